Background: an optimization exercise with open tools, aiming at small area, a short achievable clock period and few clock cycles per item. Do not read the settings as production practice.
Only simulation tests tie the RTL to the original design; equivalence was not proved.
Order is by start time. A run may have started before the one above it ended, and the first run may already hold edits.
The series may have gaps, and a smaller design here may also do less where the tests do not look.
Power figures rest on the tool's default switching activity, not on a simulated workload.

`design/flow/design.v`:
```
`default_nettype none
package adpl_pkg;
    localparam int DIVIDEND_W = 64;
    localparam int DIVISOR_W  = 33;
    localparam int MUL_W      = 32;
    localparam logic [2:0] REG_MAX_ACCEL      = 3'd0;
    localparam logic [2:0] REG_MAX_DECEL      = 3'd1;
    localparam logic [2:0] REG_ARRIVAL_WINDOW = 3'd2;
    localparam logic [2:0] REG_MAX_SPEED      = 3'd3;
    localparam logic [2:0] REG_REGULATOR_GAIN = 3'd4;
    localparam logic [30:0] RST_MAX_ACCEL      = 31'd65536;
    localparam logic [31:0] RST_MAX_DECEL      = 32'hFFFF_0000;
    localparam logic [30:0] RST_ARRIVAL_WINDOW = 31'd65536;
    localparam logic [30:0] RST_MAX_SPEED      = 31'd65536;
    localparam logic [30:0] RST_REGULATOR_GAIN = 31'd65536;
    localparam logic [33:0] STEP_LIMIT = 34'h2_0000_0000;
    localparam logic [31:0] S32_MAX    = 32'h7FFF_FFFF;
    localparam logic [31:0] S32_MIN    = 32'h8000_0000;
    typedef struct packed {
        logic busy;
        logic done;
    } div_stat_t;
endpackage
`default_nettype wire
`default_nettype none
module adpl_mul #(
    parameter int A_W = adpl_pkg::MUL_W,
    parameter int B_W = adpl_pkg::MUL_W
) (
    input  wire logic               clk,
    input  wire logic               en,
    input  wire logic [A_W-1:0]     a,
    input  wire logic [B_W-1:0]     b,
    output logic      [A_W+B_W-1:0] prod
);
    logic [A_W+B_W-1:0] prod_reg;
    always_ff @(posedge clk)
    begin
        if (en)
        begin
            prod_reg <= (A_W+B_W)'(a) * (A_W+B_W)'(b);
        end
    end
    assign prod = prod_reg;
endmodule
`default_nettype wire
`default_nettype none
module adpl_div #(
    parameter int DIVIDEND_W = adpl_pkg::DIVIDEND_W,
    parameter int DIVISOR_W  = adpl_pkg::DIVISOR_W
) (
    input  wire logic                  clk,
    input  wire logic                  rst_n,
    input  wire logic                  start,
    input  wire logic [DIVIDEND_W-1:0] dividend,
    input  wire logic [DIVISOR_W-1:0]  divisor,
    output logic      [DIVIDEND_W-1:0] quotient,
    output adpl_pkg::div_stat_t        stat
);
    localparam int CNT_W = $clog2(DIVIDEND_W);
    logic                  busy_reg, busy_next;
    logic                  done_reg, done_next;
    logic [CNT_W-1:0]      cnt_reg, cnt_next;
    logic [DIVISOR_W-1:0]  den_reg, den_next;
    logic [DIVISOR_W-1:0]  rem_reg, rem_next;
    logic [DIVIDEND_W-1:0] quo_reg, quo_next;
    logic [DIVISOR_W:0]    shifted;
    logic                  fits;
    always_comb
    begin
        shifted   = {rem_reg, quo_reg[DIVIDEND_W-1]};
        fits      = shifted >= {1'b0, den_reg};
        busy_next = busy_reg;
        done_next = 1'b0;
        cnt_next  = cnt_reg;
        den_next  = den_reg;
        rem_next  = rem_reg;
        quo_next  = quo_reg;
        if (start)
        begin
            busy_next = 1'b1;
            cnt_next  = CNT_W'(DIVIDEND_W - 1);
            den_next  = divisor;
            rem_next  = '0;
            quo_next  = dividend;
        end
        else if (busy_reg)
        begin
            rem_next = fits ? DIVISOR_W'(shifted - {1'b0, den_reg}) : shifted[DIVISOR_W-1:0];
            quo_next = {quo_reg[DIVIDEND_W-2:0], fits};
            cnt_next = cnt_reg - 1'b1;
            if (cnt_reg == '0)
            begin
                busy_next = 1'b0;
                done_next = 1'b1;
            end
        end
    end
    always_ff @(posedge clk or negedge rst_n)
    begin
        if (!rst_n)
        begin
            busy_reg <= 1'b0;
            done_reg <= 1'b0;
        end
        else
        begin
            busy_reg <= busy_next;
            done_reg <= done_next;
        end
    end
    always_ff @(posedge clk)
    begin
        cnt_reg <= cnt_next;
        den_reg <= den_next;
        rem_reg <= rem_next;
        quo_reg <= quo_next;
    end
    assign quotient  = quo_reg;
    assign stat.busy = busy_reg;
    assign stat.done = done_reg;
endmodule
`default_nettype wire
`default_nettype none
module accel_decel_position_limiter (
    input  wire logic        clk,
    input  wire logic        rst_n,
    input  wire logic        psel,
    input  wire logic        penable,
    input  wire logic        pwrite,
    input  wire logic [4:0]  paddr,
    input  wire logic [31:0] pwdata,
    output logic      [31:0] prdata,
    output logic             pready,
    input  wire logic        item_valid,
    output logic             item_ready,
    input  wire logic [31:0] target_position,
    input  wire logic [31:0] measured_position,
    input  wire logic [31:0] measured_speed,
    input  wire logic [30:0] tick_period,
    output logic             result_valid,
    input  wire logic        result_ready,
    output logic      [31:0] limited_position
);
    typedef enum logic [3:0] {
        S_IDLE, S_PREP, S_CHK, S_SQ, S_DSTOP, S_DCAP, S_MACC, S_DINC,
        S_MDEC, S_DDEC, S_ACC, S_CAP, S_DEC, S_CLAMP, S_OUT
    } state_t;
    function automatic logic [31:0] sat32(input logic [35:0] v);
        logic signed [35:0] sv;
        sv = $signed(v);
        if (sv > $signed({4'b0000, adpl_pkg::S32_MAX}))
        begin
            sat32 = adpl_pkg::S32_MAX;
        end
        else if (sv < $signed({4'b1111, adpl_pkg::S32_MIN}))
        begin
            sat32 = adpl_pkg::S32_MIN;
        end
        else
        begin
            sat32 = v[31:0];
        end
    endfunction
    state_t state_reg, state_next;
    logic [30:0] max_accel_reg, arrival_window_reg, max_speed_reg, regulator_gain_reg;
    logic [31:0] max_decel_reg;
    logic [31:0] tgt_reg, tgt_next;
    logic [31:0] meas_reg, meas_next;
    logic [31:0] spd_reg, spd_next;
    logic [30:0] dt_reg, dt_next;
    logic [32:0] eabs_reg, eabs_next;
    logic        back_reg, back_next;
    logic [31:0] sabs_reg, sabs_next;
    logic [46:0] cap_reg, cap_next;
    logic [33:0] step_reg, step_next;
    logic [31:0] sp_reg, sp_next;
    logic [31:0] out_pos_reg, out_pos_next;
    logic        out_valid_reg, out_valid_next;
    logic [32:0] err;
    logic [31:0] dmag;
    logic [30:0] gain_eff;
    logic        sp_pos;
    logic [35:0] sum;
    logic        load_out;
    logic        cfg_wr;
    logic                  mul_en;
    logic [adpl_pkg::MUL_W-1:0]      mul_a, mul_b;
    logic [2*adpl_pkg::MUL_W-1:0]    mul_prod;
    logic                  div_start;
    logic [adpl_pkg::DIVIDEND_W-1:0] div_dividend, div_quot;
    logic [adpl_pkg::DIVISOR_W-1:0]  div_divisor;
    adpl_pkg::div_stat_t             div_stat;
    adpl_mul #(
        .A_W (adpl_pkg::MUL_W),
        .B_W (adpl_pkg::MUL_W)
    ) u_mul (
        .clk  (clk),
        .en   (mul_en),
        .a    (mul_a),
        .b    (mul_b),
        .prod (mul_prod)
    );
    adpl_div #(
        .DIVIDEND_W (adpl_pkg::DIVIDEND_W),
        .DIVISOR_W  (adpl_pkg::DIVISOR_W)
    ) u_div (
        .clk      (clk),
        .rst_n    (rst_n),
        .start    (div_start),
        .dividend (div_dividend),
        .divisor  (div_divisor),
        .quotient (div_quot),
        .stat     (div_stat)
    );
    assign pready = 1'b1;
    assign cfg_wr = psel && penable && pwrite;
    always_comb
    begin
        case (paddr[4:2])
            adpl_pkg::REG_MAX_ACCEL:      prdata = {1'b0, max_accel_reg};
            adpl_pkg::REG_MAX_DECEL:      prdata = max_decel_reg;
            adpl_pkg::REG_ARRIVAL_WINDOW: prdata = {1'b0, arrival_window_reg};
            adpl_pkg::REG_MAX_SPEED:      prdata = {1'b0, max_speed_reg};
            adpl_pkg::REG_REGULATOR_GAIN: prdata = {1'b0, regulator_gain_reg};
            default:            prdata = '0;
        endcase
    end
    always_ff @(posedge clk or negedge rst_n)
    begin
        if (!rst_n)
        begin
            max_accel_reg      <= adpl_pkg::RST_MAX_ACCEL;
            max_decel_reg      <= adpl_pkg::RST_MAX_DECEL;
            arrival_window_reg <= adpl_pkg::RST_ARRIVAL_WINDOW;
            max_speed_reg      <= adpl_pkg::RST_MAX_SPEED;
            regulator_gain_reg <= adpl_pkg::RST_REGULATOR_GAIN;
        end
        else if (cfg_wr)
        begin
            case (paddr[4:2])
                adpl_pkg::REG_MAX_ACCEL:      max_accel_reg      <= pwdata[30:0];
                adpl_pkg::REG_MAX_DECEL:      max_decel_reg      <= pwdata;
                adpl_pkg::REG_ARRIVAL_WINDOW: arrival_window_reg <= pwdata[30:0];
                adpl_pkg::REG_MAX_SPEED:      max_speed_reg      <= pwdata[30:0];
                adpl_pkg::REG_REGULATOR_GAIN: regulator_gain_reg <= pwdata[30:0];
                default:            ;
            endcase
        end
    end
    assign dmag     = max_decel_reg[31] ? (~max_decel_reg + 32'd1) : 32'd1;
    assign gain_eff = (regulator_gain_reg == '0) ? 31'd1 : regulator_gain_reg;
    assign err    = {tgt_reg[31], tgt_reg} - {meas_reg[31], meas_reg};
    assign sp_pos = !sp_reg[31] && (sp_reg != '0);
    assign item_ready       = (state_reg == S_IDLE);
    assign result_valid     = out_valid_reg;
    assign limited_position = out_pos_reg;
    always_comb
    begin
        state_next     = state_reg;
        tgt_next       = tgt_reg;
        meas_next      = meas_reg;
        spd_next       = spd_reg;
        dt_next        = dt_reg;
        eabs_next      = eabs_reg;
        back_next      = back_reg;
        sabs_next      = sabs_reg;
        cap_next       = cap_reg;
        step_next      = step_reg;
        sp_next        = sp_reg;
        out_pos_next   = out_pos_reg;
        out_valid_next = out_valid_reg && !result_ready;
        load_out       = 1'b0;
        sum            = '0;
        mul_en         = 1'b0;
        mul_a          = sabs_reg;
        mul_b          = sabs_reg;
        div_start      = 1'b0;
        div_dividend   = mul_prod;
        div_divisor    = {1'b0, 1'b0, gain_eff};
        case (state_reg)
            S_IDLE:
            begin
                if (item_valid)
                begin
                    tgt_next   = target_position;
                    meas_next  = measured_position;
                    spd_next   = measured_speed;
                    dt_next    = tick_period;
                    state_next = S_PREP;
                end
            end
            S_PREP:
            begin
                back_next  = err[32];
                eabs_next  = err[32] ? (~err + 33'd1) : err;
                sabs_next  = spd_reg[31] ? (~spd_reg + 32'd1) : spd_reg;
                state_next = S_CHK;
            end
            S_CHK:
            begin
                if (eabs_reg < {2'b00, arrival_window_reg})
                begin
                    sp_next    = (eabs_reg[32:31] != 2'b00) ? adpl_pkg::S32_MAX : eabs_reg[31:0];
                    state_next = S_CLAMP;
                end
                else
                begin
                    mul_en     = 1'b1;
                    state_next = S_SQ;
                end
            end
            S_SQ:
            begin
                div_start   = 1'b1;
                div_divisor = {dmag, 1'b0};
                state_next  = S_DSTOP;
            end
            S_DSTOP:
            begin
                if (div_stat.done)
                begin
                    if ({31'd0, eabs_reg} > div_quot)
                    begin
                        div_start    = 1'b1;
                        div_dividend = {17'd0, max_speed_reg, 16'd0};
                        state_next   = S_DCAP;
                    end
                    else
                    begin
                        mul_en     = 1'b1;
                        mul_a      = dmag;
                        mul_b      = {1'b0, dt_reg};
                        state_next = S_MDEC;
                    end
                end
            end
            S_DCAP:
            begin
                if (div_stat.done)
                begin
                    cap_next   = div_quot[46:0];
                    mul_en     = 1'b1;
                    mul_a      = {1'b0, max_accel_reg};
                    mul_b      = {1'b0, dt_reg};
                    state_next = S_MACC;
                end
            end
            S_MACC:
            begin
                div_start  = 1'b1;
                state_next = S_DINC;
            end
            S_DINC:
            begin
                if (div_stat.done)
                begin
                    step_next  = (div_quot > {30'd0, adpl_pkg::STEP_LIMIT}) ? adpl_pkg::STEP_LIMIT
                                                                       : div_quot[33:0];
                    state_next = S_ACC;
                end
            end
            S_MDEC:
            begin
                div_start  = 1'b1;
                state_next = S_DDEC;
            end
            S_DDEC:
            begin
                if (div_stat.done)
                begin
                    step_next  = (div_quot > {30'd0, adpl_pkg::STEP_LIMIT}) ? adpl_pkg::STEP_LIMIT
                                                                       : div_quot[33:0];
                    state_next = S_DEC;
                end
            end
            S_ACC:
            begin
                sum        = {{4{sp_reg[31]}}, sp_reg} + {2'b00, step_reg};
                sp_next    = sat32(sum);
                state_next = S_CAP;
            end
            S_CAP:
            begin
                if (sp_pos && ({16'd0, sp_reg[30:0]} > cap_reg))
                begin
                    sp_next = {1'b0, cap_reg[30:0]};
                end
                state_next = S_CLAMP;
            end
            S_DEC:
            begin
                sum        = {{4{sp_reg[31]}}, sp_reg} - {2'b00, step_reg};
                sp_next    = sat32(sum);
                state_next = S_CLAMP;
            end
            S_CLAMP:
            begin
                if (sp_pos && ({2'b00, sp_reg[30:0]} > eabs_reg))
                begin
                    sp_next = eabs_reg[31:0];
                end
                state_next = S_OUT;
            end
            S_OUT:
            begin
                if (!out_valid_reg || result_ready)
                begin
                    load_out   = 1'b1;
                    state_next = S_IDLE;
                end
                if (back_reg)
                begin
                    sum = {{4{meas_reg[31]}}, meas_reg} - {{4{sp_reg[31]}}, sp_reg};
                end
                else
                begin
                    sum = {{4{meas_reg[31]}}, meas_reg} + {{4{sp_reg[31]}}, sp_reg};
                end
                if (load_out)
                begin
                    out_pos_next   = sat32(sum);
                    out_valid_next = 1'b1;
                end
            end
            default:
            begin
                state_next = S_IDLE;
            end
        endcase
    end
    always_ff @(posedge clk or negedge rst_n)
    begin
        if (!rst_n)
        begin
            state_reg     <= S_IDLE;
            sp_reg        <= '0;
            out_valid_reg <= 1'b0;
        end
        else
        begin
            state_reg     <= state_next;
            sp_reg        <= sp_next;
            out_valid_reg <= out_valid_next;
        end
    end
    always_ff @(posedge clk)
    begin
        tgt_reg     <= tgt_next;
        meas_reg    <= meas_next;
        spd_reg     <= spd_next;
        dt_reg      <= dt_next;
        eabs_reg    <= eabs_next;
        back_reg    <= back_next;
        sabs_reg    <= sabs_next;
        cap_reg     <= cap_next;
        step_reg    <= step_next;
        out_pos_reg <= out_pos_next;
    end
endmodule
`default_nettype wire
```
`design/flow/config.mk`:
```
export PLATFORM = sky130hd
export DESIGN_NAME = accel_decel_position_limiter
export DESIGN_NICKNAME = accel_decel_position_limiter
export VERILOG_FILES = /design/flow/design.v
export SDC_FILE = /design/flow/constraint.sdc
export NUM_CORES = 4
export LEC_CHECK = 0
export CAP_MARGIN = 20
export CORE_MARGIN = 2
export CORE_UTILIZATION = 40
export SLEW_MARGIN = 20
```
`design/flow/run.sh`:
```
#!/bin/bash
# synth_recipe.tcl (not shown) runs the flow's synth.tcl, then flattens the netlist and writes it again
# the make line also repeats each setting of config.mk as NAME=value (left out here)
make -C /OpenROAD-flow-scripts/flow DESIGN_CONFIG=/design/flow/config.mk WORK_HOME=/design/flow/orfs CLKGATE_MAP_FILE= SYNTH_SCRIPT=/design/flow/synth_recipe.tcl finish
```
`design/flow/constraint.sdc`:
```
create_clock -name core_clock -period 13.0 [get_ports {clk}]
set_input_delay 2.6000 -clock core_clock [delete_from_list [all_inputs] [get_ports {clk}]]
set_output_delay 2.6000 -clock core_clock [all_outputs]
set_load 0.01 [all_outputs]
```
==> results of run 1 <==
cell usage in the layout (no fill, tap or decap), types with 44 or more instances in the layout:
master / n
sky130_fd_sc_hd__a211oi_1: 72
sky130_fd_sc_hd__a21o_1: 129
sky130_fd_sc_hd__a21oi_1: 389
sky130_fd_sc_hd__a22oi_1: 95
sky130_fd_sc_hd__a31oi_1: 62
sky130_fd_sc_hd__and2_1: 71
sky130_fd_sc_hd__and3_1: 44
sky130_fd_sc_hd__buf_4: 328
sky130_fd_sc_hd__clkbuf_16: 84
sky130_fd_sc_hd__clkdlybuf4s50_1: 231
sky130_fd_sc_hd__dfrtp_1: 173
sky130_fd_sc_hd__edfxtp_1: 467
sky130_fd_sc_hd__fa_1: 901
sky130_fd_sc_hd__ha_1: 561
sky130_fd_sc_hd__inv_1: 1248
sky130_fd_sc_hd__mux2_2: 136
sky130_fd_sc_hd__mux2i_1: 98
sky130_fd_sc_hd__nand2_1: 1044
sky130_fd_sc_hd__nand2b_1: 53
sky130_fd_sc_hd__nand3_1: 82
sky130_fd_sc_hd__nand4_1: 49
sky130_fd_sc_hd__nor2_1: 845
sky130_fd_sc_hd__nor2b_1: 49
sky130_fd_sc_hd__nor3_1: 79
sky130_fd_sc_hd__nor4_1: 55
sky130_fd_sc_hd__o21ai_0: 311
sky130_fd_sc_hd__o22ai_1: 60
sky130_fd_sc_hd__xnor2_1: 198
sky130_fd_sc_hd__xor2_1: 81
logic make-up (layout without fill, tap and decap cells):
| kind of cell | after synthesis | count (layout) |
|---|---|---|
| compound gates | 1484 | 1484 |
| xor+xnor | 279 | 279 |
| fa+ha+maj | 1468 | 1468 |
| buf+inv | 1641 | 1992 |
| flops | 701 | 701 |
| mux | 252 | 252 |
| other cells | 1 | 3 |
| simple gates | 2500 | 2500 |
routing by layer:
metal  global-route usage  vias to the layer above  part of all wire
met5                    0                        -           0.00018
met1                0.367                    32100              0.39
met3               0.0465                      773             0.074
li1                     -                    28200                 -
met2                0.473                     2864              0.46
met4                0.187                        8             0.077
area by class of cell:
| cell class | count | area (um2) |
|---|---|---|
| antenna | 2 | 5.00 |
| clock buffer | 101 | 2200 |
| clock inverter | 53 | 699 |
| fill | 18300 | 103000 |
| inverter | 1253 | 4700 |
| multi-input combinational | 5984 | 51000 |
| sequential | 701 | 19700 |
| tap | 2511 | 3140 |
| timing repair buffer | 585 | 5250 |
worst max-delay path, delay by kind of cell (launching register included):
kind	cells	cell delay [ns]
buf+inv	4	0.39
compound gates	16	4.90
flops	1	0.56
simple gates	4	1.44
xor+xnor	1	0.10
fa+ha+maj	10	5.00
report_power, final:
part | switching, mW | internal, mW | leakage, nW
combinational | 0.762 | 0.619 | 30.9
sequential | 0.297 | 2.67 | 7.07
clock | 1.06 | 1.48 | 1.41
worst max-delay path by stage:
stage | start | to | cells past startpoint
floorplan | eabs_reg[9]$_DFFE_PP_ | u_mul.prod_reg[51]$_DFFE_PP_ | 39
global placement | eabs_reg[9]$_DFFE_PP_ | u_mul.prod_reg[62]$_DFFE_PP_ | 37
detailed placement | u_div.quo_reg[25]$_DFFE_PP_ | u_mul.prod_reg[60]$_DFFE_PP_ | 38
CTS | eabs_reg[9]$_DFFE_PP_ | u_mul.prod_reg[62]$_DFFE_PP_ | 37
global route | u_div.quo_reg[25]$_DFFE_PP_ | u_mul.prod_reg[60]$_DFFE_PP_ | 38
finish | eabs_reg[9]$_DFFE_PP_ | u_mul.prod_reg[62]$_DFFE_PP_ | 35
repair_timing:
item | 4_1_cts | 5_1_grt
setup endpoints to repair | 0 | 5
gates resized for setup | 0 | 4
setup buffers | 0 | 0
==> flow_summary.json, run 1 <==
{
  "post_drt_via_cell_ratio": 5.71,
  "numCtsBuffers": 83,
  "firstDrtPassIters": 7,
  "destination_of_the_worst_register_to_register_timing_path": "u_mul.prod_reg[62]$_DFFE_PP_",
  "number_of_design_rule_violations_left_after_detail_routing": 0,
  "dpl-instance-area_um2": 83800,
  "ff2ff_path_depth": 35,
  "min_period_ns": 12.72,
  "fp.dieH_um": 442,
  "post_synthesis_share_of_cell_area_spent_on_full_adders_half_adders_and_majority_gates": 0.328,
  "io_pins": 238,
  "crit-reg2reg-launch": "eabs_reg[9]$_DFFE_PP_",
  "netlist_top_cells_area": "sky130_fd_sc_hd__fa_1 24%, sky130_fd_sc_hd__edfxtp_1 18%, sky130_fd_sc_hd__ha_1 9.2%",
  "endpoint_kind": "flip-flop",
  "crit_required_ns": 13.46,
  "route.detailed.wl_per_inst_um": 25.8,
  "syn_inst": 8326,
  "unrepaired_setup_endpoints_after_global_routing": "false",
  "design.final.nets": 10200,
  "std_cell_rows": 160,
  "area_of_the_die_um2": 195000,
  "path_max_fanout": 23,
  "min_to": "u_div.rem_reg[32]$_SDFFE_PP0P_",
  "gp_congestion": 1.01,
  "finalWorstSetupSlack_ns": 0.281,
  "report.final.slew_viol_count": 0,
  "synth.top_cells.by_count": "1,250 x sky130_fd_sc_hd__inv_1, 1,045 x sky130_fd_sc_hd__nand2_1, 901 x sky130_fd_sc_hd__fa_1, 851 x sky130_fd_sc_hd__nor2_1, 561 x sky130_fd_sc_hd__ha_1",
  "report.power.total_mw": 6.89,
  "die_x_um": 442,
  "max_clock_freq_ghz": 0.0786,
  "ys_dominant_reg_cell": "sky130_fd_sc_hd__edfxtp_1",
  "critPathSlowestCell": "sky130_fd_sc_hd__o22ai_1",
  "drtAntennaViolNets": 0,
  "detail_route.wirelength_mm": 289,
  "cts-root-buf": "sky130_fd_sc_hd__clkbuf_16",
  "critical-path-max-stage-delay_ns": 0.81,
  "synth_edf_count": 467,
  "fin_setup_tns_ns": 0,
  "timing.critical_path.from_type": "flip-flop",
  "criticalPathCategory": "reg2reg",
  "grt_util_all_layers": 0.293,
  "dpl_worst_slack_ns": 0.334,
  "first_global_vias": 64300,
  "cts_hold_repair.buffers": 0,
  "post_synth_instance_area_um2": 76600,
  "crit_arrival_ns": 13.18,
  "synth_seq_area_share": 0.257,
  "clock_tree_from_tritoncts": "done",
  "routed-via-count": 63900,
  "grt_pass1_wl_mm": 426,
  "worstHoldStart": "u_div.rem_reg[32]$_SDFFE_PP0P_",
  "cts_max_path_buffers": 3,
  "share_of_the_cycle_needed_by_the_critical_path_after_routing": 0.978,
  "number_of_placed_instances_taps_included": 11000,
  "clock_sink_count": 701,
  "slew_at_the_pin_with_the_worst_max_slew_slack_ns": 1.15,
  "finalSetupViolations": 0,
  "placeableCoreArea_um2": 190000,
  "utilization": 0.456,
  "numPortBuffers": 234,
  "post_route_cells_drive_above_1_share": 0.0878,
  "finalHoldViolCount": 0,
  "grt_max_degree": 75,
  "cp_common_cell": "sky130_fd_sc_hd__fa_1",
  "power.static_leakage_nw": 39.4,
  "outcome": "complete, no violations",
  "postSynth.asyncResetShare": 0.278,
  "fin_hold_ws_ns": 0.484,
  "timing.hold.worst.class": "reg2reg",
  "synth-compound-area-share": 0.125,
  "path_clk_slew_ns": 0.07,
  "synth_warnings": 3,
  "hold_path_depth": 2,
  "maxCapViolCount": 0,
  "synth_xor_xnor_area_share": 0.0319,
  "peakVddDrop_mv": 0.114,
  "worst-r2r-setup-slack_ns": 0.28,
  "h_tree_lvls": 3,
  "final_area_um2": 86700,
  "netlist.area_leader.share": 0.235,
  "area.growth.synth_to_final_pct": 13.2,
  "dr.first_iter.drc_count": 6090,
  "power.density_nw_per_um2": 79.4,
  "synth_area_leader_cell": "sky130_fd_sc_hd__fa_1",
  "finalNonFillerCells": 11200,
  "grt_antenna_before_repair": 10,
  "dp_hpwl_mm": 229,
  "postSynthRegisterBits": 701,
  "grt_overflow_total": 0,
  "synth.mux.area_fraction": 0.0353,
  "remaining_max_slew_budget_at_the_tightest_pin": 0.234,
  "post_synth.cell_area_avg_um2": 9.20,
  "worstSkewPairLatency_ns": 0.74,
  "yosys.area_share.simple": 0.142,
  "synth.most_common_cell": "sky130_fd_sc_hd__inv_1",
  "floorplan.initialDensity": 0.403,
  "distinct_cells_synth": 105,
  "skew_ns": 0.0790,
  "main_combinational_cell_family_by_area_after_synthesis": "adder cells"
}
Testbench counts, summed over its fixed seeds: cycles 1,082,858, items 6,400.
==> run 2: too many edits to list; what changed since run 1 <==
design/flow/design.v: 461 -> 15487 lines; modules unchanged: 0
  accel_decel_position_limiter: edited, 336 -> 15485 lines, shown in part
  removed: adpl_mul, adpl_div
  code outside the modules changed too, not shown
==> module accel_decel_position_limiter as of run 2, first 48 of 15485 lines <==
module accel_decel_position_limiter (
    input  wire logic        clk,
    input  wire logic        rst_n,
    input  wire logic        psel,
    input  wire logic        penable,
    input  wire logic        pwrite,
    input  wire logic [4:0]  paddr,
    input  wire logic [31:0] pwdata,
    output logic      [31:0] prdata,
    output logic             pready,
    input  wire logic        item_valid,
    output logic             item_ready,
    input  wire logic [31:0] target_position,
    input  wire logic [31:0] measured_position,
    input  wire logic [31:0] measured_speed,
    input  wire logic [30:0] tick_period,
    output logic             result_valid,
    input  wire logic        result_ready,
    output logic      [31:0] limited_position
);
    logic [30:0] max_accel_reg, arrival_window_reg, max_speed_reg, regulator_gain_reg;
    logic [31:0] max_decel_reg;
    logic [31:0] prdata_reg;
    logic        cfg_wr;
    logic [31:0] dmag;
    logic [30:0] gain;
    logic [30:0] cap_reg;
    assign cfg_wr = psel && penable && pwrite;
    assign pready = 1'b1;
    assign prdata = prdata_reg;
    always_ff @(posedge clk)
    begin
        case (paddr[4:2])
            3'd0:    prdata_reg <= {1'b0, max_accel_reg};
            3'd1:    prdata_reg <= max_decel_reg;
            3'd2:    prdata_reg <= {1'b0, arrival_window_reg};
            3'd3:    prdata_reg <= {1'b0, max_speed_reg};
            3'd4:    prdata_reg <= {1'b0, regulator_gain_reg};
            default: prdata_reg <= 32'd0;
        endcase
    end
    always_ff @(posedge clk or negedge rst_n)
    begin
        if (!rst_n)
        begin
            max_accel_reg      <= 31'd65536;
            max_decel_reg      <= 32'hFFFF_0000;
            arrival_window_reg <= 31'd65536;
==> flow_summary.json, run 2 <==
{
  "path_clk_slew_ns": 0.07,
  "layout.cells.most_common": "sky130_fd_sc_hd__inv_1",
  "report.final.slew_viol_count": 0,
  "firstDrtPassIters": 6,
  "maxCapViolCount": 0,
  "slew_at_the_pin_with_the_worst_max_slew_slack_ns": 1.37,
  "finalHoldViolCount": 0,
  "skew_ns": 0.114,
  "utilization": 0.442,
  "min_period_ns": 12.29,
  "design.final.nets": 25200,
  "floorplan.initialDensity": 0.402,
  "critPathSlowestCell": "sky130_fd_sc_hd__a311oi_4",
  "top_register": "s3_p",
  "post_cts_buffers": 0,
  "unrepaired_setup_endpoints_after_global_routing": "false",
  "drtAntennaViolNets": 0,
  "post_drt_via_cell_ratio": 5.48,
  "dpl-instance-area_um2": 210000,
  "cts-root-buf": "sky130_fd_sc_hd__clkbuf_16",
  "grt_pass1_wl_mm": 957,
  "finalSetupViolations": 0,
  "most-common-layout-cells": "2,773 x sky130_fd_sc_hd__inv_1, 2,352 x sky130_fd_sc_hd__fa_1, 1,999 x sky130_fd_sc_hd__dfxtp_1, 1,728 x sky130_fd_sc_hd__nand2_1, 1,436 x sky130_fd_sc_hd__ha_1",
  "grt_antenna_before_repair": 117,
  "placeableCoreArea_um2": 494000,
  "postSynth.asyncResetShare": 0.104,
  "area_of_the_die_um2": 502000,
  "detail_route.wirelength_mm": 636,
  "first_global_vias": 154000,
  "timing.hold.worst.class": "reg2reg",
  "share_of_the_cycle_needed_by_the_critical_path_after_routing": 0.946,
  "synth_edf_count": 32,
  "syn_inst": 21200,
  "path_delay_family": "compound AO/OA/AOI/OAI gates",
  "grt_util_all_layers": 0.250,
  "crit_required_ns": 13.79,
  "max_clock_freq_ghz": 0.0813,
  "dp_hpwl_mm": 459,
  "cp_common_cell": "sky130_fd_sc_hd__buf_4",
  "remaining_max_slew_budget_at_the_tightest_pin": 0.0866,
  "crit_arrival_ns": 13.08,
  "die_x_um": 708,
  "dpl_worst_slack_ns": 0.804,
  "cts-resized-gates": 0,
  "netlist_top_cells_area": "sky130_fd_sc_hd__fa_1 24%, sky130_fd_sc_hd__dfxtp_1 20%, sky130_fd_sc_hd__ha_1 9.1%",
  "fin_setup_tns_ns": 0,
  "grt_max_degree": 247,
  "route.detailed.wl_per_inst_um": 22.7,
  "dr.first_iter.drc_count": 13700,
  "critical-path-max-stage-delay_ns": 0.85,
  "timing.critical_path.from_type": "flip-flop",
  "largest_reg_flops": 62,
  "post_synth_instance_area_um2": 198000,
  "numCtsBuffers": 236,
  "final_area_um2": 218000,
  "gp_congestion": 0.953,
  "clock_tree_from_tritoncts": "done",
  "grt_overflow_total": 0,
  "h_tree_lvls": 4,
  "std_cell_rows": 258,
  "cts_hold_repair.buffers": 0,
  "synth_warnings": 23,
  "synth_seq_area_share": 0.239,
  "synth_area_leader_cell": "sky130_fd_sc_hd__fa_1",
  "routed-via-count": 154000,
  "outcome": "complete, no violations",
  "criticalPathCategory": "reg2reg",
  "clock_sink_count": 2296,
  "post_route_cells_drive_above_1_share": 0.0823,
  "synth.top_cells.by_count": "2,803 x sky130_fd_sc_hd__inv_1, 2,352 x sky130_fd_sc_hd__fa_1, 2,026 x sky130_fd_sc_hd__dfxtp_1, 1,728 x sky130_fd_sc_hd__nand2_1, 1,437 x sky130_fd_sc_hd__ha_1",
  "synth.most_common_cell": "sky130_fd_sc_hd__inv_1",
  "endpoint_kind": "flip-flop",
  "cts_max_path_buffers": 4,
  "post_synth.cell_area_avg_um2": 9.37,
  "finalWorstSetupSlack_ns": 0.707,
  "ys_dominant_reg_cell": "sky130_fd_sc_hd__dfxtp_1",
  "io_pins": 238,
  "number_of_design_rule_violations_left_after_detail_routing": 0,
  "distinct_cells_synth": 114,
  "postSynthRegisterBits": 2296,
  "netlist.area_leader.share": 0.237,
  "critical_path_buf_inv_count": 7,
  "worstSkewPairLatency_ns": 0.98,
  "area.growth.synth_to_final_pct": 10.1,
  "fp.dieH_um": 708,
  "path_max_fanout": 51,
  "numPortBuffers": 234
}
[run 2: cell types whose count changed after synthesis, moves of 683 or more]
cell | before | now
sky130_fd_sc_hd__a21oi_1 | 390 | 1134
sky130_fd_sc_hd__and2_1 | 72 | 1229
sky130_fd_sc_hd__dfxtp_1 | 39 | 2026
sky130_fd_sc_hd__fa_1 | 901 | 2352
sky130_fd_sc_hd__ha_1 | 561 | 1437
sky130_fd_sc_hd__inv_1 | 1250 | 2803
sky130_fd_sc_hd__nand2_1 | 1045 | 1728
[run 2: routing by layer]
| metal | global-route usage | vias to the layer above | share of wire |
|---|---|---|---|
| met5 | 0 | - | 0.00036 |
| met4 | 0.118 | 32 | 0.053 |
| met3 | 0.0626 | 1636 | 0.10 |
| met2 | 0.381 | 6838 | 0.43 |
| met1 | 0.332 | 75100 | 0.42 |
| li1 | - | 70100 | - |
[run 2: kinds of logic after synthesis]
| logic type | Yosys count | synth area share |
|---|---|---|
| AND/OR/NAND/NOR | 5571 | 0.143 |
| AO/OA/AOI/OAI | 3973 | 0.128 |
| adder cells (fa/ha/maj) | 3794 | 0.328 |
| buffers and inverters | 3681 | 0.0701 |
| flip-flops | 2296 | 0.239 |
| XOR/XNOR | 1021 | 0.0451 |
| multiplexers | 826 | 0.0463 |
| other | 1 | 0.0000189 |
[run 2: worst reg2reg max path: cells and delay by family (launching register included)]
kind | cells | cell delay, ns
AO/OA/AOI/OAI | 21 | 6.07
adder cells (fa/ha/maj) | 4 | 1.32
buffers and inverters | 7 | 1.74
flip-flops | 1 | 0.42
multiplexers | 2 | 0.70
AND/OR/NAND/NOR | 8 | 1.97
[run 2: worst paths after layout]
kind	from	to	slack (ns)	cells after the start
worst max-delay path	regulator_gain_reg[27]$_DFFE_PN0P_	d8_r[3]$_DFF_P_	0.71	42
worst min-delay path	s2_m[31]$_DFF_P_	s3_m[31]$_DFF_P_	0.25	0
worst max register to register	regulator_gain_reg[27]$_DFFE_PN0P_	d8_r[3]$_DFF_P_	0.71	42
worst min register to register	s2_m[31]$_DFF_P_	s3_m[31]$_DFF_P_	0.25	0
max in group asynchronous	rst_n	max_speed_reg[25]$_DFFE_PN0P_	9.13	3
min in group asynchronous	rst_n	sp_reg[7]$_DFFE_PN0P_	1.63	1
[run 2: area by class of cell]
cell class | instances | area (um2)
Antenna cell | 139 | 348
Inverter | 2813 | 10600
Timing Repair Buffer | 667 | 5900
Sequential cell | 2296 | 47500
Clock inverter | 129 | 1580
Multi-Input combinational cell | 15200 | 138000
Clock buffer | 310 | 6700
Tap cell | 6500 | 8130
Fill cell | 47400 | 276000
[run 2: stage by stage]
step,hold WS (ns),std cells
6_report,0.249,28000
5_1_grt,0.241,28000
4_1_cts,0.229,27900
3_5_place_dp,0.312,27500
3_3_place_gp,0.310,27500
2_1_floorplan,0.310,21200
Testbench counts for the RTL of run 2, summed over its fixed seeds: cycles 7,488, items 6,400.
Power of run 2 is left out: the tool's default activity adds up to more than one toggle a clock period on the data nets, which glitch-free logic cannot reach.
==> run 3: too many edits to list; what changed since run 2 <==
design/flow/design.v: 15487 -> 15739 lines; modules unchanged: 0
  accel_decel_position_limiter: edited, 15485 -> 15737 lines, shown in part
==> module accel_decel_position_limiter, changes in run 3, first 58 of 6332 lines <==
@@ -23,7 +23,4 @@
     logic [31:0] prdata_reg;
     logic        cfg_wr;
-    logic [31:0] dmag;
-    logic [30:0] gain;
-    logic [30:0] cap_reg;
     assign cfg_wr = psel && penable && pwrite;
     assign pready = 1'b1;
@@ -62,6 +59,55 @@
         end
     end
+    logic [31:0] dmag, dmag_r;
+    logic [30:0] gain, gain_r;
+    logic [4:0]  glz, glz_r;
+    logic [30:0] gnorm, gnorm_r;
+    logic [32:0] g3;
+    logic [7:0]  th2, th1, th0, thm1;
+    logic [7:0]  th2_r, th1_r, th0_r, thm1_r;
     assign dmag = max_decel_reg[31] ? (32'd0 - max_decel_reg) : 32'd1;
     assign gain = (regulator_gain_reg == 31'd0) ? 31'd1 : regulator_gain_reg;
+    always_comb
+    begin
+        glz = 5'd0;
+        for (int i = 0; i < 31; i++)
+        begin
+            if (gain[i])
+            begin
+                glz = 5'(30 - i);
+            end
+        end
+    end
+    assign gnorm = gain << glz;
+    assign g3    = {2'b00, gnorm} + {1'b0, gnorm, 1'b0};
+    assign th2   = {2'b00, g3[32:27]};
+    assign th1   = {4'b0000, gnorm[30:27]};
+    assign th0   = 8'd0 - {4'b0000, gnorm[30:27]} - {7'd0, (gnorm[26:0] != 27'd0)};
+    assign thm1  = 8'd0 - {2'b00, g3[32:27]} - {7'd0, (g3[26:0] != 27'd0)};
+    always_ff @(posedge clk or negedge rst_n)
+    begin
+        if (!rst_n)
+        begin
+            dmag_r  <= 32'd65536;
+            gain_r  <= 31'd65536;
+            glz_r   <= 5'd14;
+            gnorm_r <= 31'h4000_0000;
+            th2_r   <= 8'd24;
+            th1_r   <= 8'd8;
+            th0_r   <= 8'hF8;
+            thm1_r  <= 8'hE8;
+        end
+        else
+        begin
+            dmag_r  <= dmag;
+            gain_r  <= gain;
+            glz_r   <= glz;
+            gnorm_r <= gnorm;
+            th2_r   <= th2;
+            th1_r   <= th1;
--- a/design/flow/config.mk
+++ b/design/flow/config.mk
@@ -6,6 +6,7 @@
 export NUM_CORES = 4
 export LEC_CHECK = 0
+export ABC_AREA = 1
 export CAP_MARGIN = 20
 export CORE_MARGIN = 2
-export CORE_UTILIZATION = 40
+export CORE_UTILIZATION = 50
 export SLEW_MARGIN = 20
==> flow_summary.json, run 3 <==
{
  "netlist.area_leader.share": 0.288,
  "postSynthRegisterBits": 2561,
  "clock_sink_count": 2561,
  "detail_route.wirelength_mm": 696,
  "post_cts_buffers": 0,
  "grt_antenna_before_repair": 40,
  "max_clock_freq_ghz": 0.0882,
  "top_register": "s2_ps",
  "cts_hold_repair.buffers": 0,
  "netlist_top_cells_area": "sky130_fd_sc_hd__fa_1 29%, sky130_fd_sc_hd__dfxtp_1 22%, sky130_fd_sc_hd__inv_1 9.4%",
  "worstSkewPairLatency_ns": 0.95,
  "floorplan.initialDensity": 0.503,
  "largest_reg_flops": 63,
  "std_cell_rows": 231,
  "finalHoldViolCount": 0,
  "finalNonFillerCells": 28200,
  "cts-resized-gates": 0,
  "endpoint_kind": "flip-flop",
  "synth_seq_area_share": 0.267,
  "synth.most_common_cell": "sky130_fd_sc_hd__inv_1",
  "number_of_design_rule_violations_left_after_detail_routing": 0,
  "grt_pass1_wl_mm": 1030,
  "gp_congestion": 1.02,
  "maxCapViolCount": 0,
  "fin_setup_tns_ns": 0,
  "timing.critical_path.from_type": "flip-flop",
  "io_pins": 238,
  "remaining_max_slew_budget_at_the_tightest_pin": 0.203,
  "placeableCoreArea_um2": 396000,
  "synth_edf_count": 32,
  "share_of_the_cycle_needed_by_the_critical_path_after_routing": 0.872,
  "postSynth.asyncResetShare": 0.126,
  "firstDrtPassIters": 7,
  "post_drt_via_cell_ratio": 5.43,
  "clock_tree_from_tritoncts": "done",
  "first_global_vias": 155000,
  "h_tree_lvls": 5,
  "critPathSlowestCell": "sky130_fd_sc_hd__a22oi_1",
  "cts-root-buf": "sky130_fd_sc_hd__clkbuf_16",
  "most-common-layout-cells": "4,958 x sky130_fd_sc_hd__inv_1, 3,704 x sky130_fd_sc_hd__nand2_1, 2,868 x sky130_fd_sc_hd__fa_1, 2,172 x sky130_fd_sc_hd__dfxtp_1, 1,411 x sky130_fd_sc_hd__o21ai_0",
  "post_route_cells_drive_above_1_share": 0.0493,
  "crit_arrival_ns": 12.11,
  "grt_max_degree": 140,
  "cts_max_path_buffers": 4,
  "routed-via-count": 153000,
  "area_of_the_die_um2": 403000,
  "route.detailed.wl_per_inst_um": 24.7,
  "syn_inst": 22900,
  "number_of_placed_instances_taps_included": 27600,
  "die_x_um": 635,
  "skew_ns": 0.0734,
  "min_period_ns": 11.33,
  "path_delay_family": "simple AND/OR/NAND/NOR gates",
  "synth_area_leader_cell": "sky130_fd_sc_hd__fa_1",
  "outcome": "complete, no violations",
  "layout.cells.most_common": "sky130_fd_sc_hd__inv_1",
  "dp_hpwl_mm": 522,
  "synth_warnings": 1,
  "crit_required_ns": 13.78,
  "area.growth.synth_to_final_pct": 8.83,
  "ys_dominant_reg_cell": "sky130_fd_sc_hd__dfxtp_1",
  "dr.first_iter.drc_count": 15300,
  "design.final.nets": 26900,
  "path_max_fanout": 31,
  "utilization": 0.547,
  "timing.hold.worst.class": "reg2reg",
  "finalSetupViolations": 0,
  "cp_common_cell": "sky130_fd_sc_hd__nand3_1",
  "grt_overflow_total": 0,
  "post_synth.cell_area_avg_um2": 8.71,
  "unrepaired_setup_endpoints_after_global_routing": "false",
  "numCtsBuffers": 270,
  "synth.top_cells.by_count": "4,970 x sky130_fd_sc_hd__inv_1, 3,712 x sky130_fd_sc_hd__nand2_1, 2,868 x sky130_fd_sc_hd__fa_1, 2,206 x sky130_fd_sc_hd__dfxtp_1, 1,423 x sky130_fd_sc_hd__o21ai_0",
  "path_clk_slew_ns": 0.06,
  "distinct_cells_synth": 83,
  "post_synth_instance_area_um2": 199000,
  "numPortBuffers": 234,
  "grt_util_all_layers": 0.345,
  "drtAntennaViolNets": 0,
  "criticalPathCategory": "reg2reg",
  "critical_path_buf_inv_count": 5,
  "critical-path-max-stage-delay_ns": 0.57,
  "report.final.slew_viol_count": 0,
  "fp.dieH_um": 635,
  "slew_at_the_pin_with_the_worst_max_slew_slack_ns": 1.19
}
[run 3: cell types whose count changed after synthesis, moves of 527 or more]
cell and change:
sky130_fd_sc_hd__xnor2_1 -527, sky130_fd_sc_hd__nand2_1 +1984, sky130_fd_sc_hd__and2_1 -1216, sky130_fd_sc_hd__and3_1 -620, sky130_fd_sc_hd__inv_1 +2167, sky130_fd_sc_hd__o21ai_0 +544, sky130_fd_sc_hd__nand3_1 +733, sky130_fd_sc_hd__mux2_2 -609
[run 3: cells by family after synthesis]
family	after synthesis	share of synthesized area
flops	2561	0.267
mux	68	0.00342
other cells	2	0.0000377
fa+ha+maj	4043	0.362
simple gates	6232	0.127
compound gates	2785	0.0787
xor+xnor	1016	0.0449
buf+inv	6153	0.116
[run 3: final cells by class]
| type | instances | area, um2 |
|---|---|---|
| Antenna cell | 34 | 85.1 |
| Clock buffer | 364 | 7680 |
| Clock inverter | 124 | 1430 |
| Fill cell | 36400 | 179000 |
| Inverter | 5041 | 18900 |
| Multi-Input combinational cell | 14200 | 123000 |
| Sequential cell | 2561 | 53400 |
| Tap cell | 5242 | 6560 |
| Timing Repair Buffer | 640 | 5480 |
[run 3: per-stage QoR]
step	area [um2]	hold slack [ns]	worst slack (ns)
floorplan	199000	0.310	3.66
global placement	207000	0.310	1.72
detailed placement	207000	0.312	1.78
CTS	217000	0.285	1.70
global route	217000	0.294	0.639
finish	217000	0.299	1.67
[run 3: worst paths after layout]
path / cells past startpoint / startpoint / endpoint / slack [ns]
setup / recovery: 56 / d7_ws[24]$_DFF_P_ / cap_reg[20]$_DFFE_PN0P_ / 1.67
hold / removal: 0 / s0_dt[19]$_SDFF_PP0_ / s1_dt[19]$_DFF_P_ / 0.30
setup reg to reg: 56 / d7_ws[24]$_DFF_P_ / cap_reg[20]$_DFFE_PN0P_ / 1.67
hold reg to reg: 0 / s0_dt[19]$_SDFF_PP0_ / s1_dt[19]$_DFF_P_ / 0.30
max in group asynchronous: 3 / rst_n / dmag_r[4]$_DFF_PN0_ / 9.10
min in group asynchronous: 1 / rst_n / sp_reg[28]$_DFFE_PN0P_ / 1.65
[run 3: routing by layer]
layer | global-route usage | vias to the layer above | part of all wire
met2 | 0.529 | 7641 | 0.43
met4 | 0.229 | 26 | 0.081
met1 | 0.439 | 74400 | 0.39
met3 | 0.0794 | 2104 | 0.098
li1 | - | 68600 | -
met5 | 0 | - | 0.00025
Testbench counts for the RTL of run 3, summed over its fixed seeds: cycles 7,296, items 6,400.
Power of run 3 is left out for the same reason.
--- run 4: outline of the changes from run 3 ---
design/flow/design.v: 15739 -> 13178 lines; modules unchanged: 0
  accel_decel_position_limiter: edited, 15737 -> 13176 lines, shown in part
==> module accel_decel_position_limiter, changes in run 4, first 55 of 9319 lines <==
@@ -64,4 +64,16 @@
     logic [30:0] gnorm, gnorm_r;
     logic [32:0] g3;
+    logic [16:0] bd_one, bd_two, bd_neg, bd_one_r, bd_two_r, bd_neg_r;
+    logic [34:0] dext;
+    assign dext = {2'b00, dmag, 1'b0};
+    always_comb
+    begin
+        for (int i = 0; i < 17; i++)
+        begin
+            bd_one[i] = dext[2 * i + 1] ^ dext[2 * i];
+            bd_two[i] = dext[2 * i + 2] ? (!dext[2 * i + 1] && !dext[2 * i]) : (dext[2 * i + 1] && dext[2 * i]);
+            bd_neg[i] = dext[2 * i + 2] && !(dext[2 * i + 1] && dext[2 * i]);
+        end
+    end
     logic [7:0]  th2, th1, th0, thm1;
     logic [7:0]  th2_r, th1_r, th0_r, thm1_r;
@@ -85,28 +97,17 @@
     assign th0   = 8'd0 - {4'b0000, gnorm[30:27]} - {7'd0, (gnorm[26:0] != 27'd0)};
     assign thm1  = 8'd0 - {2'b00, g3[32:27]} - {7'd0, (g3[26:0] != 27'd0)};
-    always_ff @(posedge clk or negedge rst_n)
+    always_ff @(posedge clk)
     begin
-        if (!rst_n)
-        begin
-            dmag_r  <= 32'd65536;
-            gain_r  <= 31'd65536;
-            glz_r   <= 5'd14;
-            gnorm_r <= 31'h4000_0000;
-            th2_r   <= 8'd24;
-            th1_r   <= 8'd8;
-            th0_r   <= 8'hF8;
-            thm1_r  <= 8'hE8;
-        end
-        else
-        begin
-            dmag_r  <= dmag;
-            gain_r  <= gain;
-            glz_r   <= glz;
-            gnorm_r <= gnorm;
-            th2_r   <= th2;
-            th1_r   <= th1;
-            th0_r   <= th0;
-            thm1_r  <= thm1;
-        end
+        dmag_r   <= dmag;
+        bd_one_r <= bd_one;
+        bd_two_r <= bd_two;
+        bd_neg_r <= bd_neg;
+        gain_r   <= gain;
+        glz_r    <= glz;
+        gnorm_r  <= gnorm;
+        th2_r    <= th2;
+        th1_r    <= th1;
+        th0_r    <= th0;
--- a/design/flow/config.mk
+++ b/design/flow/config.mk
@@ -9,4 +9,5 @@
 export CAP_MARGIN = 20
 export CORE_MARGIN = 2
-export CORE_UTILIZATION = 50
+export CORE_UTILIZATION = 55
+export SETUP_SLACK_MARGIN = 5
 export SLEW_MARGIN = 20
==> flow_summary.json, run 4 <==
{
  "dp_hpwl_mm": 470,
  "detail_route.wirelength_mm": 659,
  "min_period_ns": 8.00,
  "endpoint_kind": "flip-flop",
  "remaining_max_slew_budget_at_the_tightest_pin": 0.136,
  "synth_seq_area_share": 0.279,
  "routed-via-count": 153000,
  "report.final.slew_viol_count": 0,
  "dr.first_iter.drc_count": 14700,
  "io_pins": 238,
  "distinct_cells_synth": 84,
  "synth_edf_count": 32,
  "timing.critical_path.from_type": "flip-flop",
  "fin_setup_tns_ns": 0,
  "top_register": "s2_ps",
  "route.detailed.wl_per_inst_um": 24.6,
  "post_synth.cell_area_avg_um2": 8.87,
  "die_x_um": 596,
  "grt_antenna_before_repair": 26,
  "synth.top_cells.by_count": "3,935 x sky130_fd_sc_hd__inv_1, 2,724 x sky130_fd_sc_hd__nand2_1, 2,417 x sky130_fd_sc_hd__fa_1, 2,340 x sky130_fd_sc_hd__dfxtp_1, 1,394 x sky130_fd_sc_hd__xor2_1",
  "grt_util_all_layers": 0.360,
  "clock_tree_from_tritoncts": "done",
  "utilization": 0.625,
  "placeableCoreArea_um2": 349000,
  "floorplan.initialDensity": 0.552,
  "h_tree_lvls": 5,
  "grt_overflow_total": 0,
  "area.growth.synth_to_final_pct": 13.1,
  "drtAntennaViolNets": 0,
  "first_global_vias": 151000,
  "skew_ns": 0.0716,
  "fp.dieH_um": 596,
  "dpl_worst_slack_ns": 3.64,
  "design.final.nets": 25700,
  "crit_required_ns": 13.68,
  "area_of_the_die_um2": 355000,
  "numCtsBuffers": 276,
  "synth_warnings": 1,
  "share_of_the_cycle_needed_by_the_critical_path_after_routing": 0.615,
  "crit_arrival_ns": 8.67,
  "grt_pass1_wl_mm": 956,
  "max_clock_freq_ghz": 0.125,
  "numPortBuffers": 234,
  "finalHoldViolCount": 0,
  "cts-root-buf": "sky130_fd_sc_hd__clkbuf_16",
  "std_cell_rows": 217,
  "finalWorstSetupSlack_ns": 5.00,
  "timing.hold.worst.class": "reg2reg",
  "synth_area_leader_cell": "sky130_fd_sc_hd__fa_1",
  "most-common-layout-cells": "3,839 x sky130_fd_sc_hd__inv_1, 2,704 x sky130_fd_sc_hd__nand2_1, 2,389 x sky130_fd_sc_hd__fa_1, 2,261 x sky130_fd_sc_hd__dfxtp_1, 1,356 x sky130_fd_sc_hd__nor2_1",
  "synth.most_common_cell": "sky130_fd_sc_hd__inv_1",
  "post_route_cells_drive_above_1_share": 0.0908,
  "worstSkewPairLatency_ns": 0.94,
  "syn_inst": 21700,
  "cts_max_path_buffers": 4,
  "clock_sink_count": 2607,
  "netlist_top_cells_area": "sky130_fd_sc_hd__fa_1 25%, sky130_fd_sc_hd__dfxtp_1 24%, sky130_fd_sc_hd__ha_1 8.1%",
  "finalSetupViolations": 0,
  "post_synth_instance_area_um2": 193000,
  "number_of_design_rule_violations_left_after_detail_routing": 0,
  "firstDrtPassIters": 6,
  "postSynthRegisterBits": 2607,
  "ff2ff_path_depth": 26,
  "outcome": "complete, no violations",
  "post_drt_via_cell_ratio": 5.70,
  "layout.cells.most_common": "sky130_fd_sc_hd__inv_1",
  "maxCapViolCount": 0,
  "path_max_fanout": 59,
  "grt_max_degree": 108,
  "largest_reg_flops": 63,
  "gp_congestion": 1.00,
  "criticalPathCategory": "reg2reg",
  "netlist.area_leader.share": 0.251,
  "postSynth.asyncResetShare": 0.0901,
  "unrepaired_setup_endpoints_after_global_routing": "true",
  "slew_at_the_pin_with_the_worst_max_slew_slack_ns": 1.28,
  "hold_path_depth": 0,
  "ys_dominant_reg_cell": "sky130_fd_sc_hd__dfxtp_1",
  "path_clk_slew_ns": 0.08
}
-- run 4: cell count changes after synthesis, sizes merged, moves of 108 or more --
cell / change
clkbuf: -118
inv: -1012
nand2: -986
dfxtp: +134
fa: -451
buf: +113
nor2: +108
xor2: +563
o22ai: +523
-- run 4: metal layers --
| metal | vias to the layer above | GRT usage | routed length (um) |
|---|---|---|---|
| met4 | 10 | 0.179 | 44200 |
| li1 | 68200 | - | - |
| met5 | - | 0.000811 | 97 |
| met2 | 7929 | 0.545 | 283000 |
| met3 | 2147 | 0.0944 | 71900 |
| met1 | 74200 | 0.477 | 260000 |
-- run 4: kinds of logic (layout without fill, tap and decap cells) --
family | after synthesis | count (layout) | synth area share
AND/OR/NAND/NOR | 5432 | 5449 | 0.117
buffers and inverters | 5127 | 5525 | 0.100
adder cells (fa/ha/maj) | 3666 | 3666 | 0.332
AO/OA/AOI/OAI | 3264 | 3267 | 0.0979
flip-flops | 2607 | 2607 | 0.279
XOR/XNOR | 1552 | 1552 | 0.0706
multiplexers | 64 | 64 | 0.00335
other | 2 | 22 | 0.0000390
-- run 4: final timing paths --
| path | start | end | slack [ns] |
|---|---|---|---|
| hold / removal | d0_m[5]$_DFF_P_ | d1_m[5]$_DFF_P_ | 0.27 |
| setup reg to reg | s1_acc$_DFF_P_ | s2_pc[59]$_DFF_P_ | 5.00 |
| min in group asynchronous | rst_n | max_decel_reg[13]$_DFFE_PN0P_ | 1.71 |
| max in group asynchronous | rst_n | k_v$_DFF_PN0_ | 9.24 |
| setup / recovery | s1_acc$_DFF_P_ | s2_pc[59]$_DFF_P_ | 5.00 |
| hold reg to reg | d0_m[5]$_DFF_P_ | d1_m[5]$_DFF_P_ | 0.27 |
-- run 4: repair_timing --
item | CTS | global route
resized for setup | 342 | 699
endpoints found under the setup margin | 645 | 607
pin swaps | 63 | 285
hold buffers | 0 | 0
setup buffers | 136 | 180
gates cloned | 29 | 36
endpoints found under the hold margin | 0 | 0
-- run 4: critical path, stage by stage, from the launching register on --
cell and delay [ns]:
sky130_fd_sc_hd__dfxtp_4 0.48, sky130_fd_sc_hd__clkinv_1 0.14, sky130_fd_sc_hd__buf_12 0.23, sky130_fd_sc_hd__nand2_1 0.18, sky130_fd_sc_hd__o211ai_1 0.16, sky130_fd_sc_hd__o21ai_4 0.08, sky130_fd_sc_hd__buf_4 0.41, sky130_fd_sc_hd__clkinvlp_4 0.35
sky130_fd_sc_hd__buf_4 0.24, sky130_fd_sc_hd__buf_4 0.13, sky130_fd_sc_hd__nand2_1 0.07, sky130_fd_sc_hd__fa_1 0.47, sky130_fd_sc_hd__fa_1 0.55, sky130_fd_sc_hd__inv_1 0.05, sky130_fd_sc_hd__fa_1 0.54, sky130_fd_sc_hd__inv_1 0.07
sky130_fd_sc_hd__fa_1 0.48, sky130_fd_sc_hd__fa_1 0.53, sky130_fd_sc_hd__fa_1 0.55, sky130_fd_sc_hd__inv_1 0.05, sky130_fd_sc_hd__fa_1 0.49, sky130_fd_sc_hd__nand2_1 0.10, sky130_fd_sc_hd__o21ai_0 0.13, sky130_fd_sc_hd__o21ai_0 0.29
sky130_fd_sc_hd__o21ai_0 0.19, sky130_fd_sc_hd__o21ai_0 0.50, sky130_fd_sc_hd__o21ai_0 0.24
-- run 4: layout make-up --
| class | count | area [um2] |
|---|---|---|
| clock inverters | 117 | 1730 |
| inverters | 4027 | 15400 |
| diodes | 16 | 40.0 |
| fillers | 30200 | 131000 |
| repair inverters | 1 | 8.76 |
| repair buffers | 994 | 10200 |
| multi-input cells | 14000 | 123000 |
| well taps | 4599 | 5750 |
| clock buffers | 386 | 7970 |
| flip-flops and latches | 2607 | 53900 |
-- run 4: through the flow --
stage,cells,hold WS (ns),area (um2)
global placement,25800,0.310,200000
global route,26700,0.270,218000
floorplan,21700,0.310,193000
detailed placement,25800,0.312,200000
CTS,26500,0.266,213000
finish,26800,0.272,218000
Testbench counts for the RTL of run 4, summed over its fixed seeds: cycles 7,296, items 6,400.
Power of run 4 is left out for the same reason.
==> run 5, diff against run 4 <==
--- a/design/flow/design.v
+++ b/design/flow/design.v
@@ -22,18 +22,16 @@
     logic [30:0] max_accel_reg, arrival_window_reg, max_speed_reg, regulator_gain_reg;
     logic [31:0] max_decel_reg;
-    logic [31:0] prdata_reg;
     logic        cfg_wr;
     assign cfg_wr = psel && penable && pwrite;
     assign pready = 1'b1;
-    assign prdata = prdata_reg;
-    always_ff @(posedge clk)
+    always_comb
     begin
         case (paddr[4:2])
-            3'd0:    prdata_reg <= {1'b0, max_accel_reg};
-            3'd1:    prdata_reg <= max_decel_reg;
-            3'd2:    prdata_reg <= {1'b0, arrival_window_reg};
-            3'd3:    prdata_reg <= {1'b0, max_speed_reg};
-            3'd4:    prdata_reg <= {1'b0, regulator_gain_reg};
-            default: prdata_reg <= 32'd0;
+            3'd0:    prdata = {1'b0, max_accel_reg};
+            3'd1:    prdata = max_decel_reg;
+            3'd2:    prdata = {1'b0, arrival_window_reg};
+            3'd3:    prdata = {1'b0, max_speed_reg};
+            3'd4:    prdata = {1'b0, regulator_gain_reg};
+            default: prdata = 32'd0;
         endcase
     end
@@ -93,8 +91,8 @@
     end
     assign gnorm = gain << glz;
-    assign g3    = {2'b00, gnorm} + {1'b0, gnorm, 1'b0};
+    assign g3    = {2'b00, gnorm_r} + {1'b0, gnorm_r, 1'b0};
     assign th2   = {2'b00, g3[32:27]};
-    assign th1   = {4'b0000, gnorm[30:27]};
-    assign th0   = 8'd0 - {4'b0000, gnorm[30:27]} - {7'd0, (gnorm[26:0] != 27'd0)};
+    assign th1   = {4'b0000, gnorm_r[30:27]};
+    assign th0   = 8'd0 - {4'b0000, gnorm_r[30:27]} - {7'd0, (gnorm_r[26:0] != 27'd0)};
     assign thm1  = 8'd0 - {2'b00, g3[32:27]} - {7'd0, (g3[26:0] != 27'd0)};
     always_ff @(posedge clk)
@@ -12647,5 +12645,6 @@
     assign d0_0_y   = d0_0_pos ? ~{2'b00, d0_0_mag} : {2'b00, d0_0_mag};
     assign d0_0_s   = d0_0_vs ^ d0_0_vc ^ d0_0_y;
-    assign d0_0_c   = {((d0_0_vs[32:0] & d0_0_vc[32:0]) | (d0_0_vs[32:0] & d0_0_y[32:0]) | (d0_0_vc[32:0] & d0_0_y[32:0])), d0_0_pos};
+    assign d0_0_c   = {(((d0_0_vs[32:22] ^ d0_0_vc[32:22]) & d0_0_y[32:22]) | (~(d0_0_vs[32:22] ^ d0_0_vc[32:22]) & d0_0_vs[32:22])),
+                      ((d0_0_vs[21:0] & d0_0_vc[21:0]) | (d0_0_vs[21:0] & d0_0_y[21:0]) | (d0_0_vc[21:0] & d0_0_y[21:0])), d0_0_pos};
     logic [31:0] d0_0_ws, d0_0_wc;
     assign d0_0_ws = d0_0_s[31:0];
@@ -12668,5 +12667,6 @@
     assign d0_1_y   = d0_1_pos ? ~{2'b00, d0_1_mag} : {2'b00, d0_1_mag};
     assign d0_1_s   = d0_1_vs ^ d0_1_vc ^ d0_1_y;
-    assign d0_1_c   = {((d0_1_vs[32:0] & d0_1_vc[32:0]) | (d0_1_vs[32:0] & d0_1_y[32:0]) | (d0_1_vc[32:0] & d0_1_y[32:0])), d0_1_pos};
+    assign d0_1_c   = {(((d0_1_vs[32:22] ^ d0_1_vc[32:22]) & d0_1_y[32:22]) | (~(d0_1_vs[32:22] ^ d0_1_vc[32:22]) & d0_1_vs[32:22])),
+                      ((d0_1_vs[21:0] & d0_1_vc[21:0]) | (d0_1_vs[21:0] & d0_1_y[21:0]) | (d0_1_vc[21:0] & d0_1_y[21:0])), d0_1_pos};
     logic [31:0] d0_1_ws, d0_1_wc;
     assign d0_1_ws = d0_1_s[31:0];
@@ -12705,5 +12705,6 @@
     assign d1_0_y   = d1_0_pos ? ~{2'b00, d1_0_mag} : {2'b00, d1_0_mag};
     assign d1_0_s   = d1_0_vs ^ d1_0_vc ^ d1_0_y;
-    assign d1_0_c   = {((d1_0_vs[32:0] & d1_0_vc[32:0]) | (d1_0_vs[32:0] & d1_0_y[32:0]) | (d1_0_vc[32:0] & d1_0_y[32:0])), d1_0_pos};
+    assign d1_0_c   = {(((d1_0_vs[32:22] ^ d1_0_vc[32:22]) & d1_0_y[32:22]) | (~(d1_0_vs[32:22] ^ d1_0_vc[32:22]) & d1_0_vs[32:22])),
+                      ((d1_0_vs[21:0] & d1_0_vc[21:0]) | (d1_0_vs[21:0] & d1_0_y[21:0]) | (d1_0_vc[21:0] & d1_0_y[21:0])), d1_0_pos};
     logic [31:0] d1_0_ws, d1_0_wc;
     assign d1_0_ws = d1_0_s[31:0];
@@ -12726,5 +12727,6 @@
     assign d1_1_y   = d1_1_pos ? ~{2'b00, d1_1_mag} : {2'b00, d1_1_mag};
     assign d1_1_s   = d1_1_vs ^ d1_1_vc ^ d1_1_y;
-    assign d1_1_c   = {((d1_1_vs[32:0] & d1_1_vc[32:0]) | (d1_1_vs[32:0] & d1_1_y[32:0]) | (d1_1_vc[32:0] & d1_1_y[32:0])), d1_1_pos};
+    assign d1_1_c   = {(((d1_1_vs[32:22] ^ d1_1_vc[32:22]) & d1_1_y[32:22]) | (~(d1_1_vs[32:22] ^ d1_1_vc[32:22]) & d1_1_vs[32:22])),
+                      ((d1_1_vs[21:0] & d1_1_vc[21:0]) | (d1_1_vs[21:0] & d1_1_y[21:0]) | (d1_1_vc[21:0] & d1_1_y[21:0])), d1_1_pos};
     logic [31:0] d1_1_ws, d1_1_wc;
     assign d1_1_ws = d1_1_s[31:0];
@@ -12761,5 +12763,6 @@
     assign d2_0_y   = d2_0_pos ? ~{2'b00, d2_0_mag} : {2'b00, d2_0_mag};
     assign d2_0_s   = d2_0_vs ^ d2_0_vc ^ d2_0_y;
-    assign d2_0_c   = {((d2_0_vs[32:0] & d2_0_vc[32:0]) | (d2_0_vs[32:0] & d2_0_y[32:0]) | (d2_0_vc[32:0] & d2_0_y[32:0])), d2_0_pos};
+    assign d2_0_c   = {(((d2_0_vs[32:22] ^ d2_0_vc[32:22]) & d2_0_y[32:22]) | (~(d2_0_vs[32:22] ^ d2_0_vc[32:22]) & d2_0_vs[32:22])),
+                      ((d2_0_vs[21:0] & d2_0_vc[21:0]) | (d2_0_vs[21:0] & d2_0_y[21:0]) | (d2_0_vc[21:0] & d2_0_y[21:0])), d2_0_pos};
     logic [31:0] d2_0_ws, d2_0_wc;
     assign d2_0_ws = d2_0_s[31:0];
@@ -12782,5 +12785,6 @@
     assign d2_1_y   = d2_1_pos ? ~{2'b00, d2_1_mag} : {2'b00, d2_1_mag};
     assign d2_1_s   = d2_1_vs ^ d2_1_vc ^ d2_1_y;
-    assign d2_1_c   = {((d2_1_vs[32:0] & d2_1_vc[32:0]) | (d2_1_vs[32:0] & d2_1_y[32:0]) | (d2_1_vc[32:0] & d2_1_y[32:0])), d2_1_pos};
+    assign d2_1_c   = {(((d2_1_vs[32:22] ^ d2_1_vc[32:22]) & d2_1_y[32:22]) | (~(d2_1_vs[32:22] ^ d2_1_vc[32:22]) & d2_1_vs[32:22])),
+                      ((d2_1_vs[21:0] & d2_1_vc[21:0]) | (d2_1_vs[21:0] & d2_1_y[21:0]) | (d2_1_vc[21:0] & d2_1_y[21:0])), d2_1_pos};
     logic [31:0] d2_1_ws, d2_1_wc;
     assign d2_1_ws = d2_1_s[31:0];
@@ -12817,5 +12821,6 @@
     assign d3_0_y   = d3_0_pos ? ~{2'b00, d3_0_mag} : {2'b00, d3_0_mag};
     assign d3_0_s   = d3_0_vs ^ d3_0_vc ^ d3_0_y;
-    assign d3_0_c   = {((d3_0_vs[32:0] & d3_0_vc[32:0]) | (d3_0_vs[32:0] & d3_0_y[32:0]) | (d3_0_vc[32:0] & d3_0_y[32:0])), d3_0_pos};
+    assign d3_0_c   = {(((d3_0_vs[32:22] ^ d3_0_vc[32:22]) & d3_0_y[32:22]) | (~(d3_0_vs[32:22] ^ d3_0_vc[32:22]) & d3_0_vs[32:22])),
+                      ((d3_0_vs[21:0] & d3_0_vc[21:0]) | (d3_0_vs[21:0] & d3_0_y[21:0]) | (d3_0_vc[21:0] & d3_0_y[21:0])), d3_0_pos};
     logic [31:0] d3_0_ws, d3_0_wc;
     assign d3_0_ws = d3_0_s[31:0];
@@ -12838,5 +12843,6 @@
     assign d3_1_y   = d3_1_pos ? ~{2'b00, d3_1_mag} : {2'b00, d3_1_mag};
     assign d3_1_s   = d3_1_vs ^ d3_1_vc ^ d3_1_y;
-    assign d3_1_c   = {((d3_1_vs[32:0] & d3_1_vc[32:0]) | (d3_1_vs[32:0] & d3_1_y[32:0]) | (d3_1_vc[32:0] & d3_1_y[32:0])), d3_1_pos};
+    assign d3_1_c   = {(((d3_1_vs[32:22] ^ d3_1_vc[32:22]) & d3_1_y[32:22]) | (~(d3_1_vs[32:22] ^ d3_1_vc[32:22]) & d3_1_vs[32:22])),
+                      ((d3_1_vs[21:0] & d3_1_vc[21:0]) | (d3_1_vs[21:0] & d3_1_y[21:0]) | (d3_1_vc[21:0] & d3_1_y[21:0])), d3_1_pos};
     logic [31:0] d3_1_ws, d3_1_wc;
     assign d3_1_ws = d3_1_s[31:0];
@@ -12873,5 +12879,6 @@
     assign d4_0_y   = d4_0_pos ? ~{2'b00, d4_0_mag} : {2'b00, d4_0_mag};
     assign d4_0_s   = d4_0_vs ^ d4_0_vc ^ d4_0_y;
-    assign d4_0_c   = {((d4_0_vs[32:0] & d4_0_vc[32:0]) | (d4_0_vs[32:0] & d4_0_y[32:0]) | (d4_0_vc[32:0] & d4_0_y[32:0])), d4_0_pos};
+    assign d4_0_c   = {(((d4_0_vs[32:22] ^ d4_0_vc[32:22]) & d4_0_y[32:22]) | (~(d4_0_vs[32:22] ^ d4_0_vc[32:22]) & d4_0_vs[32:22])),
+                      ((d4_0_vs[21:0] & d4_0_vc[21:0]) | (d4_0_vs[21:0] & d4_0_y[21:0]) | (d4_0_vc[21:0] & d4_0_y[21:0])), d4_0_pos};
     logic [31:0] d4_0_ws, d4_0_wc;
     assign d4_0_ws = d4_0_s[31:0];
@@ -12894,5 +12901,6 @@
     assign d4_1_y   = d4_1_pos ? ~{2'b00, d4_1_mag} : {2'b00, d4_1_mag};
     assign d4_1_s   = d4_1_vs ^ d4_1_vc ^ d4_1_y;
-    assign d4_1_c   = {((d4_1_vs[32:0] & d4_1_vc[32:0]) | (d4_1_vs[32:0] & d4_1_y[32:0]) | (d4_1_vc[32:0] & d4_1_y[32:0])), d4_1_pos};
+    assign d4_1_c   = {(((d4_1_vs[32:22] ^ d4_1_vc[32:22]) & d4_1_y[32:22]) | (~(d4_1_vs[32:22] ^ d4_1_vc[32:22]) & d4_1_vs[32:22])),
+                      ((d4_1_vs[21:0] & d4_1_vc[21:0]) | (d4_1_vs[21:0] & d4_1_y[21:0]) | (d4_1_vc[21:0] & d4_1_y[21:0])), d4_1_pos};
     logic [31:0] d4_1_ws, d4_1_wc;
     assign d4_1_ws = d4_1_s[31:0];
@@ -12929,5 +12937,6 @@
     assign d5_0_y   = d5_0_pos ? ~{2'b00, d5_0_mag} : {2'b00, d5_0_mag};
     assign d5_0_s   = d5_0_vs ^ d5_0_vc ^ d5_0_y;
-    assign d5_0_c   = {((d5_0_vs[32:0] & d5_0_vc[32:0]) | (d5_0_vs[32:0] & d5_0_y[32:0]) | (d5_0_vc[32:0] & d5_0_y[32:0])), d5_0_pos};
+    assign d5_0_c   = {(((d5_0_vs[32:22] ^ d5_0_vc[32:22]) & d5_0_y[32:22]) | (~(d5_0_vs[32:22] ^ d5_0_vc[32:22]) & d5_0_vs[32:22])),
+                      ((d5_0_vs[21:0] & d5_0_vc[21:0]) | (d5_0_vs[21:0] & d5_0_y[21:0]) | (d5_0_vc[21:0] & d5_0_y[21:0])), d5_0_pos};
     logic [31:0] d5_0_ws, d5_0_wc;
     assign d5_0_ws = d5_0_s[31:0];
@@ -12950,5 +12959,6 @@
     assign d5_1_y   = d5_1_pos ? ~{2'b00, d5_1_mag} : {2'b00, d5_1_mag};
     assign d5_1_s   = d5_1_vs ^ d5_1_vc ^ d5_1_y;
-    assign d5_1_c   = {((d5_1_vs[32:0] & d5_1_vc[32:0]) | (d5_1_vs[32:0] & d5_1_y[32:0]) | (d5_1_vc[32:0] & d5_1_y[32:0])), d5_1_pos};
+    assign d5_1_c   = {(((d5_1_vs[32:22] ^ d5_1_vc[32:22]) & d5_1_y[32:22]) | (~(d5_1_vs[32:22] ^ d5_1_vc[32:22]) & d5_1_vs[32:22])),
+                      ((d5_1_vs[21:0] & d5_1_vc[21:0]) | (d5_1_vs[21:0] & d5_1_y[21:0]) | (d5_1_vc[21:0] & d5_1_y[21:0])), d5_1_pos};
     logic [31:0] d5_1_ws, d5_1_wc;
     assign d5_1_ws = d5_1_s[31:0];
@@ -12985,5 +12995,6 @@
     assign d6_0_y   = d6_0_pos ? ~{2'b00, d6_0_mag} : {2'b00, d6_0_mag};
     assign d6_0_s   = d6_0_vs ^ d6_0_vc ^ d6_0_y;
-    assign d6_0_c   = {((d6_0_vs[32:0] & d6_0_vc[32:0]) | (d6_0_vs[32:0] & d6_0_y[32:0]) | (d6_0_vc[32:0] & d6_0_y[32:0])), d6_0_pos};
+    assign d6_0_c   = {(((d6_0_vs[32:22] ^ d6_0_vc[32:22]) & d6_0_y[32:22]) | (~(d6_0_vs[32:22] ^ d6_0_vc[32:22]) & d6_0_vs[32:22])),
+                      ((d6_0_vs[21:0] & d6_0_vc[21:0]) | (d6_0_vs[21:0] & d6_0_y[21:0]) | (d6_0_vc[21:0] & d6_0_y[21:0])), d6_0_pos};
     logic [31:0] d6_0_ws, d6_0_wc;
     assign d6_0_ws = d6_0_s[31:0];
@@ -13006,5 +13017,6 @@
     assign d6_1_y   = d6_1_pos ? ~{2'b00, d6_1_mag} : {2'b00, d6_1_mag};
     assign d6_1_s   = d6_1_vs ^ d6_1_vc ^ d6_1_y;
-    assign d6_1_c   = {((d6_1_vs[32:0] & d6_1_vc[32:0]) | (d6_1_vs[32:0] & d6_1_y[32:0]) | (d6_1_vc[32:0] & d6_1_y[32:0])), d6_1_pos};
+    assign d6_1_c   = {(((d6_1_vs[32:22] ^ d6_1_vc[32:22]) & d6_1_y[32:22]) | (~(d6_1_vs[32:22] ^ d6_1_vc[32:22]) & d6_1_vs[32:22])),
+                      ((d6_1_vs[21:0] & d6_1_vc[21:0]) | (d6_1_vs[21:0] & d6_1_y[21:0]) | (d6_1_vc[21:0] & d6_1_y[21:0])), d6_1_pos};
     logic [31:0] d6_1_ws, d6_1_wc;
     assign d6_1_ws = d6_1_s[31:0];
@@ -13041,5 +13053,6 @@
     assign d7_0_y   = d7_0_pos ? ~{2'b00, d7_0_mag} : {2'b00, d7_0_mag};
     assign d7_0_s   = d7_0_vs ^ d7_0_vc ^ d7_0_y;
-    assign d7_0_c   = {((d7_0_vs[32:0] & d7_0_vc[32:0]) | (d7_0_vs[32:0] & d7_0_y[32:0]) | (d7_0_vc[32:0] & d7_0_y[32:0])), d7_0_pos};
+    assign d7_0_c   = {(((d7_0_vs[32:22] ^ d7_0_vc[32:22]) & d7_0_y[32:22]) | (~(d7_0_vs[32:22] ^ d7_0_vc[32:22]) & d7_0_vs[32:22])),
+                      ((d7_0_vs[21:0] & d7_0_vc[21:0]) | (d7_0_vs[21:0] & d7_0_y[21:0]) | (d7_0_vc[21:0] & d7_0_y[21:0])), d7_0_pos};
     logic [31:0] d7_0_ws, d7_0_wc;
     assign d7_0_ws = d7_0_s[31:0];
@@ -13062,5 +13075,6 @@
     assign d7_1_y   = d7_1_pos ? ~{2'b00, d7_1_mag} : {2'b00, d7_1_mag};
     assign d7_1_s   = d7_1_vs ^ d7_1_vc ^ d7_1_y;
-    assign d7_1_c   = {((d7_1_vs[32:0] & d7_1_vc[32:0]) | (d7_1_vs[32:0] & d7_1_y[32:0]) | (d7_1_vc[32:0] & d7_1_y[32:0])), d7_1_pos};
+    assign d7_1_c   = {(((d7_1_vs[32:22] ^ d7_1_vc[32:22]) & d7_1_y[32:22]) | (~(d7_1_vs[32:22] ^ d7_1_vc[32:22]) & d7_1_vs[32:22])),
+                      ((d7_1_vs[21:0] & d7_1_vc[21:0]) | (d7_1_vs[21:0] & d7_1_y[21:0]) | (d7_1_vc[21:0] & d7_1_y[21:0])), d7_1_pos};
     logic [31:0] d7_1_ws, d7_1_wc;
     assign d7_1_ws = d7_1_s[31:0];
@@ -13097,5 +13111,6 @@
     assign df_0_y   = df_0_pos ? ~{2'b00, df_0_mag} : {2'b00, df_0_mag};
     assign df_0_s   = df_0_vs ^ df_0_vc ^ df_0_y;
-    assign df_0_c   = {((df_0_vs[32:0] & df_0_vc[32:0]) | (df_0_vs[32:0] & df_0_y[32:0]) | (df_0_vc[32:0] & df_0_y[32:0])), df_0_pos};
+    assign df_0_c   = {(((df_0_vs[32:22] ^ df_0_vc[32:22]) & df_0_y[32:22]) | (~(df_0_vs[32:22] ^ df_0_vc[32:22]) & df_0_vs[32:22])),
+                      ((df_0_vs[21:0] & df_0_vc[21:0]) | (df_0_vs[21:0] & df_0_y[21:0]) | (df_0_vc[21:0] & df_0_y[21:0])), df_0_pos};
     logic [31:0] df_0_ws, df_0_wc;
     assign df_0_ws = df_0_s[31:0];
--- a/design/flow/config.mk
+++ b/design/flow/config.mk
@@ -9,5 +9,6 @@
 export CAP_MARGIN = 20
 export CORE_MARGIN = 2
-export CORE_UTILIZATION = 55
+export CORE_UTILIZATION = 50
+export CTS_BUF_LIST = sky130_fd_sc_hd__clkbuf_8
 export SETUP_SLACK_MARGIN = 5
 export SLEW_MARGIN = 20
==> flow_summary.json, run 5 <==
{
  "outcome": "complete, no violations",
  "grt_overflow_total": 0,
  "top_register": "s2_ps",
  "clock_tree_from_tritoncts": "done",
  "most-common-layout-cells": "4,575 x sky130_fd_sc_hd__nand2_1, 4,121 x sky130_fd_sc_hd__inv_1, 2,274 x sky130_fd_sc_hd__dfxtp_1, 2,261 x sky130_fd_sc_hd__fa_1, 1,693 x sky130_fd_sc_hd__nor2_1",
  "report.final.slew_viol_count": 0,
  "critical-path-max-stage-delay_ns": 0.63,
  "detail_route.wirelength_mm": 694,
  "number_of_placed_instances_taps_included": 28900,
  "design.final.nets": 28000,
  "floorplan.initialDensity": 0.503,
  "min_to": "d4_qn[6]$_DFF_P_",
  "ys_dominant_reg_cell": "sky130_fd_sc_hd__dfxtp_1",
  "io_pins": 238,
  "finalNonFillerCells": 29900,
  "drtAntennaViolNets": 0,
  "worstSkewPairLatency_ns": 1.18,
  "gp_congestion": 0.967,
  "synth_edf_count": 32,
  "cts-root-buf": "sky130_fd_sc_hd__clkbuf_8",
  "utilization": 0.554,
  "criticalPathCategory": "in2out",
  "dr.first_iter.drc_count": 15900,
  "numCtsBuffers": 414,
  "path_delay_family": "buffers and inverters",
  "fin_setup_tns_ns": 0,
  "remaining_max_slew_budget_at_the_tightest_pin": 0.225,
  "hold_path_depth": 0,
  "number_of_design_rule_violations_left_after_detail_routing": 0,
  "crit_arrival_ns": 5.57,
  "unrepaired_setup_endpoints_after_global_routing": "true",
  "critPathSlowestCell": "sky130_fd_sc_hd__clkdlybuf4s50_1",
  "post_synth.cell_area_avg_um2": 8.24,
  "critical_path_buf_inv_count": 5,
  "route.detailed.wl_per_inst_um": 23.2,
  "routed-via-count": 164000,
  "synth_warnings": 1,
  "grt_max_degree": 102,
  "cp_common_cell": "sky130_fd_sc_hd__clkdlybuf4s50_1",
  "layout.cells.most_common": "sky130_fd_sc_hd__nand2_1",
  "worst-r2r-setup-slack_ns": 5.11,
  "slew_at_the_pin_with_the_worst_max_slew_slack_ns": 1.15,
  "distinct_cells_synth": 86,
  "die_x_um": 636,
  "timing.critical_path.from_type": "primary input",
  "skew_ns": 0.162,
  "finalSetupViolations": 0,
  "dp_hpwl_mm": 506,
  "destination_of_the_worst_register_to_register_timing_path": "s2_ps[59]$_DFF_P_",
  "crit_path_cells": "clkdlybuf4s50_1 -> inv_1 -> nand2_2 -> clkinv_1 -> buf_4 -> a221oi_1 -> o21ai_1 -> clkdlybuf4s50_1",
  "h_tree_lvls": 5,
  "netlist.area_leader.share": 0.232,
  "fp.dieH_um": 636,
  "finalHoldViolCount": 0,
  "max_clock_freq_ghz": 0.122,
  "share_of_the_cycle_needed_by_the_critical_path_after_routing": 0.629,
  "path_max_fanout": 27,
  "post_synth_instance_area_um2": 199000,
  "first_global_vias": 161000,
  "clock_sink_count": 2579,
  "path_clk_slew_ns": 0.07,
  "synth_seq_area_share": 0.266,
  "cts_max_path_buffers": 4,
  "syn_inst": 24200,
  "grt_pass1_wl_mm": 1020,
  "fin_hold_ws_ns": 0.263,
  "crit_required_ns": 10.40,
  "area_of_the_die_um2": 404000,
  "netlist_top_cells_area": "sky130_fd_sc_hd__dfxtp_1 23%, sky130_fd_sc_hd__fa_1 23%, sky130_fd_sc_hd__nand2_1 8.6%",
  "postSynth.asyncResetShare": 0.0911,
  "firstDrtPassIters": 9,
  "endpoint_kind": "primary output",
  "synth_area_leader_cell": "sky130_fd_sc_hd__dfxtp_1",
  "std_cell_rows": 231,
  "synth.most_common_cell": "sky130_fd_sc_hd__nand2_1",
  "area.growth.synth_to_final_pct": 10.2,
  "timing.hold.worst.class": "reg2reg",
  "synth.top_cells.by_count": "4,595 x sky130_fd_sc_hd__nand2_1, 4,070 x sky130_fd_sc_hd__inv_1, 2,312 x sky130_fd_sc_hd__dfxtp_1, 2,264 x sky130_fd_sc_hd__fa_1, 1,701 x sky130_fd_sc_hd__nor2_1",
  "worstHoldStart": "d3_qn[2]$_DFF_P_",
  "grt_antenna_before_repair": 47,
  "cts_hold_repair.buffers": 0,
  "min_period_ns": 8.17,
  "post_route_cells_drive_above_1_share": 0.0730,
  "numPortBuffers": 234,
  "ff2ff_path_depth": 27,
  "grt_util_all_layers": 0.333,
  "maxCapViolCount": 0,
  "placeableCoreArea_um2": 397000,
  "post_drt_via_cell_ratio": 5.50,
  "largest_reg_flops": 63,
  "crit-reg2reg-launch": "s1_k$_DFF_P_",
  "postSynthRegisterBits": 2579,
  "fillers": 37000
}
run 5: cell types whose count changed after synthesis, moves of 78 or more:
cell,previous run,this run
sky130_fd_sc_hd__inv_1,3935,4070
sky130_fd_sc_hd__nand2_1,2724,4595
sky130_fd_sc_hd__nor2_1,1384,1701
sky130_fd_sc_hd__nand2_2,5,122
sky130_fd_sc_hd__nand3_1,947,1435
sky130_fd_sc_hd__fa_1,2417,2264
sky130_fd_sc_hd__clkbuf_1,888,810
sky130_fd_sc_hd__o21ai_0,1302,1092
run 5: through the flow:
stage / cell area [um2] / worst slack (ns)
after floorplan: 199000 / 5.79
after CTS: 217000 / 4.87
after global placement: 207000 / 3.49
final: 220000 / 4.83
after global routing: 220000 / 4.87
after detailed placement: 207000 / 3.66
run 5: worst max path at each step:
stage | from | slack [ns] | to | cells past startpoint
2_1_floorplan | bd_neg_r[5]$_DFF_P_ | 5.79 | s1_acc$_DFF_P_ | 24
3_3_place_gp | d7_ws[24]$_DFF_P_ | 3.49 | cap_reg[19]$_DFFE_PN0P_ | 39
3_5_place_dp | s1_acc$_DFF_P_ | 3.66 | s2_ps[36]$_DFF_P_ | 24
4_1_cts | paddr[4] | 4.87 | prdata[22] | 6
5_1_grt | paddr[4] | 4.87 | prdata[23] | 6
6_report | paddr[4] | 4.83 | prdata[15] | 8
run 5: kinds of logic after synthesis:
kind of cell | after synthesis | synth area share
adder cells (fa/ha/maj) | 3515 | 0.306
multiplexers | 68 | 0.00344
XOR/XNOR | 1502 | 0.0660
flip-flops | 2579 | 0.266
buffers and inverters | 5287 | 0.102
other | 1 | 0.0000188
AO/OA/AOI/OAI | 2950 | 0.0843
AND/OR/NAND/NOR | 8301 | 0.172
run 5: final cells by class:
| cell class | instances | area [um2] | area share |
|---|---|---|---|
| repair buffers | 779 | 7280 | 0.0331 |
| inverters | 4152 | 15800 | 0.0721 |
| clock inverters | 232 | 2070 | 0.00943 |
| diodes | 30 | 75.1 | 0.000341 |
| clock buffers | 510 | 7020 | 0.0319 |
| multi-input cells | 16400 | 128000 | 0.581 |
| well taps | 5242 | 6560 | 0.0298 |
| flip-flops and latches | 2579 | 53200 | 0.242 |
| repair inverters | 4 | 27.5 | 0.000125 |
run 5: what timing repair did:
item | 4_1_cts | 5_1_grt
setup buffers | 32 | 96
cloned | 8 | 31
pin swaps | 8 | 53
gates resized for setup | 195 | 328
endpoints found under the setup margin | 606 | 574
run 5: per-layer routing:
| layer | GRT usage | share of wire | vias to the layer above |
|---|---|---|---|
| met5 | 0.00165 | 0.00035 | - |
| met4 | 0.167 | 0.060 | 14 |
| met3 | 0.0704 | 0.092 | 1874 |
| met2 | 0.516 | 0.44 | 7582 |
| met1 | 0.440 | 0.41 | 79200 |
| li1 | - | - | 75500 |
Testbench counts for the RTL of run 5, summed over its fixed seeds: cycles 7,296, items 6,400.
Power of run 5 is left out for the same reason.
==> run 6, diff against run 5 <==
==> design/flow/flow/run.sh (new file) <==
#!/bin/bash
# The standard layout (standard synthesis, floorplan, placement, CTS, routing), with timing
# repair after CTS and global routing aiming at 6 ns of setup slack instead of config.mk's
# ceiling of 5 ns. Constraints and clock period are the standard flow's own (constraint.sdc, config.mk).
# make's full output goes to layout.log here; each ORFS step keeps its own log under orfs/logs.
set -euo pipefail
bash standard.sh finish SETUP_SLACK_MARGIN=6 > layout.log 2>&1
==> design/flow/standard.sh (new file) <==
#!/bin/bash
# synth_recipe.tcl (not shown) runs the flow's synth.tcl, then flattens the netlist and writes it again
# the make line also repeats each setting of config.mk as NAME=value (left out here)
make -C /OpenROAD-flow-scripts/flow DESIGN_CONFIG=/design/flow/config.mk WORK_HOME=/design/flow/orfs CLKGATE_MAP_FILE= SYNTH_SCRIPT=/design/flow/synth_recipe.tcl "${@:-finish}"
--- a/design/flow/config.mk
+++ b/design/flow/config.mk
@@ -10,5 +10,3 @@
 export CORE_MARGIN = 2
 export CORE_UTILIZATION = 50
-export CTS_BUF_LIST = sky130_fd_sc_hd__clkbuf_8
-export SETUP_SLACK_MARGIN = 5
 export SLEW_MARGIN = 20
removed: design/flow/run.sh
==> flow_summary.json, run 6 <==
{
  "post_route_cells_drive_above_1_share": 0.140,
  "crit_required_ns": 13.80,
  "firstDrtPassIters": 7,
  "remaining_max_slew_budget_at_the_tightest_pin": 0.107,
  "detail_route.wirelength_mm": 735,
  "first_global_vias": 165000,
  "share_of_the_cycle_needed_by_the_critical_path_after_routing": 0.572,
  "worstSkewPairLatency_ns": 0.95,
  "synth.top_cells.by_count": "4,595 x sky130_fd_sc_hd__nand2_1, 4,070 x sky130_fd_sc_hd__inv_1, 2,312 x sky130_fd_sc_hd__dfxtp_1, 2,264 x sky130_fd_sc_hd__fa_1, 1,701 x sky130_fd_sc_hd__nor2_1",
  "ys_dominant_reg_cell": "sky130_fd_sc_hd__dfxtp_1",
  "slew_at_the_pin_with_the_worst_max_slew_slack_ns": 1.34,
  "criticalPathCategory": "reg2reg",
  "design.final.nets": 28300,
  "clock_sink_count": 2579,
  "worstHoldStart": "d6_qp[16]$_DFF_P_",
  "distinct_cells_synth": 86,
  "worst-r2r-setup-slack_ns": 5.56,
  "cts-root-buf": "sky130_fd_sc_hd__clkbuf_16",
  "syn_inst": 24200,
  "finalNonFillerCells": 30100,
  "utilization": 0.593,
  "post_drt_via_cell_ratio": 5.59,
  "max_clock_freq_ghz": 0.134,
  "synth.most_common_cell": "sky130_fd_sc_hd__nand2_1",
  "ff2ff_path_depth": 24,
  "hold_path_depth": 0,
  "fp.dieH_um": 636,
  "synth_edf_count": 32,
  "synth_warnings": 1,
  "dp_hpwl_mm": 506,
  "unrepaired_setup_endpoints_after_global_routing": "true",
  "synth_seq_area_share": 0.266,
  "clock_tree_from_tritoncts": "done",
  "min_period_ns": 7.44,
  "post_synth.cell_area_avg_um2": 8.24,
  "number_of_placed_instances_taps_included": 28900,
  "finalSetupViolations": 0,
  "postSynth.asyncResetShare": 0.0911,
  "drtAntennaViolNets": 0,
  "netlist_top_cells_area": "sky130_fd_sc_hd__dfxtp_1 23%, sky130_fd_sc_hd__fa_1 23%, sky130_fd_sc_hd__nand2_1 8.6%",
  "dr.first_iter.drc_count": 16600,
  "synth_area_leader_cell": "sky130_fd_sc_hd__dfxtp_1",
  "h_tree_lvls": 5,
  "numPortBuffers": 234,
  "std_cell_rows": 231,
  "area.growth.synth_to_final_pct": 17.9,
  "route.detailed.wl_per_inst_um": 24.4,
  "postSynthRegisterBits": 2579,
  "gp_congestion": 0.967,
  "grt_overflow_total": 0,
  "report.final.slew_viol_count": 0,
  "cts_max_path_buffers": 4,
  "path_max_fanout": 32,
  "floorplan.initialDensity": 0.503,
  "top_register": "s2_ps",
  "grt_pass1_wl_mm": 1060,
  "grt_util_all_layers": 0.350,
  "timing.hold.worst.class": "reg2reg",
  "grt_max_degree": 157,
  "crit_arrival_ns": 8.24,
  "crit-reg2reg-launch": "s0_e[14]$_DFF_P_",
  "placeableCoreArea_um2": 397000,
  "netlist.area_leader.share": 0.232,
  "endpoint_kind": "flip-flop",
  "outcome": "complete, no violations",
  "timing.critical_path.from_type": "flip-flop",
  "min_to": "d7_qp[20]$_DFF_P_",
  "path_clk_slew_ns": 0.07,
  "cts_hold_repair.buffers": 0,
  "finalHoldViolCount": 0,
  "largest_reg_flops": 63,
  "skew_ns": 0.0682,
  "die_x_um": 636,
  "routed-via-count": 169000,
  "most-common-layout-cells": "4,289 x sky130_fd_sc_hd__nand2_1, 3,922 x sky130_fd_sc_hd__inv_1, 2,241 x sky130_fd_sc_hd__dfxtp_1, 2,151 x sky130_fd_sc_hd__fa_1, 1,603 x sky130_fd_sc_hd__nor2_1",
  "area_of_the_die_um2": 404000,
  "destination_of_the_worst_register_to_register_timing_path": "s1_acc$_DFF_P_",
  "maxCapViolCount": 0,
  "post_synth_instance_area_um2": 199000,
  "number_of_design_rule_violations_left_after_detail_routing": 0,
  "grt_antenna_before_repair": 68,
  "io_pins": 238,
  "layout.cells.most_common": "sky130_fd_sc_hd__nand2_1",
  "numCtsBuffers": 278,
  "fin_setup_tns_ns": 0
}
## run 6: cells by family (layout without fill, tap and decap cells)
kind of cell,Yosys count,in the layout,share of synthesized area
and+or+nand+nor,8301,8324,0.172
buffers and inverters,5287,5915,0.102
adders and majority gates,3515,3515,0.306
AOI/OAI and AO/OA,2950,2950,0.0843
DFF,2579,2579,0.266
xor gates and xnor gates,1502,1502,0.0660
muxes,68,68,0.00344
other,1,35,0.0000188
## run 6: worst max-delay path by stage
stage	startpoint	endpoint	slack, ns	depth (start not counted)
6_report	s0_e[14]$_DFF_P_	s1_acc$_DFF_P_	5.56	24
3_5_place_dp	d7_ws[24]$_DFF_P_	cap_reg[18]$_DFFE_PN0P_	3.60	40
4_1_cts	s0_e[17]$_DFF_P_	s1_acc$_DFF_P_	5.61	24
3_3_place_gp	d7_ws[24]$_DFF_P_	cap_reg[13]$_DFFE_PN0P_	3.62	40
5_1_grt	s0_e[18]$_DFF_P_	s1_acc$_DFF_P_	5.39	24
2_1_floorplan	bd_neg_r[3]$_DFF_P_	s1_acc$_DFF_P_	5.98	23
## run 6: area by class of cell
cell class                 instances  area, um2
fill                           35200     161000
timing repair inverter            13        121
multi-input combinational      16400     136000
antenna                           33       82.6
clock buffer                     387       8030
tap                             5242       6560
timing repair buffer            1252      13700
inverter                        4152      16000
clock inverter                   111       1290
sequential                      2579      53300
## run 6: through the flow
step           instance area, um2  setup slack, ns  hold WS, ns
3_3_place_gp               207000             3.62        0.310
5_1_grt                    235000             5.39        0.291
4_1_cts                    225000             5.61        0.288
6_report                   235000             5.56        0.295
3_5_place_dp               207000             3.60        0.312
2_1_floorplan              199000             5.98        0.310
## run 6: critical path: stages, from the launching register on
cell,delay [ns]
sky130_fd_sc_hd__dfxtp_4,0.40
sky130_fd_sc_hd__clkinv_1,0.11
sky130_fd_sc_hd__buf_6,0.20
sky130_fd_sc_hd__o22ai_2,0.26
sky130_fd_sc_hd__xor2_2,0.19
sky130_fd_sc_hd__fa_1,0.46
sky130_fd_sc_hd__fa_2,0.59
sky130_fd_sc_hd__inv_2,0.06
sky130_fd_sc_hd__fa_2,0.56
sky130_fd_sc_hd__inv_2,0.04
sky130_fd_sc_hd__fa_2,0.45
sky130_fd_sc_hd__fa_2,0.56
sky130_fd_sc_hd__inv_2,0.04
sky130_fd_sc_hd__fa_1,0.55
sky130_fd_sc_hd__fa_1,0.45
sky130_fd_sc_hd__fa_1,0.46
sky130_fd_sc_hd__ha_1,0.33
sky130_fd_sc_hd__nand4_1,0.18
sky130_fd_sc_hd__nor3_4,0.08
sky130_fd_sc_hd__buf_4,0.15
sky130_fd_sc_hd__a2111oi_4,0.40
sky130_fd_sc_hd__nand3_4,0.21
sky130_fd_sc_hd__a41oi_2,0.24
sky130_fd_sc_hd__nand2_2,0.09
sky130_fd_sc_hd__xor2_2,0.16
## run 6: routing by layer
layer  wire length [um]  GRT usage  part of all wire
met5                332   0.000354           0.00045
met4              56100      0.207             0.076
met3              71000     0.0753             0.097
met2             317000      0.537              0.43
met1             290000      0.455              0.39
## run 6: timing repair
item / CTS / global route
gates cloned: 75 / 42
endpoints found under the setup margin: 704 / 739
setup buffers: 276 / 267
pin swaps: 278 / 704
gates resized for setup: 1195 / 1651
Power of run 6 is left out for the same reason.
==> run 7, diff against run 6 <==
--- a/design/flow/design.v
+++ b/design/flow/design.v
@@ -22,16 +22,18 @@
     logic [30:0] max_accel_reg, arrival_window_reg, max_speed_reg, regulator_gain_reg;
     logic [31:0] max_decel_reg;
+    logic [31:0] prdata_reg;
     logic        cfg_wr;
     assign cfg_wr = psel && penable && pwrite;
     assign pready = 1'b1;
-    always_comb
+    assign prdata = prdata_reg;
+    always_ff @(posedge clk)
     begin
         case (paddr[4:2])
-            3'd0:    prdata = {1'b0, max_accel_reg};
-            3'd1:    prdata = max_decel_reg;
-            3'd2:    prdata = {1'b0, arrival_window_reg};
-            3'd3:    prdata = {1'b0, max_speed_reg};
-            3'd4:    prdata = {1'b0, regulator_gain_reg};
-            default: prdata = 32'd0;
+            3'd0:    prdata_reg <= {1'b0, max_accel_reg};
+            3'd1:    prdata_reg <= max_decel_reg;
+            3'd2:    prdata_reg <= {1'b0, arrival_window_reg};
+            3'd3:    prdata_reg <= {1'b0, max_speed_reg};
+            3'd4:    prdata_reg <= {1'b0, regulator_gain_reg};
+            default: prdata_reg <= 32'd0;
         endcase
     end
==> design/flow/flow/run.sh (replaced) <==
#!/bin/bash
# The standard layout (standard synthesis, floorplan, placement, CTS, routing), with timing
# repair after CTS and global routing aiming at 7 ns of setup slack instead of config.mk's
# ceiling of 5 ns. Constraints and clock period are the standard flow's own (constraint.sdc, config.mk).
# make's full output goes to layout.log here; each ORFS step keeps its own log under orfs/logs.
set -euo pipefail
bash standard.sh finish SETUP_SLACK_MARGIN=7 > layout.log 2>&1
==> flow_summary.json, run 7 <==
{
  "endpoint_kind": "flip-flop",
  "worstSkewPairLatency_ns": 0.98,
  "netlist.area_leader.share": 0.234,
  "io_pins": 238,
  "routed-via-count": 175000,
  "max_clock_freq_ghz": 0.134,
  "grt_antenna_before_repair": 47,
  "netlist_top_cells_area": "sky130_fd_sc_hd__dfxtp_1 23%, sky130_fd_sc_hd__fa_1 23%, sky130_fd_sc_hd__nand2_1 8.6%",
  "h_tree_lvls": 5,
  "postSynthRegisterBits": 2611,
  "criticalPathCategory": "reg2reg",
  "crit_path_cells": "clkinvlp_4 -> buf_12 -> o22ai_4 -> xor2_1 -> fa_1 -> fa_1 -> inv_1 -> fa_1 -> inv_1 -> fa_1 -> fa_2 -> inv_2 -> fa_2 -> fa_1 -> fa_1 -> ha_1 -> nand2_1 -> nor2_2 -> nand2_1 -> o211ai_1 -> nor3_4 -> o2111ai_4 -> xor2_1",
  "ys_dominant_reg_cell": "sky130_fd_sc_hd__dfxtp_1",
  "fp.dieH_um": 637,
  "number_of_design_rule_violations_left_after_detail_routing": 0,
  "path_clk_slew_ns": 0.06,
  "post_route_cells_drive_above_1_share": 0.219,
  "area_of_the_die_um2": 405000,
  "most-common-layout-cells": "3,913 x sky130_fd_sc_hd__inv_1, 3,792 x sky130_fd_sc_hd__nand2_1, 2,231 x sky130_fd_sc_hd__dfxtp_1, 1,971 x sky130_fd_sc_hd__fa_1, 1,404 x sky130_fd_sc_hd__nor2_1",
  "unrepaired_setup_endpoints_after_global_routing": "true",
  "fin_setup_tns_ns": 0,
  "post_synth_instance_area_um2": 200000,
  "worstHoldStart": "s2_e31[26]$_DFF_P_",
  "floorplan.initialDensity": 0.502,
  "synth_edf_count": 32,
  "clock_sink_count": 2611,
  "startpoint": "s0_e[27]$_DFF_P_",
  "timing.hold.worst.class": "reg2reg",
  "critical_path_buf_inv_count": 5,
  "post_drt_via_cell_ratio": 5.71,
  "worst-r2r-setup-slack_ns": 5.54,
  "postSynth.asyncResetShare": 0.0900,
  "crit_arrival_ns": 8.27,
  "detail_route.wirelength_mm": 799,
  "first_global_vias": 170000,
  "crit_required_ns": 13.81,
  "gp_congestion": 0.992,
  "grt_pass1_wl_mm": 1130,
  "cts-root-buf": "sky130_fd_sc_hd__clkbuf_16",
  "dpl-instance-area_um2": 208000,
  "numCtsBuffers": 286,
  "design.final.nets": 28800,
  "grt_util_all_layers": 0.377,
  "drtAntennaViolNets": 0,
  "firstDrtPassIters": 7,
  "synth_area_leader_cell": "sky130_fd_sc_hd__dfxtp_1",
  "crit-reg2reg-launch": "s0_e[27]$_DFF_P_",
  "numPortBuffers": 234,
  "maxCapViolCount": 0,
  "finalHoldViolCount": 0,
  "synth_warnings": 1,
  "cp_common_cell": "sky130_fd_sc_hd__fa_1",
  "syn_inst": 24200,
  "cts_hold_repair.buffers": 0,
  "dr.first_iter.drc_count": 17900,
  "area.growth.synth_to_final_pct": 25.9,
  "synth_seq_area_share": 0.269,
  "remaining_max_slew_budget_at_the_tightest_pin": 0.104,
  "largest_reg_flops": 63,
  "synth.most_common_cell": "sky130_fd_sc_hd__nand2_1",
  "path_delay_family": "adder cells",
  "finalSetupViolations": 0,
  "outcome": "complete, no violations",
  "top_register": "s2_ps",
  "min_period_ns": 7.46,
  "grt_overflow_total": 0,
  "layout.cells.most_common": "sky130_fd_sc_hd__inv_1",
  "clock_tree_from_tritoncts": "done",
  "slew_at_the_pin_with_the_worst_max_slew_slack_ns": 1.34,
  "critical-path-max-stage-delay_ns": 0.71,
  "distinct_cells_synth": 79,
  "skew_ns": 0.0876,
  "die_x_um": 637,
  "std_cell_rows": 232,
  "placeableCoreArea_um2": 399000,
  "report.final.slew_viol_count": 0,
  "grt_max_degree": 110,
  "post_synth.cell_area_avg_um2": 8.28,
  "critPathSlowestCell": "sky130_fd_sc_hd__nor3_4",
  "dp_hpwl_mm": 523,
  "final_area_um2": 252000,
  "cts_max_path_buffers": 4,
  "share_of_the_cycle_needed_by_the_critical_path_after_routing": 0.574,
  "timing.critical_path.from_type": "flip-flop",
  "route.detailed.wl_per_inst_um": 26.1,
  "path_max_fanout": 9,
  "synth.top_cells.by_count": "4,590 x sky130_fd_sc_hd__nand2_1, 4,161 x sky130_fd_sc_hd__inv_1, 2,344 x sky130_fd_sc_hd__dfxtp_1, 2,264 x sky130_fd_sc_hd__fa_1, 1,559 x sky130_fd_sc_hd__nor2_1"
}
-- run 7: cell types whose count changed after synthesis, moves of 19 or more --
| cell | delta |
|---|---|
| sky130_fd_sc_hd__nor2_1 | -142 |
| sky130_fd_sc_hd__inv_1 | +91 |
| sky130_fd_sc_hd__a21oi_1 | -48 |
| sky130_fd_sc_hd__o21ai_1 | -45 |
| sky130_fd_sc_hd__dfxtp_1 | +32 |
| sky130_fd_sc_hd__o211ai_1 | +22 |
| sky130_fd_sc_hd__nand3_1 | +20 |
| sky130_fd_sc_hd__clkbuf_1 | -19 |
-- run 7: per-stage QoR --
stage	worst slack (ns)	utilization	cells	hold slack (ns)
floorplan	6.55	-	24200	0.310
global placement	3.97	0.521	28900	0.310
detailed placement	3.89	0.521	28900	0.312
CTS	5.62	0.598	30200	0.255
global route	5.43	0.632	30600	0.259
finish	5.54	0.632	30700	0.250
-- run 7: worst paths after layout --
path                                                 end  cells after the start
setup / recovery                          s1_acc$_DFF_P_                     23
hold / removal                        d0_e31[26]$_DFF_P_                      0
setup reg to reg                          s1_acc$_DFF_P_                     23
hold reg to reg                       d0_e31[26]$_DFF_P_                      0
max in group asynchronous         sp_reg[20]$_DFFE_PN0P_                      3
min in group asynchronous  max_accel_reg[11]$_DFFE_PN0P_                      1
-- run 7: kinds of logic after synthesis --
family | after synthesis | synth area share
adder cells (fa/ha/maj) | 3515 | 0.305
AND/OR/NAND/NOR | 8158 | 0.169
XOR/XNOR | 1511 | 0.0662
AO/OA/AOI/OAI | 2920 | 0.0843
flip-flops | 2611 | 0.269
buffers and inverters | 5381 | 0.103
multiplexers | 73 | 0.00367
other | 1 | 0.0000187
-- run 7: timing repair --
action,in CTS,in global routing
gates resized for setup,3061,2137
setup endpoints to repair,821,803
gates cloned,141,37
pin swaps,939,1177
setup buffers,673,338
-- run 7: layer usage --
layer | vias up | track usage | wire length, um
met5 | - | 0.000236 | 270
met4 | 24 | 0.254 | 70700
met3 | 2952 | 0.0965 | 93100
met2 | 10100 | 0.558 | 334000
met1 | 85000 | 0.485 | 301000
li1 | 77100 | - | -
-- run 7: area by class of cell --
class | count | area [um2]
timing repair inverter | 30 | 363
inverter | 4241 | 16800
tap | 5265 | 6590
fill | 33100 | 147000
sequential | 2611 | 54000
multi-input combinational | 16200 | 144000
clock buffer | 397 | 8260
clock inverter | 116 | 1470
timing repair buffer | 1732 | 19900
antenna | 44 | 110
Testbench counts for the RTL of run 7, summed over its fixed seeds: cycles 7,296, items 6,400.
Power of run 7 is left out for the same reason.

[re-timing with driven ports]
How much do the figures lean on ideal ports? The routed layouts below were timed once more, with nothing changed but the port constraints.
Step 1, drivers: a clkbuf_16 drives clk and a buf_2 each remaining input, both assumed.
Step 2 adds t to the input delays and takes it off the output delays; t is the mean of the earliest and latest rising clock arrival at the registers after step 1. Input paths then give back, and output paths get back, about the clock's delay inside the block.
Three values: ideal, step 1, step 2; two values: the first two.
| run | t, ns | setup WS [ns] | worst data-port slew with drivers (ns) |
|---|---|---|---|
| run 1 | 0.792 | 0.281 / 0.281 / 0.281 | 0.06 |
| run 2 | 1.047 | 0.707 / 0.707 / 0.707 | 0.33 |
| run 3 | 1.024 | 1.665 / 1.665 / 1.665 | 0.09 |
| run 4 | 1.011 | 5.001 / 5.001 / 5.001 | 0.06 |
| run 5 | 1.212 | 4.826 / 4.644 / 4.644 | 0.28 |
| run 6 | 1.035 | 5.559 / 5.559 / 5.404 | 0.30 |
| run 7 | 1.068 | 5.538 / 5.538 / 5.538 | 0.10 |
After both steps every run listed still meets setup and hold. For run 5, which loses most, drivers alone change the setup slack by -0.182 ns; drivers and shift together by -0.182 ns.
